Background: an optimization exercise with open tools, aiming at small area, a short achievable clock period and few clock cycles per item. Do not read the settings as production practice. Only simulation tests tie the RTL to the original design; equivalence was not proved. Runs are listed by start time; runs that overlapped did not see each other's results, and the first one shown may already differ from the original design. Not every run is shown, and edits may drop behaviour that the tests do not exercise. Power is estimated from default activity; no workload was simulated.

$ cat flow/run.sh
#!/bin/bash
# synth_recipe.tcl (not shown) runs the flow's synth.tcl, then flattens the netlist and writes it again
# the make line also repeats each setting of config.mk as NAME=value (left out here)
make -C /OpenROAD-flow-scripts/flow DESIGN_CONFIG=/design/flow/config.mk WORK_HOME=/design/flow/orfs CLKGATE_MAP_FILE= SYNTH_SCRIPT=/design/flow/synth_recipe.tcl finish
$ cat flow/design.v
package alu_pkg;
  typedef enum logic [3:0] {
    OP_PASSB = 4'b0000,
    OP_ADD   = 4'b0010,
    OP_SUB   = 4'b0011,
    OP_AND   = 4'b0100,
    OP_OR    = 4'b0101,
    OP_XOR   = 4'b0110,
    OP_MUL   = 4'b1000,
    OP_LSL   = 4'b1001,
    OP_LSR   = 4'b1010
  } alu_op_e;
  typedef enum logic {
    IDLE = 1'b0,
    MUL  = 1'b1
  } mc_alu_state_e;
  typedef struct packed {
    logic zero;
    logic negative;
    logic overflow;
    logic carry_out;
  } alu_flags_t;
endpackage
module alu_iter_mul #(
  parameter int WIDTH = 64
) (
  input  logic               clk,
  input  logic               reset_n,
  input  logic               start,
  input  logic               abort,
  input  logic [WIDTH-1:0]   a,
  input  logic [WIDTH-1:0]   b,
  output logic               done,
  output logic [2*WIDTH-1:0] product
);
  localparam int CW = $clog2(WIDTH) + 1;
  logic [CW-1:0]      cnt_q, cnt_d;
  logic [2*WIDTH-1:0] acc_q, acc_d;
  logic [2*WIDTH-1:0] mcand_q, mcand_d;
  logic [WIDTH-1:0]   mplier_q, mplier_d;
  logic [2*WIDTH-1:0] addend;
  logic [2*WIDTH-1:0] sum;
  always_comb begin
    addend   = mplier_q[0] ? mcand_q : '0;
    sum      = acc_q + addend;
    done     = (cnt_q == CW'(1));
    product  = sum;
    cnt_d    = cnt_q;
    acc_d    = acc_q;
    mcand_d  = mcand_q;
    mplier_d = mplier_q;
    if (abort) begin
      cnt_d = '0;
    end else if (start) begin
      cnt_d    = CW'(WIDTH);
      acc_d    = '0;
      mcand_d  = {{WIDTH{1'b0}}, a};
      mplier_d = b;
    end else if (cnt_q != '0) begin
      cnt_d    = cnt_q - CW'(1);
      acc_d    = sum;
      mcand_d  = mcand_q << 1;
      mplier_d = mplier_q >> 1;
    end
  end
  always_ff @(posedge clk or negedge reset_n) begin
    if (!reset_n) begin
      cnt_q    <= '0;
      acc_q    <= '0;
      mcand_q  <= '0;
      mplier_q <= '0;
    end else begin
      cnt_q    <= cnt_d;
      acc_q    <= acc_d;
      mcand_q  <= mcand_d;
      mplier_q <= mplier_d;
    end
  end
endmodule
module mc_alu #(
  parameter int WIDTH = 64
) (
  input  logic             clk,
  input  logic             reset_n,
  input  logic             in_valid,
  output logic             in_ready,
  input  logic [3:0]       op,
  input  logic [WIDTH-1:0] a,
  input  logic [WIDTH-1:0] b,
  input  logic             flush,
  output logic             out_valid,
  input  logic             out_ready,
  output logic [WIDTH-1:0] result,
  output logic             zero,
  output logic             negative,
  output logic             overflow,
  output logic             carry_out
);
  localparam int SHW = $clog2(WIDTH);
  alu_pkg::mc_alu_state_e    state_q, state_d;
  logic             out_valid_q, out_valid_d;
  logic [WIDTH-1:0] res_q, res_d;
  alu_pkg::alu_flags_t       flags_q, flags_d;
  logic [WIDTH:0]     add_w, sub_w;
  logic [SHW-1:0]     shamt;
  logic [WIDTH-1:0]   core_res;
  alu_pkg::alu_flags_t         core_flags;
  logic               accept;
  logic               mul_start;
  logic               mul_done;
  logic [2*WIDTH-1:0] mul_prod;
  always_comb begin
    add_w = {1'b0, a} + {1'b0, b};
    sub_w = {1'b0, a} + {1'b0, ~b} + {{WIDTH{1'b0}}, 1'b1};
    shamt = b[SHW-1:0];
    core_res   = '0;
    core_flags = '0;
    unique case (op)
      alu_pkg::OP_PASSB: core_res = b;
      alu_pkg::OP_ADD: begin
        core_res = add_w[WIDTH-1:0];
        core_flags.carry_out = add_w[WIDTH];
        core_flags.overflow = a[WIDTH-1] ^ b[WIDTH-1]
                            ^ add_w[WIDTH-1] ^ add_w[WIDTH];
      end
      alu_pkg::OP_SUB: begin
        core_res = sub_w[WIDTH-1:0];
        core_flags.carry_out = sub_w[WIDTH];
        core_flags.overflow = a[WIDTH-1] ^ ~b[WIDTH-1]
                            ^ sub_w[WIDTH-1] ^ sub_w[WIDTH];
      end
      alu_pkg::OP_AND:  core_res = a & b;
      alu_pkg::OP_OR:   core_res = a | b;
      alu_pkg::OP_XOR:  core_res = a ^ b;
      alu_pkg::OP_LSL:  core_res = a << shamt;
      alu_pkg::OP_LSR:  core_res = a >> shamt;
      default: core_res = '0;
    endcase
    core_flags.zero     = (core_res == '0);
    core_flags.negative = core_res[WIDTH-1];
  end
  assign in_ready = (state_q == alu_pkg::IDLE)
                 && (!out_valid_q || out_ready);
  assign accept   = in_valid && in_ready && !flush;
  assign mul_start = accept && (op == alu_pkg::OP_MUL);
  alu_iter_mul #(.WIDTH(WIDTH)) u_mul (
    .clk     (clk),
    .reset_n (reset_n),
    .start   (mul_start),
    .abort   (flush),
    .a       (a),
    .b       (b),
    .done    (mul_done),
    .product (mul_prod)
  );
  always_comb begin
    state_d     = state_q;
    out_valid_d = out_valid_q && !out_ready;
    res_d       = res_q;
    flags_d     = flags_q;
    if (flush) begin
      state_d     = alu_pkg::IDLE;
      out_valid_d = 1'b0;
    end else begin
      unique case (state_q)
        alu_pkg::IDLE: begin
          if (mul_start) begin
            state_d = alu_pkg::MUL;
          end else if (accept) begin
            res_d       = core_res;
            flags_d     = core_flags;
            out_valid_d = 1'b1;
          end
        end
        alu_pkg::MUL: begin
          if (mul_done) begin
            res_d              = mul_prod[WIDTH-1:0];
            flags_d.zero       = (mul_prod[WIDTH-1:0] == '0);
            flags_d.negative   = mul_prod[WIDTH-1];
            flags_d.overflow   = 1'b0;
            flags_d.carry_out  = |mul_prod[2*WIDTH-1:WIDTH];
            out_valid_d        = 1'b1;
            state_d            = alu_pkg::IDLE;
          end
        end
        default: state_d = alu_pkg::IDLE;
      endcase
    end
  end
  always_ff @(posedge clk or negedge reset_n) begin
    if (!reset_n) begin
      state_q     <= alu_pkg::IDLE;
      out_valid_q <= 1'b0;
      res_q       <= '0;
      flags_q     <= '0;
    end else begin
      state_q     <= state_d;
      out_valid_q <= out_valid_d;
      res_q       <= res_d;
      flags_q     <= flags_d;
    end
  end
  assign out_valid = out_valid_q;
  assign result    = res_q;
  assign zero      = flags_q.zero;
  assign negative  = flags_q.negative;
  assign overflow  = flags_q.overflow;
  assign carry_out = flags_q.carry_out;
endmodule
$ cat flow/config.mk
export PLATFORM = sky130hd
export DESIGN_NAME = mc_alu
export DESIGN_NICKNAME = mc_alu
export VERILOG_FILES = /design/flow/design.v
export SDC_FILE = /design/flow/constraint.sdc
export NUM_CORES = 4
export LEC_CHECK = 0
export CAP_MARGIN = 20
export CORE_MARGIN = 2
export CORE_UTILIZATION = 40
export SLEW_MARGIN = 20
$ cat flow/constraint.sdc
create_clock -name core_clock -period 8.0 [get_ports {clk}]
set_input_delay 1.6000 -clock core_clock [delete_from_list [all_inputs] [get_ports {clk}]]
set_output_delay 1.6000 -clock core_clock [all_outputs]
set_load 0.01 [all_outputs]
==> impl_metrics.yaml, run 1 <==
run_status:
  status: "complete, no violations"
setup_path:
  cp-start-kind: "flop"
  crit_path_end_kind: "flop"
  arrival_ns: 8.09
  critical_path_class: "reg2reg"
  worstPathRequired_ns: 8.51
  critPathMaxFanout: 71
floorplanning:
  num_rows: 125
  start_util_pct: 40.3
  die-area_um2: 120000
  core_area_um2: 116000
  io_pins: 207
  die_h_um: 346
  die_w_um: 346
sta:
  rsz0062_at_grt: "no"
  layout_min_cycle_time_ns: 7.57
  skew_ns: 0.0315
  fmax_ghz: 0.132
  finalSetupViolations: 0
  slew_violations: 0
  relSlewSlack_pct: 18.3
  tightestPinTransition_ns: 1.21
  final.period_utilization_pct: 94.6
  setup_tns_ns: 0
  hold_viol: 0
logic_synthesis:
  synth_fa_ha_area_share_pct: 9.19
  muxShareOfSynthArea_pct: 12.3
  synth-simple-area-share_pct: 20.5
  synth_compound_area_share_pct: 28.2
  synth_area_um2: 46800
  synth_cell_type_count: 91
  synth_area_leaders: "dfrtp_1, ha_1, o21ai_0"
  synth_xor_area_share_pct: 2.98
  synth_seq_cells: 396
  yosysSeqAreaShare_pct: 21.2
  ys_async_sr_fraction_pct: 100
  avgSynthCellArea_um2: 7.67
  synth_flop_cell: "dfrtp_1"
  synth-edff-count: 0
  ys_top_cells_by_count: "nand2_1, o21ai_0, nor2_1"
  synth_top_cell_by_area: "dfrtp_1"
  syn-num-nets: 6580
  synth_comb_area_leader: "compound AO/OA/AOI/OAI gates"
  synth_top_cell_area_share_pct: 21.2
  yosysMostFrequentCell: "nand2_1"
  syn_inst: 6101
  ys_warn_count: 2
clock_network:
  cts_hold_repair.buffers: 0
  ctsResizeCount: 0
  cts_buffers: 50
  cts_tree: "built"
  post-cts-setup-buffers: 0
  cts_root_buf: "clkbuf_16"
  htree_levels: 2
  cts_buffer_depth: 3
  clk_pin_slew_ns: 0.06
  clkLatencyLatePin_ns: 0.70
  clock-sinks: 396
global_routing:
  grt_pass1_wl_um: 389000
  antenna_found_initial: 39
  grt_overflow: 0
  grt_max_degree: 170
  grt_pass1_vias: 51200
  grt_usage_pct: 44.7
placement:
  dp_hpwl_um: 221000
  port_buffers: 206
  routabilityCongestion: 1.07
drt:
  drtAntennaViolNets: 0
  wirelength_um: 277000
  routedWlPerCell_um: 35.3
  via_per_inst: 6.86
  drt-initial-drc-count: 7540
  first_pass_iters: 7
  vias: 53800
  drc: 0
power:
  leakagePower_uw: 0.0231
  ir_drop_v: 0.000475
  power_density_nw_per_um2: 198
final_layout:
  area_growth_pct: 15.3
  final_util_pct: 46.5
  final_layout_size_suffix_gt1_share_pct: 10.7
  finalNetCount: 6750
flow_run:
  cap_violations: 0
hold_path:
  hp-class: "reg2reg"
## where the power goes
group          total, uW  switching, uW  leakage (uW)  internal [uW]
Combinational       4980           3380        0.0168           1600
Sequential          3000            482       0.00541           2520
Clock               2700           1070      0.000929           1630
Total              10700           4930        0.0231           5750
## flip-flops by register name, summed over array words and instances, names as in the netlist
| register | cells |
|---|---|
| flags_q | 4 |
| out_valid_q | 1 |
| res_q | 63 |
| state_q | 1 |
| u_mul.acc_q | 128 |
| u_mul.cnt_q | 7 |
| u_mul.mcand_q | 128 |
| u_mul.mplier_q | 64 |
## final timing paths
path                              startpoint            endpoint  slack [ns]  cells past startpoint
max                        u_mul.mplier_q[0]          flags_q[0]        0.43                     21
max reg2reg                u_mul.mplier_q[0]          flags_q[0]        0.43                     21
min reg2reg                         res_q[1]            res_q[1]        0.47                      2
min                                 res_q[1]            res_q[1]        0.47                      2
min in group asynchronous            reset_n     u_mul.acc_q[13]        0.85                      1
max in group asynchronous            reset_n  u_mul.mcand_q[117]        5.67                      2
## cell usage in the layout, fill, tap and decap left out, drive strengths merged, types with 61 or more instances in the layout
master,Yosys,final
a31oi,65,65
inv,238,241
mux4,111,111
o21ai,564,564
a22o,157,157
mux2i,271,271
and2,146,146
xnor2,98,98
ha,339,339
nand3,111,111
clkdlybuf4s50,0,197
dfrtp,396,396
buf,80,354
nor4,93,93
a21o,89,89
nor2,546,546
xor2,61,61
nand2,680,680
nor3,128,128
o21bai,69,69
nand4,120,120
o211ai,65,65
clkbuf,354,64
a211oi,72,72
a21oi,531,531
## worst max-delay path, cell delays in order, from the launching register on
cell,delay [ns]
dfrtp_2,0.81
buf_12,0.31
and2_1,0.17
ha_1,0.33
a21oi_1,0.28
o21ai_0,0.25
a211oi_1,0.57
o221ai_1,0.40
a221oi_1,0.31
buf_4,0.19
nand3_1,0.10
buf_4,0.20
xnor2_1,0.25
buf_4,0.21
or4b_1,0.50
or4_1,0.47
or4_1,0.55
nor4_1,0.26
buf_4,0.18
nand4_1,0.08
nor4_1,0.74
a31oi_1,0.17
## stage by stage
stage	cells	instance area [um^2]	hold WS [ns]	total power (uW)	setup slack [ns]
after floorplan	6101	46800	0.445	5530	1.25
after global routing	7837	53900	0.501	11100	0.168
after global placement	7742	52000	0.455	7760	0.577
after CTS	7837	53900	0.470	10500	0.705
after detailed placement	7743	52000	0.457	7790	0.663
final	7841	54000	0.471	10700	0.429
## layer usage
layer	vias up	routed length [um]	GRT usage [%]
met2	3513	115000	65.7
met4	34	18400	24.4
met1	26500	111000	59.1
met3	835	33300	12.5
met5	-	222	0
li1	23000	-	-
## cells by family after synthesis
group           count (synthesis)
compound gates               2055
simple gates                 2043
buf+inv                       674
mux                           432
flops                         396
fa+ha+maj                     342
xor+xnor                      159
## area by class of cell
class	instances	area, um^2
fill	11700	62100
multi-input combinational	5031	34400
sequential	396	9910
timing repair buffer	552	4850
tap	1524	1910
clock buffer	63	1380
inverter	240	903
clock inverter	31	566
antenna	4	10.0
Testbench counts, summed over its fixed seeds: cycles 31,880, items 3,200.
==> run 2: changes to the inputs <==
==> flow/design.v (replaced) <==
package alu_pkg;
  localparam logic [3:0] OP_PASSB = 4'b0000;
  localparam logic [3:0] OP_ADD   = 4'b0010;
  localparam logic [3:0] OP_SUB   = 4'b0011;
  localparam logic [3:0] OP_AND   = 4'b0100;
  localparam logic [3:0] OP_OR    = 4'b0101;
  localparam logic [3:0] OP_XOR   = 4'b0110;
  localparam logic [3:0] OP_MUL   = 4'b1000;
  localparam logic [3:0] OP_LSL   = 4'b1001;
  localparam logic [3:0] OP_LSR   = 4'b1010;
endpackage
module alu_iter_mul (
  input  logic [63:0] acc,
  input  logic [63:0] m,
  input  logic [7:0]  d,
  output logic [71:0] sum
);
  logic [71:0] pp [8];
  always_comb
    for (int j = 0; j < 8; j++)
      pp[j] = {8'd0, m & {64{d[j]}}} << j;
  function automatic logic [143:0] csa(input logic [71:0] x, input logic [71:0] y,
                                       input logic [71:0] z);
    logic [71:0] s, c;
    s = x ^ y ^ z;
    c = ((x & y) | (x & z) | (y & z)) << 1;
    csa = {s, c};
  endfunction
  logic [71:0] s1, c1, s2, c2, s3, c3, s4, c4, s5, c5, s6, c6, s7, c7;
  always_comb begin
    {s1, c1} = csa({8'd0, acc}, pp[0], pp[1]);
    {s2, c2} = csa(pp[2], pp[3], pp[4]);
    {s3, c3} = csa(pp[5], pp[6], pp[7]);
    {s4, c4} = csa(s1, c1, s2);
    {s5, c5} = csa(c2, s3, c3);
    {s6, c6} = csa(s4, c4, s5);
    {s7, c7} = csa(s6, c6, c5);
    sum = s7 + c7;
  end
endmodule
module mc_alu (
  input  logic        clk,
  input  logic        reset_n,
  input  logic        in_valid,
  output logic        in_ready,
  input  logic [3:0]  op,
  input  logic [63:0] a,
  input  logic [63:0] b,
  input  logic        flush,
  output logic        out_valid,
  input  logic        out_ready,
  output logic [63:0] result,
  output logic        zero,
  output logic        negative,
  output logic        overflow,
  output logic        carry_out
);
  logic [3:0]  cnt_q;         
  logic        out_valid_q;
  logic [63:0] res_q;         
  logic [63:0] hi_q;          
  logic [63:0] mcand_q;       
  logic        ovf_q, cry_q;
  logic        accept, is_mul, busy;
  logic [63:0] core_res;
  logic        core_ovf, core_cry;
  logic [71:0] step;
  logic        sub;
  logic [63:0] bx;
  logic [64:0] sum;
  logic [63:0] sh_in, sh_out;
  logic [5:0]  shamt;
  always_comb begin
    sub   = (op == alu_pkg::OP_SUB);
    bx    = b ^ {64{sub}};
    sum   = {1'b0, a} + {1'b0, bx} + {64'd0, sub};
    shamt = b[5:0];
    for (int i = 0; i < 64; i++)
      sh_in[i] = (op == alu_pkg::OP_LSL) ? a[63-i] : a[i];
    sh_out = sh_in >> shamt;
    core_res = '0;
    core_ovf = 1'b0;
    core_cry = 1'b0;
    case (op)
      alu_pkg::OP_PASSB, alu_pkg::OP_MUL: core_res = b;
      alu_pkg::OP_ADD, alu_pkg::OP_SUB: begin
        core_res = sum[63:0];
        core_cry = sum[64];
        core_ovf = (a[63] == bx[63]) && (sum[63] != a[63]);
      end
      alu_pkg::OP_AND:  core_res = a & b;
      alu_pkg::OP_OR:   core_res = a | b;
      alu_pkg::OP_XOR:  core_res = a ^ b;
      alu_pkg::OP_LSL:
        for (int i = 0; i < 64; i++) core_res[i] = sh_out[63-i];
      alu_pkg::OP_LSR:  core_res = sh_out;
      default:          core_res = '0;
    endcase
  end
  alu_iter_mul u_step (
    .acc (hi_q),
    .m   (mcand_q),
    .d   (res_q[7:0]),
    .sum (step)
  );
  assign busy     = (cnt_q != 4'd0);
  assign in_ready = !busy && (!out_valid_q || out_ready);
  assign accept   = in_valid && in_ready && !flush;
  assign is_mul   = (op == alu_pkg::OP_MUL);
  always_ff @(posedge clk or negedge reset_n) begin
    if (!reset_n) begin
      cnt_q       <= 4'd0;
      out_valid_q <= 1'b0;
    end else if (flush) begin
      cnt_q       <= 4'd0;
      out_valid_q <= 1'b0;
    end else if (accept) begin
      cnt_q       <= is_mul ? 4'd8 : 4'd0;
      out_valid_q <= !is_mul;
    end else if (busy) begin
      cnt_q       <= cnt_q - 4'd1;
      out_valid_q <= (cnt_q == 4'd1);
    end else begin
      out_valid_q <= out_valid_q && !out_ready;
    end
  end
  always_ff @(posedge clk) begin
    if (accept) begin
      res_q   <= core_res;
      hi_q    <= '0;
      mcand_q <= a;
      ovf_q   <= core_ovf;
      cry_q   <= core_cry;
    end else if (busy) begin
      res_q   <= {step[7:0], res_q[63:8]};
      hi_q    <= step[71:8];
    end
  end
  assign out_valid = out_valid_q;
  assign result    = res_q;
  assign zero      = (res_q == 64'd0);
  assign negative  = res_q[63];
  assign overflow  = ovf_q;
  assign carry_out = cry_q | (|hi_q);
endmodule
==> run 2 against run 1 <==
Net effect:
- clock skew shrank 0.0095 ns
- hold slack improved by 0.043 ns
- register-to-register slack better by 0.51 ns
- area after synthesis is 16% lower
- critical endpoint is now hi_q[58]
- sequential cell count fell by 197
- wire length down 41%
- cell area fell by 20%
- critical path depth decreased by 2
- count of clock-buffer cells in the layout down 44
- highest routed layer unchanged
- die area fell by 16%
- largest cell class unchanged
==> impl_metrics.yaml, run 2 <==
hold_path:
  hold_path_depth: 2
  hp-class: "reg2reg"
sta:
  hold_viol: 0
  setup_tns_ns: 0
  slew_violations: 0
  final.period_utilization_pct: 88.3
  finalSetupViolations: 0
  layout_min_cycle_time_ns: 7.06
  rsz0062_at_grt: "no"
  tightestPinTransition_ns: 1.24
  fmax_ghz: 0.142
  relSlewSlack_pct: 16.9
  skew_ns: 0.0221
setup_path:
  path_cells: "buf_4 > and2_1 > fa_1 > fa_1 > inv_1 > fa_1 > fa_1 > inv_1 > ha_1 > o21ai_0 > o21ai_0 > o221ai_1 > o32ai_1 > o31ai_1 > a2111oi_0 > a211oi_1 > a21oi_1 > or3_1 > a32o_1"
  critPathBufInv: 3
  max_stage_delay_ns: 1.05
  worstPathRequired_ns: 8.42
  critPathSlowestCell: "edfxtp_1"
  crit_path_end_kind: "flop"
  critical_path.most_common_cell: "fa_1"
  path_depth: 19
  arrival_ns: 7.49
  critPathMaxFanout: 20
  endpoint: "hi_q[58]"
  r2r-end: "hi_q[58]"
  regToRegStartpoint: "res_q[6]"
  cp_top_family: "compound AO/OA/AOI/OAI gates"
  worstRegToRegCells: 19
  r2r_setup_slack_ns: 0.94
  critical_path_class: "reg2reg"
  worstSetupStartpoint: "res_q[6]"
  cp-start-kind: "flop"
logic_synthesis:
  syn_inst: 4510
  synth_area_leaders: "fa_1, edfxtp_1, ha_1"
  ys_top_cells_by_count: "inv_1, and2_1, fa_1"
  syn-num-nets: 5365
  synth-edff-count: 130
  avgSynthCellArea_um2: 8.69
  ys_warn_count: 3
  ys_async_sr_fraction_pct: 2.51
  synth_cell_type_count: 87
  yosysMostFrequentCell: "inv_1"
  synth_top_cell_by_area: "fa_1"
  synth_seq_cells: 199
  synth_flop_cell: "edfxtp_1"
  synth_area_um2: 39200
  synth_top_cell_area_share_pct: 22.4
  yosysSeqAreaShare_pct: 13.6
drt:
  drt-initial-drc-count: 3962
  wirelength_um: 162000
  drc: 0
  via_per_inst: 6.13
  vias: 35800
  drtAntennaViolNets: 0
  routedWlPerCell_um: 27.8
  first_pass_iters: 24
floorplanning:
  die_w_um: 317
  num_rows: 114
  die-area_um2: 100000
  die_h_um: 317
  start_util_pct: 40.5
  io_pins: 207
  core_area_um2: 96900
placement:
  routabilityCongestion: 1.05
  dp_hpwl_um: 128000
  port_buffers: 206
final_layout:
  ff_latch_area_um2: 5310
  mostFrequentLayoutCells: "inv_1, and2_1, fa_1"
  fill_cells: 9596
  multiInputGateArea_um2: 30700
  area_growth_pct: 9.75
  top_regs: "hi_q x64, mcand_q x64, res_q x64"
  final_layout_size_suffix_gt1_share_pct: 5.52
  finalNetCount: 5404
  final_common_cell: "inv_1"
global_routing:
  grt_overflow: 0
  grt_usage_pct: 32.5
  met2_usage_pct: 51.1
  grt_pass1_vias: 35600
  grt_pass1_wl_um: 239000
  grt.busiest_layer: "met2"
  gr-usage-met1_pct: 41.9
  grt_max_degree: 68
  met3_usage_pct: 5.33
  antenna_found_initial: 6
clock_network:
  cts_tree: "built"
  cts_buffers: 17
  cts_buffer_depth: 2
  ctsResizeCount: 0
  cts_hold_repair.buffers: 0
  post-cts-setup-buffers: 0
  clk_pin_slew_ns: 0.09
  clock-sinks: 199
  cts_root_buf: "clkbuf_16"
  clkLatencyLatePin_ns: 0.54
  htree_levels: 4
run_status:
  status: "complete, no violations"
flow_run:
  cap_violations: 0
run 2: cell count changes after synthesis, sizes merged, moves of 136 or more:
| cell | previous run | this run |
|---|---|---|
| o21ai | 564 | 219 |
| dfrtp | 396 | 5 |
| nand2 | 680 | 393 |
| fa | 3 | 439 |
| and2 | 146 | 517 |
| a22o | 157 | 12 |
| mux2i | 271 | 86 |
| a21oi | 531 | 255 |
| inv | 238 | 565 |
| clkbuf | 354 | 218 |
| nor2 | 546 | 168 |
run 2: per-layer routing:
layer	vias to the layer above	wire [um]	part of all wire, %
met2	1851	72600	45
met4	4	11800	7.2
met1	17900	65300	40
li1	15600	-	-
met3	417	12700	7.8
met5	-	26	0.016
run 2: worst min-delay path, cell delays in order (launching register included):
cell,delay (ns)
dfxtp_1,0.35
nand2_1,0.06
o21ai_0,0.06
run 2: per-stage QoR:
stage | std cells | cell area [um^2] | utilization [%] | hold slack [ns] | worst slack, ns
6_report | 5841 | 43000 | 44.4 | 0.513 | 0.936
5_1_grt | 5838 | 43000 | 44.4 | 0.543 | 0.543
4_1_cts | 5838 | 43000 | 44.4 | 0.520 | 0.952
3_5_place_dp | 5806 | 42400 | 43.8 | 0.508 | 0.997
3_3_place_gp | 5806 | 42400 | 43.8 | 0.495 | 1.06
2_1_floorplan | 4510 | 39200 | - | 0.455 | 2.10
run 2: worst min-delay path by stage:
stage          startpoint       end
3_5_place_dp     hi_q[38]  hi_q[38]
6_report         hi_q[38]  hi_q[38]
5_1_grt          hi_q[55]  hi_q[55]
3_3_place_gp     hi_q[38]  hi_q[38]
4_1_cts          hi_q[38]  hi_q[38]
2_1_floorplan     hi_q[0]   hi_q[0]
run 2: cells by family after synthesis:
group	Yosys count	synth area share (%)
flops	199	13.6
buf+inv	836	8.17
fa+ha+maj	718	31.3
compound gates	1055	17.9
mux	186	7.43
xor+xnor	172	3.84
simple gates	1344	17.7
run 2: area by class of cell:
class,count,area share [%]
Sequential cell,199,12.3
Inverter,568,4.96
Timing Repair Buffer,288,6.20
Clock inverter,13,0.314
Multi-Input combinational cell,3475,71.4
Antenna cell,3,0.0175
Tap cell,1276,3.71
Clock buffer,19,1.01
Testbench counts for the RTL of run 2, summed over its fixed seeds: cycles 6,792, items 3,200.
Power of run 2 is left out: the tool's default activity adds up to more than one toggle a clock period on the data nets, which glitch-free logic cannot reach.
==> run 3: changes to the inputs <==
==> flow/design.v (replaced) <==
package alu_pkg;
  localparam logic [3:0] OP_PASSB = 4'b0000;
  localparam logic [3:0] OP_ADD   = 4'b0010;
  localparam logic [3:0] OP_SUB   = 4'b0011;
  localparam logic [3:0] OP_AND   = 4'b0100;
  localparam logic [3:0] OP_OR    = 4'b0101;
  localparam logic [3:0] OP_XOR   = 4'b0110;
  localparam logic [3:0] OP_MUL   = 4'b1000;
  localparam logic [3:0] OP_LSL   = 4'b1001;
  localparam logic [3:0] OP_LSR   = 4'b1010;
endpackage
module alu_iter_mul (
  input  logic [65:0] hs,
  input  logic [65:0] hc,
  input  logic        cin,
  input  logic [63:0] m,
  input  logic [3:0]  p1,     
  input  logic [3:0]  n1,     
  input  logic [3:0]  p2,     
  input  logic [3:0]  n2,     
  input  logic        last,
  input  logic        corr,
  output logic [7:0]  lo,
  output logic        cout,
  output logic [65:0] hs_n,
  output logic [65:0] hc_n
);
  logic [3:0]  neg;
  logic [64:0] e0, e1, e2, e3;
  logic [64:0] mp, mn, mp2, mn2;
  logic [63:0] cr;
  assign neg = n1 | n2;
  assign mp  = {1'b0, m};
  assign mn  = ~{1'b0, m};
  assign mp2 = {m, 1'b0};
  assign mn2 = ~{m, 1'b0};
  assign e0 = ({65{p1[0]}} & mp) | ({65{n1[0]}} & mn) | ({65{p2[0]}} & mp2) | ({65{n2[0]}} & mn2);
  assign e1 = ({65{p1[1]}} & mp) | ({65{n1[1]}} & mn) | ({65{p2[1]}} & mp2) | ({65{n2[1]}} & mn2);
  assign e2 = ({65{p1[2]}} & mp) | ({65{n1[2]}} & mn) | ({65{p2[2]}} & mp2) | ({65{n2[2]}} & mn2);
  assign e3 = ({65{p1[3]}} & mp) | ({65{n1[3]}} & mn) | ({65{p2[3]}} & mp2) | ({65{n2[3]}} & mn2);
  assign cr = m & {64{corr}};
  logic fs0, fc0, fs1, fc1, fs2, fc2, fs3, fc3, fs4, fc4, fs5, fc5, fs6, fc6, fs7, fc7, fs8, fc8, fs9, fc9, fs10, fc10, fs11, fc11, fs12, fc12, fs13, fc13, fs14, fc14, fs15, fc15, fs16, fc16, fs17, fc17, fs18, fc18, fs19, fc19, fs20, fc20, fs21, fc21, fs22, fc22, fs23, fc23, fs24, fc24, fs25, fc25, fs26, fc26, fs27, fc27, fs28, fc28, fs29, fc29, fs30, fc30, fs31, fc31, fs32, fc32, fs33, fc33, fs34, fc34, fs35, fc35, fs36, fc36, fs37, fc37, fs38, fc38, fs39, fc39, fs40, fc40, fs41, fc41, fs42, fc42, fs43, fc43, fs44, fc44, fs45, fc45, fs46, fc46, fs47, fc47, fs48, fc48, fs49, fc49, fs50, fc50, fs51, fc51, fs52, fc52, fs53, fc53, fs54, fc54, fs55, fc55, fs56, fc56, fs57, fc57, fs58, fc58, fs59, fc59, fs60, fc60, fs61, fc61, fs62, fc62, fs63, fc63, fs64, fc64, fs65, fc65, fs66, fc66, fs67, fc67, fs68, fc68, fs69, fc69, fs70, fc70, fs71, fc71, fs72, fc72, fs73, fc73, fs74, fc74, fs75, fc75, fs76, fc76, fs77, fc77, fs78, fc78, fs79, fc79, fs80, fc80, fs81, fc81, fs82, fc82, fs83, fc83, fs84, fc84, fs85, fc85, fs86, fc86, fs87, fc87, fs88, fc88, fs89, fc89, fs90, fc90, fs91, fc91, fs92, fc92, fs93, fc93, fs94, fc94, fs95, fc95, fs96, fc96, fs97, fc97, fs98, fc98, fs99, fc99, fs100, fc100, fs101, fc101, fs102, fc102, fs103, fc103, fs104, fc104, fs105, fc105, fs106, fc106, fs107, fc107, fs108, fc108, fs109, fc109, fs110, fc110, fs111, fc111, fs112, fc112, fs113, fc113, fs114, fc114, fs115, fc115, fs116, fc116, fs117, fc117, fs118, fc118, fs119, fc119, fs120, fc120, fs121, fc121, fs122, fc122, fs123, fc123, fs124, fc124, fs125, fc125, fs126, fc126, fs127, fc127, fs128, fc128, fs129, fc129, fs130, fc130, fs131, fc131, fs132, fc132, fs133, fc133, fs134, fc134, fs135, fc135, fs136, fc136, fs137, fc137, fs138, fc138, fs139, fc139, fs140, fc140, fs141, fc141, fs142, fc142, fs143, fc143, fs144, fc144, fs145, fc145, fs146, fc146, fs147, fc147, fs148, fc148, fs149, fc149, fs150, fc150, fs151, fc151, fs152, fc152, fs153, fc153, fs154, fc154, fs155, fc155, fs156, fc156, fs157, fc157, fs158, fc158, fs159, fc159, fs160, fc160, fs161, fc161, fs162, fc162, fs163, fc163, fs164, fc164, fs165, fc165, fs166, fc166, fs167, fc167, fs168, fc168, fs169, fc169, fs170, fc170, fs171, fc171, fs172, fc172, fs173, fc173, fs174, fc174, fs175, fc175, fs176, fc176, fs177, fc177, fs178, fc178, fs179, fc179, fs180, fc180, fs181, fc181, fs182, fc182, fs183, fc183, fs184, fc184, fs185, fc185, fs186, fc186, fs187, fc187, fs188, fc188, fs189, fc189, fs190, fc190, fs191, fc191, fs192, fc192, fs193, fc193, fs194, fc194, fs195, fc195, fs196, fc196, fs197, fc197, fs198, fc198, fs199, fc199, fs200, fc200, fs201, fc201, fs202, fc202, fs203, fc203, fs204, fc204, fs205, fc205, fs206, fc206, fs207, fc207, fs208, fc208, fs209, fc209, fs210, fc210, fs211, fc211, fs212, fc212, fs213, fc213, fs214, fc214, fs215, fc215, fs216, fc216, fs217, fc217, fs218, fc218, fs219, fc219, fs220, fc220, fs221, fc221, fs222, fc222, fs223, fc223, fs224, fc224, fs225, fc225, fs226, fc226, fs227, fc227, fs228, fc228, fs229, fc229, fs230, fc230, fs231, fc231, fs232, fc232, fs233, fc233, fs234, fc234, fs235, fc235, fs236, fc236, fs237, fc237, fs238, fc238, fs239, fc239, fs240, fc240, fs241, fc241, fs242, fc242, fs243, fc243, fs244, fc244, fs245, fc245, fs246, fc246, fs247, fc247, fs248, fc248, fs249, fc249, fs250, fc250, fs251, fc251, fs252, fc252, fs253, fc253, fs254, fc254, fs255, fc255, fs256, fc256, fs257, fc257, fs258, fc258, fs259, fc259, fs260, fc260, fs261, fc261, fs262, fc262, fs263, fc263, fs264, fc264, fs265, fc265, fs266, fc266, fs267, fc267, fs268, fc268, fs269, fc269, fs270, fc270, fs271, fc271, fs272, fc272, fs273, fc273, fs274, fc274, fs275, fc275, fs276, fc276, fs277, fc277, fs278, fc278, fs279, fc279, fs280, fc280, fs281, fc281, fs282, fc282, fs283, fc283, fs284, fc284, fs285, fc285, fs286, fc286, fs287, fc287, fs288, fc288, fs289, fc289, fs290, fc290, fs291, fc291, fs292, fc292, fs293, fc293, fs294, fc294, fs295, fc295, fs296, fc296, fs297, fc297, fs298, fc298, fs299, fc299, fs300, fc300, fs301, fc301, fs302, fc302, fs303, fc303, fs304, fc304, fs305, fc305, fs306, fc306, fs307, fc307, fs308, fc308, fs309, fc309, fs310, fc310, fs311, fc311, fs312, fc312, fs313, fc313, fs314, fc314, fs315, fc315, fs316, fc316, fs317, fc317, fs318, fc318, fs319, fc319, fs320, fc320, fs321, fc321, fs322, fc322, fs323, fc323, fs324, fc324, fs325, fc325, fs326, fc326, fs327, fc327, fs328, fc328, fs329, fc329, fs330, fc330, fs331, fc331, fs332, fc332, fs333, fc333, fs334, fc334, fs335, fc335, fs336, fc336, fs337, fc337;
  assign fs0 = hs[6] ^ hc[6];
  assign fc0 = hs[6] & hc[6];
  assign fs1 = hs[7] ^ hc[7];
  assign fc1 = hs[7] & hc[7];
  assign fs2 = hs[8] ^ hc[8] ^ e0[8];
  assign fc2 = (hs[8] & hc[8]) | (hs[8] & e0[8]) | (hc[8] & e0[8]);
  assign fs3 = hs[9] ^ hc[9] ^ e0[9];
  assign fc3 = (hs[9] & hc[9]) | (hs[9] & e0[9]) | (hc[9] & e0[9]);
  assign fs4 = hs[10] ^ hc[10] ^ e0[10];
  assign fc4 = (hs[10] & hc[10]) | (hs[10] & e0[10]) | (hc[10] & e0[10]);
  assign fs5 = hs[11] ^ hc[11] ^ e0[11];
  assign fc5 = (hs[11] & hc[11]) | (hs[11] & e0[11]) | (hc[11] & e0[11]);
  assign fs6 = hs[12] ^ hc[12] ^ e0[12];
  assign fc6 = (hs[12] & hc[12]) | (hs[12] & e0[12]) | (hc[12] & e0[12]);
  assign fs7 = hs[13] ^ hc[13] ^ e0[13];
  assign fc7 = (hs[13] & hc[13]) | (hs[13] & e0[13]) | (hc[13] & e0[13]);
  assign fs8 = hs[14] ^ hc[14] ^ e0[14];
  assign fc8 = (hs[14] & hc[14]) | (hs[14] & e0[14]) | (hc[14] & e0[14]);
  assign fs9 = hs[15] ^ hc[15] ^ e0[15];
  assign fc9 = (hs[15] & hc[15]) | (hs[15] & e0[15]) | (hc[15] & e0[15]);
  assign fs10 = hs[16] ^ hc[16] ^ e0[16];
  assign fc10 = (hs[16] & hc[16]) | (hs[16] & e0[16]) | (hc[16] & e0[16]);
  assign fs11 = hs[17] ^ hc[17] ^ e0[17];
  assign fc11 = (hs[17] & hc[17]) | (hs[17] & e0[17]) | (hc[17] & e0[17]);
  assign fs12 = hs[18] ^ hc[18] ^ e0[18];
  assign fc12 = (hs[18] & hc[18]) | (hs[18] & e0[18]) | (hc[18] & e0[18]);
  assign fs13 = hs[19] ^ hc[19] ^ e0[19];
  assign fc13 = (hs[19] & hc[19]) | (hs[19] & e0[19]) | (hc[19] & e0[19]);
  assign fs14 = hs[20] ^ hc[20] ^ e0[20];
  assign fc14 = (hs[20] & hc[20]) | (hs[20] & e0[20]) | (hc[20] & e0[20]);
  assign fs15 = hs[21] ^ hc[21] ^ e0[21];
  assign fc15 = (hs[21] & hc[21]) | (hs[21] & e0[21]) | (hc[21] & e0[21]);
  assign fs16 = hs[22] ^ hc[22] ^ e0[22];
  assign fc16 = (hs[22] & hc[22]) | (hs[22] & e0[22]) | (hc[22] & e0[22]);
  assign fs17 = hs[23] ^ hc[23] ^ e0[23];
  assign fc17 = (hs[23] & hc[23]) | (hs[23] & e0[23]) | (hc[23] & e0[23]);
  assign fs18 = hs[24] ^ hc[24] ^ e0[24];
  assign fc18 = (hs[24] & hc[24]) | (hs[24] & e0[24]) | (hc[24] & e0[24]);
  assign fs19 = hs[25] ^ hc[25] ^ e0[25];
  assign fc19 = (hs[25] & hc[25]) | (hs[25] & e0[25]) | (hc[25] & e0[25]);
  assign fs20 = hs[26] ^ hc[26] ^ e0[26];
  assign fc20 = (hs[26] & hc[26]) | (hs[26] & e0[26]) | (hc[26] & e0[26]);
  assign fs21 = hs[27] ^ hc[27] ^ e0[27];
  assign fc21 = (hs[27] & hc[27]) | (hs[27] & e0[27]) | (hc[27] & e0[27]);
  assign fs22 = hs[28] ^ hc[28] ^ e0[28];
  assign fc22 = (hs[28] & hc[28]) | (hs[28] & e0[28]) | (hc[28] & e0[28]);
  assign fs23 = hs[29] ^ hc[29] ^ e0[29];
  assign fc23 = (hs[29] & hc[29]) | (hs[29] & e0[29]) | (hc[29] & e0[29]);
  assign fs24 = hs[30] ^ hc[30] ^ e0[30];
  assign fc24 = (hs[30] & hc[30]) | (hs[30] & e0[30]) | (hc[30] & e0[30]);
  assign fs25 = hs[31] ^ hc[31] ^ e0[31];
  assign fc25 = (hs[31] & hc[31]) | (hs[31] & e0[31]) | (hc[31] & e0[31]);
  assign fs26 = hs[32] ^ hc[32] ^ e0[32];
  assign fc26 = (hs[32] & hc[32]) | (hs[32] & e0[32]) | (hc[32] & e0[32]);
  assign fs27 = hs[33] ^ hc[33] ^ e0[33];
  assign fc27 = (hs[33] & hc[33]) | (hs[33] & e0[33]) | (hc[33] & e0[33]);
  assign fs28 = hs[34] ^ hc[34] ^ e0[34];
  assign fc28 = (hs[34] & hc[34]) | (hs[34] & e0[34]) | (hc[34] & e0[34]);
  assign fs29 = hs[35] ^ hc[35] ^ e0[35];
  assign fc29 = (hs[35] & hc[35]) | (hs[35] & e0[35]) | (hc[35] & e0[35]);
  assign fs30 = hs[36] ^ hc[36] ^ e0[36];
  assign fc30 = (hs[36] & hc[36]) | (hs[36] & e0[36]) | (hc[36] & e0[36]);
  assign fs31 = hs[37] ^ hc[37] ^ e0[37];
  assign fc31 = (hs[37] & hc[37]) | (hs[37] & e0[37]) | (hc[37] & e0[37]);
  assign fs32 = hs[38] ^ hc[38] ^ e0[38];
  assign fc32 = (hs[38] & hc[38]) | (hs[38] & e0[38]) | (hc[38] & e0[38]);
  assign fs33 = hs[39] ^ hc[39] ^ e0[39];
  assign fc33 = (hs[39] & hc[39]) | (hs[39] & e0[39]) | (hc[39] & e0[39]);
  assign fs34 = hs[40] ^ hc[40] ^ e0[40];
  assign fc34 = (hs[40] & hc[40]) | (hs[40] & e0[40]) | (hc[40] & e0[40]);
  assign fs35 = hs[41] ^ hc[41] ^ e0[41];
  assign fc35 = (hs[41] & hc[41]) | (hs[41] & e0[41]) | (hc[41] & e0[41]);
  assign fs36 = hs[42] ^ hc[42] ^ e0[42];
  assign fc36 = (hs[42] & hc[42]) | (hs[42] & e0[42]) | (hc[42] & e0[42]);
  assign fs37 = hs[43] ^ hc[43] ^ e0[43];
  assign fc37 = (hs[43] & hc[43]) | (hs[43] & e0[43]) | (hc[43] & e0[43]);
  assign fs38 = hs[44] ^ hc[44] ^ e0[44];
  assign fc38 = (hs[44] & hc[44]) | (hs[44] & e0[44]) | (hc[44] & e0[44]);
  assign fs39 = hs[45] ^ hc[45] ^ e0[45];
  assign fc39 = (hs[45] & hc[45]) | (hs[45] & e0[45]) | (hc[45] & e0[45]);
  assign fs40 = hs[46] ^ hc[46] ^ e0[46];
  assign fc40 = (hs[46] & hc[46]) | (hs[46] & e0[46]) | (hc[46] & e0[46]);
  assign fs41 = hs[47] ^ hc[47] ^ e0[47];
  assign fc41 = (hs[47] & hc[47]) | (hs[47] & e0[47]) | (hc[47] & e0[47]);
  assign fs42 = hs[48] ^ hc[48] ^ e0[48];
  assign fc42 = (hs[48] & hc[48]) | (hs[48] & e0[48]) | (hc[48] & e0[48]);
  assign fs43 = hs[49] ^ hc[49] ^ e0[49];
  assign fc43 = (hs[49] & hc[49]) | (hs[49] & e0[49]) | (hc[49] & e0[49]);
  assign fs44 = hs[50] ^ hc[50] ^ e0[50];
  assign fc44 = (hs[50] & hc[50]) | (hs[50] & e0[50]) | (hc[50] & e0[50]);
  assign fs45 = hs[51] ^ hc[51] ^ e0[51];
  assign fc45 = (hs[51] & hc[51]) | (hs[51] & e0[51]) | (hc[51] & e0[51]);
  assign fs46 = hs[52] ^ hc[52] ^ e0[52];
  assign fc46 = (hs[52] & hc[52]) | (hs[52] & e0[52]) | (hc[52] & e0[52]);
  assign fs47 = hs[53] ^ hc[53] ^ e0[53];
  assign fc47 = (hs[53] & hc[53]) | (hs[53] & e0[53]) | (hc[53] & e0[53]);
  assign fs48 = hs[54] ^ hc[54] ^ e0[54];
  assign fc48 = (hs[54] & hc[54]) | (hs[54] & e0[54]) | (hc[54] & e0[54]);
  assign fs49 = hs[55] ^ hc[55] ^ e0[55];
  assign fc49 = (hs[55] & hc[55]) | (hs[55] & e0[55]) | (hc[55] & e0[55]);
  assign fs50 = hs[56] ^ hc[56] ^ e0[56];
  assign fc50 = (hs[56] & hc[56]) | (hs[56] & e0[56]) | (hc[56] & e0[56]);
  assign fs51 = hs[57] ^ hc[57] ^ e0[57];
  assign fc51 = (hs[57] & hc[57]) | (hs[57] & e0[57]) | (hc[57] & e0[57]);
  assign fs52 = hs[58] ^ hc[58] ^ e0[58];
  assign fc52 = (hs[58] & hc[58]) | (hs[58] & e0[58]) | (hc[58] & e0[58]);
  assign fs53 = hs[59] ^ hc[59] ^ e0[59];
  assign fc53 = (hs[59] & hc[59]) | (hs[59] & e0[59]) | (hc[59] & e0[59]);
  assign fs54 = hs[60] ^ hc[60] ^ e0[60];
  assign fc54 = (hs[60] & hc[60]) | (hs[60] & e0[60]) | (hc[60] & e0[60]);
  assign fs55 = hs[61] ^ hc[61] ^ e0[61];
  assign fc55 = (hs[61] & hc[61]) | (hs[61] & e0[61]) | (hc[61] & e0[61]);
  assign fs56 = hs[62] ^ hc[62] ^ e0[62];
  assign fc56 = (hs[62] & hc[62]) | (hs[62] & e0[62]) | (hc[62] & e0[62]);
  assign fs57 = hs[63] ^ hc[63] ^ e0[63];
  assign fc57 = (hs[63] & hc[63]) | (hs[63] & e0[63]) | (hc[63] & e0[63]);
  assign fs58 = e1[61] ^ e2[59];
  assign fc58 = e1[61] & e2[59];
  assign fs59 = hs[64] ^ hc[64] ^ e0[64];
  assign fc59 = (hs[64] & hc[64]) | (hs[64] & e0[64]) | (hc[64] & e0[64]);
  assign fs60 = e1[62] ^ e2[60] ^ e3[58];
  assign fc60 = (e1[62] & e2[60]) | (e1[62] & e3[58]) | (e2[60] & e3[58]);
  assign fs61 = hs[65] ^ hc[65] ^ ~neg[0];
  assign fc61 = (hs[65] & hc[65]) | (hs[65] & ~neg[0]) | (hc[65] & ~neg[0]);
  assign fs62 = e1[63] ^ e2[61] ^ e3[59];
  assign fc62 = (e1[63] & e2[61]) | (e1[63] & e3[59]) | (e2[61] & e3[59]);
  assign fs63 = hs[2] ^ hc[2];
  assign fc63 = hs[2] & hc[2];
  assign fs64 = hs[3] ^ hc[3];
  assign fc64 = hs[3] & hc[3];
  assign fs65 = hs[4] ^ hc[4] ^ e0[4];
  assign fc65 = (hs[4] & hc[4]) | (hs[4] & e0[4]) | (hc[4] & e0[4]);
  assign fs66 = e1[2] ^ e2[0];
  assign fc66 = e1[2] & e2[0];
  assign fs67 = hs[5] ^ hc[5] ^ e0[5];
  assign fc67 = (hs[5] & hc[5]) | (hs[5] & e0[5]) | (hc[5] & e0[5]);
  assign fs68 = e1[3] ^ e2[1];
  assign fc68 = e1[3] & e2[1];
  assign fs69 = e0[6] ^ e1[4] ^ e2[2];
  assign fc69 = (e0[6] & e1[4]) | (e0[6] & e2[2]) | (e1[4] & e2[2]);
  assign fs70 = e3[0] ^ neg[3] ^ fs0;
  assign fc70 = (e3[0] & neg[3]) | (e3[0] & fs0) | (neg[3] & fs0);
  assign fs71 = e0[7] ^ e1[5] ^ e2[3];
  assign fc71 = (e0[7] & e1[5]) | (e0[7] & e2[3]) | (e1[5] & e2[3]);
  assign fs72 = e3[1] ^ fc0 ^ fs1;
  assign fc72 = (e3[1] & fc0) | (e3[1] & fs1) | (fc0 & fs1);
  assign fs73 = e1[6] ^ e2[4] ^ e3[2];
  assign fc73 = (e1[6] & e2[4]) | (e1[6] & e3[2]) | (e2[4] & e3[2]);
  assign fs74 = cr[0] ^ fc1 ^ fs2;
  assign fc74 = (cr[0] & fc1) | (cr[0] & fs2) | (fc1 & fs2);
  assign fs75 = e1[7] ^ e2[5] ^ e3[3];
  assign fc75 = (e1[7] & e2[5]) | (e1[7] & e3[3]) | (e2[5] & e3[3]);
  assign fs76 = cr[1] ^ fc2 ^ fs3;
  assign fc76 = (cr[1] & fc2) | (cr[1] & fs3) | (fc2 & fs3);
  assign fs77 = e1[8] ^ e2[6] ^ e3[4];
  assign fc77 = (e1[8] & e2[6]) | (e1[8] & e3[4]) | (e2[6] & e3[4]);
  assign fs78 = cr[2] ^ fc3 ^ fs4;
  assign fc78 = (cr[2] & fc3) | (cr[2] & fs4) | (fc3 & fs4);
  assign fs79 = e1[9] ^ e2[7] ^ e3[5];
  assign fc79 = (e1[9] & e2[7]) | (e1[9] & e3[5]) | (e2[7] & e3[5]);
  assign fs80 = cr[3] ^ fc4 ^ fs5;
  assign fc80 = (cr[3] & fc4) | (cr[3] & fs5) | (fc4 & fs5);
  assign fs81 = e1[10] ^ e2[8] ^ e3[6];
  assign fc81 = (e1[10] & e2[8]) | (e1[10] & e3[6]) | (e2[8] & e3[6]);
  assign fs82 = cr[4] ^ fc5 ^ fs6;
  assign fc82 = (cr[4] & fc5) | (cr[4] & fs6) | (fc5 & fs6);
  assign fs83 = e1[11] ^ e2[9] ^ e3[7];
  assign fc83 = (e1[11] & e2[9]) | (e1[11] & e3[7]) | (e2[9] & e3[7]);
  assign fs84 = cr[5] ^ fc6 ^ fs7;
  assign fc84 = (cr[5] & fc6) | (cr[5] & fs7) | (fc6 & fs7);
  assign fs85 = e1[12] ^ e2[10] ^ e3[8];
  assign fc85 = (e1[12] & e2[10]) | (e1[12] & e3[8]) | (e2[10] & e3[8]);
  assign fs86 = cr[6] ^ fc7 ^ fs8;
  assign fc86 = (cr[6] & fc7) | (cr[6] & fs8) | (fc7 & fs8);
  assign fs87 = e1[13] ^ e2[11] ^ e3[9];
  assign fc87 = (e1[13] & e2[11]) | (e1[13] & e3[9]) | (e2[11] & e3[9]);
  assign fs88 = cr[7] ^ fc8 ^ fs9;
  assign fc88 = (cr[7] & fc8) | (cr[7] & fs9) | (fc8 & fs9);
  assign fs89 = e1[14] ^ e2[12] ^ e3[10];
  assign fc89 = (e1[14] & e2[12]) | (e1[14] & e3[10]) | (e2[12] & e3[10]);
  assign fs90 = cr[8] ^ fc9 ^ fs10;
  assign fc90 = (cr[8] & fc9) | (cr[8] & fs10) | (fc9 & fs10);
  assign fs91 = e1[15] ^ e2[13] ^ e3[11];
  assign fc91 = (e1[15] & e2[13]) | (e1[15] & e3[11]) | (e2[13] & e3[11]);
  assign fs92 = cr[9] ^ fc10 ^ fs11;
  assign fc92 = (cr[9] & fc10) | (cr[9] & fs11) | (fc10 & fs11);
  assign fs93 = e1[16] ^ e2[14] ^ e3[12];
  assign fc93 = (e1[16] & e2[14]) | (e1[16] & e3[12]) | (e2[14] & e3[12]);
  assign fs94 = cr[10] ^ fc11 ^ fs12;
  assign fc94 = (cr[10] & fc11) | (cr[10] & fs12) | (fc11 & fs12);
  assign fs95 = e1[17] ^ e2[15] ^ e3[13];
  assign fc95 = (e1[17] & e2[15]) | (e1[17] & e3[13]) | (e2[15] & e3[13]);
  assign fs96 = cr[11] ^ fc12 ^ fs13;
  assign fc96 = (cr[11] & fc12) | (cr[11] & fs13) | (fc12 & fs13);
  assign fs97 = e1[18] ^ e2[16] ^ e3[14];
  assign fc97 = (e1[18] & e2[16]) | (e1[18] & e3[14]) | (e2[16] & e3[14]);
  assign fs98 = cr[12] ^ fc13 ^ fs14;
  assign fc98 = (cr[12] & fc13) | (cr[12] & fs14) | (fc13 & fs14);
  assign fs99 = e1[19] ^ e2[17] ^ e3[15];
  assign fc99 = (e1[19] & e2[17]) | (e1[19] & e3[15]) | (e2[17] & e3[15]);
  assign fs100 = cr[13] ^ fc14 ^ fs15;
  assign fc100 = (cr[13] & fc14) | (cr[13] & fs15) | (fc14 & fs15);
  assign fs101 = e1[20] ^ e2[18] ^ e3[16];
  assign fc101 = (e1[20] & e2[18]) | (e1[20] & e3[16]) | (e2[18] & e3[16]);
  assign fs102 = cr[14] ^ fc15 ^ fs16;
  assign fc102 = (cr[14] & fc15) | (cr[14] & fs16) | (fc15 & fs16);
  assign fs103 = e1[21] ^ e2[19] ^ e3[17];
  assign fc103 = (e1[21] & e2[19]) | (e1[21] & e3[17]) | (e2[19] & e3[17]);
  assign fs104 = cr[15] ^ fc16 ^ fs17;
  assign fc104 = (cr[15] & fc16) | (cr[15] & fs17) | (fc16 & fs17);
  assign fs105 = e1[22] ^ e2[20] ^ e3[18];
  assign fc105 = (e1[22] & e2[20]) | (e1[22] & e3[18]) | (e2[20] & e3[18]);
  assign fs106 = cr[16] ^ fc17 ^ fs18;
  assign fc106 = (cr[16] & fc17) | (cr[16] & fs18) | (fc17 & fs18);
  assign fs107 = e1[23] ^ e2[21] ^ e3[19];
  assign fc107 = (e1[23] & e2[21]) | (e1[23] & e3[19]) | (e2[21] & e3[19]);
  assign fs108 = cr[17] ^ fc18 ^ fs19;
  assign fc108 = (cr[17] & fc18) | (cr[17] & fs19) | (fc18 & fs19);
  assign fs109 = e1[24] ^ e2[22] ^ e3[20];
  assign fc109 = (e1[24] & e2[22]) | (e1[24] & e3[20]) | (e2[22] & e3[20]);
  assign fs110 = cr[18] ^ fc19 ^ fs20;
  assign fc110 = (cr[18] & fc19) | (cr[18] & fs20) | (fc19 & fs20);
  assign fs111 = e1[25] ^ e2[23] ^ e3[21];
  assign fc111 = (e1[25] & e2[23]) | (e1[25] & e3[21]) | (e2[23] & e3[21]);
  assign fs112 = cr[19] ^ fc20 ^ fs21;
  assign fc112 = (cr[19] & fc20) | (cr[19] & fs21) | (fc20 & fs21);
  assign fs113 = e1[26] ^ e2[24] ^ e3[22];
  assign fc113 = (e1[26] & e2[24]) | (e1[26] & e3[22]) | (e2[24] & e3[22]);
  assign fs114 = cr[20] ^ fc21 ^ fs22;
  assign fc114 = (cr[20] & fc21) | (cr[20] & fs22) | (fc21 & fs22);
  assign fs115 = e1[27] ^ e2[25] ^ e3[23];
  assign fc115 = (e1[27] & e2[25]) | (e1[27] & e3[23]) | (e2[25] & e3[23]);
  assign fs116 = cr[21] ^ fc22 ^ fs23;
  assign fc116 = (cr[21] & fc22) | (cr[21] & fs23) | (fc22 & fs23);
  assign fs117 = e1[28] ^ e2[26] ^ e3[24];
  assign fc117 = (e1[28] & e2[26]) | (e1[28] & e3[24]) | (e2[26] & e3[24]);
  assign fs118 = cr[22] ^ fc23 ^ fs24;
  assign fc118 = (cr[22] & fc23) | (cr[22] & fs24) | (fc23 & fs24);
  assign fs119 = e1[29] ^ e2[27] ^ e3[25];
  assign fc119 = (e1[29] & e2[27]) | (e1[29] & e3[25]) | (e2[27] & e3[25]);
  assign fs120 = cr[23] ^ fc24 ^ fs25;
  assign fc120 = (cr[23] & fc24) | (cr[23] & fs25) | (fc24 & fs25);
  assign fs121 = e1[30] ^ e2[28] ^ e3[26];
  assign fc121 = (e1[30] & e2[28]) | (e1[30] & e3[26]) | (e2[28] & e3[26]);
  assign fs122 = cr[24] ^ fc25 ^ fs26;
  assign fc122 = (cr[24] & fc25) | (cr[24] & fs26) | (fc25 & fs26);
  assign fs123 = e1[31] ^ e2[29] ^ e3[27];
  assign fc123 = (e1[31] & e2[29]) | (e1[31] & e3[27]) | (e2[29] & e3[27]);
  assign fs124 = cr[25] ^ fc26 ^ fs27;
  assign fc124 = (cr[25] & fc26) | (cr[25] & fs27) | (fc26 & fs27);
  assign fs125 = e1[32] ^ e2[30] ^ e3[28];
  assign fc125 = (e1[32] & e2[30]) | (e1[32] & e3[28]) | (e2[30] & e3[28]);
  assign fs126 = cr[26] ^ fc27 ^ fs28;
  assign fc126 = (cr[26] & fc27) | (cr[26] & fs28) | (fc27 & fs28);
  assign fs127 = e1[33] ^ e2[31] ^ e3[29];
  assign fc127 = (e1[33] & e2[31]) | (e1[33] & e3[29]) | (e2[31] & e3[29]);
  assign fs128 = cr[27] ^ fc28 ^ fs29;
  assign fc128 = (cr[27] & fc28) | (cr[27] & fs29) | (fc28 & fs29);
  assign fs129 = e1[34] ^ e2[32] ^ e3[30];
  assign fc129 = (e1[34] & e2[32]) | (e1[34] & e3[30]) | (e2[32] & e3[30]);
  assign fs130 = cr[28] ^ fc29 ^ fs30;
  assign fc130 = (cr[28] & fc29) | (cr[28] & fs30) | (fc29 & fs30);
  assign fs131 = e1[35] ^ e2[33] ^ e3[31];
  assign fc131 = (e1[35] & e2[33]) | (e1[35] & e3[31]) | (e2[33] & e3[31]);
  assign fs132 = cr[29] ^ fc30 ^ fs31;
  assign fc132 = (cr[29] & fc30) | (cr[29] & fs31) | (fc30 & fs31);
  assign fs133 = e1[36] ^ e2[34] ^ e3[32];
  assign fc133 = (e1[36] & e2[34]) | (e1[36] & e3[32]) | (e2[34] & e3[32]);
  assign fs134 = cr[30] ^ fc31 ^ fs32;
  assign fc134 = (cr[30] & fc31) | (cr[30] & fs32) | (fc31 & fs32);
  assign fs135 = e1[37] ^ e2[35] ^ e3[33];
  assign fc135 = (e1[37] & e2[35]) | (e1[37] & e3[33]) | (e2[35] & e3[33]);
  assign fs136 = cr[31] ^ fc32 ^ fs33;
  assign fc136 = (cr[31] & fc32) | (cr[31] & fs33) | (fc32 & fs33);
  assign fs137 = e1[38] ^ e2[36] ^ e3[34];
  assign fc137 = (e1[38] & e2[36]) | (e1[38] & e3[34]) | (e2[36] & e3[34]);
  assign fs138 = cr[32] ^ fc33 ^ fs34;
  assign fc138 = (cr[32] & fc33) | (cr[32] & fs34) | (fc33 & fs34);
  assign fs139 = e1[39] ^ e2[37] ^ e3[35];
  assign fc139 = (e1[39] & e2[37]) | (e1[39] & e3[35]) | (e2[37] & e3[35]);
  assign fs140 = cr[33] ^ fc34 ^ fs35;
  assign fc140 = (cr[33] & fc34) | (cr[33] & fs35) | (fc34 & fs35);
  assign fs141 = e1[40] ^ e2[38] ^ e3[36];
  assign fc141 = (e1[40] & e2[38]) | (e1[40] & e3[36]) | (e2[38] & e3[36]);
  assign fs142 = cr[34] ^ fc35 ^ fs36;
  assign fc142 = (cr[34] & fc35) | (cr[34] & fs36) | (fc35 & fs36);
  assign fs143 = e1[41] ^ e2[39] ^ e3[37];
  assign fc143 = (e1[41] & e2[39]) | (e1[41] & e3[37]) | (e2[39] & e3[37]);
  assign fs144 = cr[35] ^ fc36 ^ fs37;
  assign fc144 = (cr[35] & fc36) | (cr[35] & fs37) | (fc36 & fs37);
  assign fs145 = e1[42] ^ e2[40] ^ e3[38];
  assign fc145 = (e1[42] & e2[40]) | (e1[42] & e3[38]) | (e2[40] & e3[38]);
  assign fs146 = cr[36] ^ fc37 ^ fs38;
  assign fc146 = (cr[36] & fc37) | (cr[36] & fs38) | (fc37 & fs38);
  assign fs147 = e1[43] ^ e2[41] ^ e3[39];
  assign fc147 = (e1[43] & e2[41]) | (e1[43] & e3[39]) | (e2[41] & e3[39]);
  assign fs148 = cr[37] ^ fc38 ^ fs39;
  assign fc148 = (cr[37] & fc38) | (cr[37] & fs39) | (fc38 & fs39);
  assign fs149 = e1[44] ^ e2[42] ^ e3[40];
  assign fc149 = (e1[44] & e2[42]) | (e1[44] & e3[40]) | (e2[42] & e3[40]);
  assign fs150 = cr[38] ^ fc39 ^ fs40;
  assign fc150 = (cr[38] & fc39) | (cr[38] & fs40) | (fc39 & fs40);
  assign fs151 = e1[45] ^ e2[43] ^ e3[41];
  assign fc151 = (e1[45] & e2[43]) | (e1[45] & e3[41]) | (e2[43] & e3[41]);
  assign fs152 = cr[39] ^ fc40 ^ fs41;
  assign fc152 = (cr[39] & fc40) | (cr[39] & fs41) | (fc40 & fs41);
  assign fs153 = e1[46] ^ e2[44] ^ e3[42];
  assign fc153 = (e1[46] & e2[44]) | (e1[46] & e3[42]) | (e2[44] & e3[42]);
  assign fs154 = cr[40] ^ fc41 ^ fs42;
  assign fc154 = (cr[40] & fc41) | (cr[40] & fs42) | (fc41 & fs42);
  assign fs155 = e1[47] ^ e2[45] ^ e3[43];
  assign fc155 = (e1[47] & e2[45]) | (e1[47] & e3[43]) | (e2[45] & e3[43]);
  assign fs156 = cr[41] ^ fc42 ^ fs43;
  assign fc156 = (cr[41] & fc42) | (cr[41] & fs43) | (fc42 & fs43);
  assign fs157 = e1[48] ^ e2[46] ^ e3[44];
  assign fc157 = (e1[48] & e2[46]) | (e1[48] & e3[44]) | (e2[46] & e3[44]);
  assign fs158 = cr[42] ^ fc43 ^ fs44;
  assign fc158 = (cr[42] & fc43) | (cr[42] & fs44) | (fc43 & fs44);
  assign fs159 = e1[49] ^ e2[47] ^ e3[45];
  assign fc159 = (e1[49] & e2[47]) | (e1[49] & e3[45]) | (e2[47] & e3[45]);
  assign fs160 = cr[43] ^ fc44 ^ fs45;
  assign fc160 = (cr[43] & fc44) | (cr[43] & fs45) | (fc44 & fs45);
  assign fs161 = e1[50] ^ e2[48] ^ e3[46];
  assign fc161 = (e1[50] & e2[48]) | (e1[50] & e3[46]) | (e2[48] & e3[46]);
  assign fs162 = cr[44] ^ fc45 ^ fs46;
  assign fc162 = (cr[44] & fc45) | (cr[44] & fs46) | (fc45 & fs46);
  assign fs163 = e1[51] ^ e2[49] ^ e3[47];
  assign fc163 = (e1[51] & e2[49]) | (e1[51] & e3[47]) | (e2[49] & e3[47]);
  assign fs164 = cr[45] ^ fc46 ^ fs47;
  assign fc164 = (cr[45] & fc46) | (cr[45] & fs47) | (fc46 & fs47);
  assign fs165 = e1[52] ^ e2[50] ^ e3[48];
  assign fc165 = (e1[52] & e2[50]) | (e1[52] & e3[48]) | (e2[50] & e3[48]);
  assign fs166 = cr[46] ^ fc47 ^ fs48;
  assign fc166 = (cr[46] & fc47) | (cr[46] & fs48) | (fc47 & fs48);
  assign fs167 = e1[53] ^ e2[51] ^ e3[49];
  assign fc167 = (e1[53] & e2[51]) | (e1[53] & e3[49]) | (e2[51] & e3[49]);
  assign fs168 = cr[47] ^ fc48 ^ fs49;
  assign fc168 = (cr[47] & fc48) | (cr[47] & fs49) | (fc48 & fs49);
  assign fs169 = e1[54] ^ e2[52] ^ e3[50];
  assign fc169 = (e1[54] & e2[52]) | (e1[54] & e3[50]) | (e2[52] & e3[50]);
  assign fs170 = cr[48] ^ fc49 ^ fs50;
  assign fc170 = (cr[48] & fc49) | (cr[48] & fs50) | (fc49 & fs50);
  assign fs171 = e1[55] ^ e2[53] ^ e3[51];
  assign fc171 = (e1[55] & e2[53]) | (e1[55] & e3[51]) | (e2[53] & e3[51]);
  assign fs172 = cr[49] ^ fc50 ^ fs51;
  assign fc172 = (cr[49] & fc50) | (cr[49] & fs51) | (fc50 & fs51);
  assign fs173 = e1[56] ^ e2[54] ^ e3[52];
  assign fc173 = (e1[56] & e2[54]) | (e1[56] & e3[52]) | (e2[54] & e3[52]);
  assign fs174 = cr[50] ^ fc51 ^ fs52;
  assign fc174 = (cr[50] & fc51) | (cr[50] & fs52) | (fc51 & fs52);
  assign fs175 = e1[57] ^ e2[55] ^ e3[53];
  assign fc175 = (e1[57] & e2[55]) | (e1[57] & e3[53]) | (e2[55] & e3[53]);
  assign fs176 = cr[51] ^ fc52 ^ fs53;
  assign fc176 = (cr[51] & fc52) | (cr[51] & fs53) | (fc52 & fs53);
  assign fs177 = e1[58] ^ e2[56] ^ e3[54];
  assign fc177 = (e1[58] & e2[56]) | (e1[58] & e3[54]) | (e2[56] & e3[54]);
  assign fs178 = cr[52] ^ fc53 ^ fs54;
  assign fc178 = (cr[52] & fc53) | (cr[52] & fs54) | (fc53 & fs54);
  assign fs179 = e1[59] ^ e2[57] ^ e3[55];
  assign fc179 = (e1[59] & e2[57]) | (e1[59] & e3[55]) | (e2[57] & e3[55]);
  assign fs180 = cr[53] ^ fc54 ^ fs55;
  assign fc180 = (cr[53] & fc54) | (cr[53] & fs55) | (fc54 & fs55);
  assign fs181 = e1[60] ^ e2[58] ^ e3[56];
  assign fc181 = (e1[60] & e2[58]) | (e1[60] & e3[56]) | (e2[58] & e3[56]);
  assign fs182 = cr[54] ^ fc55 ^ fs56;
  assign fc182 = (cr[54] & fc55) | (cr[54] & fs56) | (fc55 & fs56);
  assign fs183 = e3[57] ^ cr[55] ^ 1'b1;
  assign fc183 = (e3[57] & cr[55]) | (e3[57] & 1'b1) | (cr[55] & 1'b1);
  assign fs184 = fc56 ^ fs57 ^ fs58;
  assign fc184 = (fc56 & fs57) | (fc56 & fs58) | (fs57 & fs58);
  assign fs185 = cr[56] ^ 1'b1 ^ fc57;
  assign fc185 = (cr[56] & 1'b1) | (cr[56] & fc57) | (1'b1 & fc57);
  assign fs186 = fc58 ^ fs59 ^ fs60;
  assign fc186 = (fc58 & fs59) | (fc58 & fs60) | (fs59 & fs60);
  assign fs187 = cr[57] ^ 1'b1 ^ fc59;
  assign fc187 = (cr[57] & 1'b1) | (cr[57] & fc59) | (1'b1 & fc59);
  assign fs188 = fc60 ^ fs61 ^ fs62;
  assign fc188 = (fc60 & fs61) | (fc60 & fs62) | (fs61 & fs62);
  assign fs189 = e1[64] ^ e2[62] ^ e3[60];
  assign fc189 = (e1[64] & e2[62]) | (e1[64] & e3[60]) | (e2[62] & e3[60]);
  assign fs190 = cr[58] ^ fc61 ^ fc62;
  assign fc190 = (cr[58] & fc61) | (cr[58] & fc62) | (fc61 & fc62);
  assign fs191 = ~neg[1] ^ e2[63] ^ e3[61];
  assign fc191 = (~neg[1] & e2[63]) | (~neg[1] & e3[61]) | (e2[63] & e3[61]);
  assign fs192 = e2[64] ^ e3[62];
  assign fc192 = e2[64] & e3[62];
  assign fs193 = hs[0] ^ hc[0];
  assign fc193 = hs[0] & hc[0];
  assign fs194 = hs[1] ^ hc[1];
  assign fc194 = hs[1] & hc[1];
  assign fs195 = e0[2] ^ e1[0] ^ neg[1];
  assign fc195 = (e0[2] & e1[0]) | (e0[2] & neg[1]) | (e1[0] & neg[1]);
  assign fs196 = e0[3] ^ e1[1] ^ fc63;
  assign fc196 = (e0[3] & e1[1]) | (e0[3] & fc63) | (e1[1] & fc63);
  assign fs197 = neg[2] ^ fc64 ^ fs65;
  assign fc197 = (neg[2] & fc64) | (neg[2] & fs65) | (fc64 & fs65);
  assign fs198 = fc65 ^ fc66 ^ fs67;
  assign fc198 = (fc65 & fc66) | (fc65 & fs67) | (fc66 & fs67);
  assign fs199 = fc67 ^ fc68 ^ fs69;
  assign fc199 = (fc67 & fc68) | (fc67 & fs69) | (fc68 & fs69);
  assign fs200 = fc69 ^ fc70 ^ fs71;
  assign fc200 = (fc69 & fc70) | (fc69 & fs71) | (fc70 & fs71);
  assign fs201 = fc71 ^ fc72 ^ fs73;
  assign fc201 = (fc71 & fc72) | (fc71 & fs73) | (fc72 & fs73);
  assign fs202 = fc73 ^ fc74 ^ fs75;
  assign fc202 = (fc73 & fc74) | (fc73 & fs75) | (fc74 & fs75);
  assign fs203 = fc75 ^ fc76 ^ fs77;
  assign fc203 = (fc75 & fc76) | (fc75 & fs77) | (fc76 & fs77);
  assign fs204 = fc77 ^ fc78 ^ fs79;
  assign fc204 = (fc77 & fc78) | (fc77 & fs79) | (fc78 & fs79);
  assign fs205 = fc79 ^ fc80 ^ fs81;
  assign fc205 = (fc79 & fc80) | (fc79 & fs81) | (fc80 & fs81);
  assign fs206 = fc81 ^ fc82 ^ fs83;
  assign fc206 = (fc81 & fc82) | (fc81 & fs83) | (fc82 & fs83);
  assign fs207 = fc83 ^ fc84 ^ fs85;
  assign fc207 = (fc83 & fc84) | (fc83 & fs85) | (fc84 & fs85);
  assign fs208 = fc85 ^ fc86 ^ fs87;
  assign fc208 = (fc85 & fc86) | (fc85 & fs87) | (fc86 & fs87);
  assign fs209 = fc87 ^ fc88 ^ fs89;
  assign fc209 = (fc87 & fc88) | (fc87 & fs89) | (fc88 & fs89);
  assign fs210 = fc89 ^ fc90 ^ fs91;
  assign fc210 = (fc89 & fc90) | (fc89 & fs91) | (fc90 & fs91);
  assign fs211 = fc91 ^ fc92 ^ fs93;
  assign fc211 = (fc91 & fc92) | (fc91 & fs93) | (fc92 & fs93);
  assign fs212 = fc93 ^ fc94 ^ fs95;
  assign fc212 = (fc93 & fc94) | (fc93 & fs95) | (fc94 & fs95);
  assign fs213 = fc95 ^ fc96 ^ fs97;
  assign fc213 = (fc95 & fc96) | (fc95 & fs97) | (fc96 & fs97);
  assign fs214 = fc97 ^ fc98 ^ fs99;
  assign fc214 = (fc97 & fc98) | (fc97 & fs99) | (fc98 & fs99);
  assign fs215 = fc99 ^ fc100 ^ fs101;
  assign fc215 = (fc99 & fc100) | (fc99 & fs101) | (fc100 & fs101);
  assign fs216 = fc101 ^ fc102 ^ fs103;
  assign fc216 = (fc101 & fc102) | (fc101 & fs103) | (fc102 & fs103);
  assign fs217 = fc103 ^ fc104 ^ fs105;
  assign fc217 = (fc103 & fc104) | (fc103 & fs105) | (fc104 & fs105);
  assign fs218 = fc105 ^ fc106 ^ fs107;
  assign fc218 = (fc105 & fc106) | (fc105 & fs107) | (fc106 & fs107);
  assign fs219 = fc107 ^ fc108 ^ fs109;
  assign fc219 = (fc107 & fc108) | (fc107 & fs109) | (fc108 & fs109);
  assign fs220 = fc109 ^ fc110 ^ fs111;
  assign fc220 = (fc109 & fc110) | (fc109 & fs111) | (fc110 & fs111);
  assign fs221 = fc111 ^ fc112 ^ fs113;
  assign fc221 = (fc111 & fc112) | (fc111 & fs113) | (fc112 & fs113);
  assign fs222 = fc113 ^ fc114 ^ fs115;
  assign fc222 = (fc113 & fc114) | (fc113 & fs115) | (fc114 & fs115);
  assign fs223 = fc115 ^ fc116 ^ fs117;
  assign fc223 = (fc115 & fc116) | (fc115 & fs117) | (fc116 & fs117);
  assign fs224 = fc117 ^ fc118 ^ fs119;
  assign fc224 = (fc117 & fc118) | (fc117 & fs119) | (fc118 & fs119);
  assign fs225 = fc119 ^ fc120 ^ fs121;
  assign fc225 = (fc119 & fc120) | (fc119 & fs121) | (fc120 & fs121);
  assign fs226 = fc121 ^ fc122 ^ fs123;
  assign fc226 = (fc121 & fc122) | (fc121 & fs123) | (fc122 & fs123);
  assign fs227 = fc123 ^ fc124 ^ fs125;
  assign fc227 = (fc123 & fc124) | (fc123 & fs125) | (fc124 & fs125);
  assign fs228 = fc125 ^ fc126 ^ fs127;
  assign fc228 = (fc125 & fc126) | (fc125 & fs127) | (fc126 & fs127);
  assign fs229 = fc127 ^ fc128 ^ fs129;
  assign fc229 = (fc127 & fc128) | (fc127 & fs129) | (fc128 & fs129);
  assign fs230 = fc129 ^ fc130 ^ fs131;
  assign fc230 = (fc129 & fc130) | (fc129 & fs131) | (fc130 & fs131);
  assign fs231 = fc131 ^ fc132 ^ fs133;
  assign fc231 = (fc131 & fc132) | (fc131 & fs133) | (fc132 & fs133);
  assign fs232 = fc133 ^ fc134 ^ fs135;
  assign fc232 = (fc133 & fc134) | (fc133 & fs135) | (fc134 & fs135);
  assign fs233 = fc135 ^ fc136 ^ fs137;
  assign fc233 = (fc135 & fc136) | (fc135 & fs137) | (fc136 & fs137);
  assign fs234 = fc137 ^ fc138 ^ fs139;
  assign fc234 = (fc137 & fc138) | (fc137 & fs139) | (fc138 & fs139);
  assign fs235 = fc139 ^ fc140 ^ fs141;
  assign fc235 = (fc139 & fc140) | (fc139 & fs141) | (fc140 & fs141);
  assign fs236 = fc141 ^ fc142 ^ fs143;
  assign fc236 = (fc141 & fc142) | (fc141 & fs143) | (fc142 & fs143);
  assign fs237 = fc143 ^ fc144 ^ fs145;
  assign fc237 = (fc143 & fc144) | (fc143 & fs145) | (fc144 & fs145);
  assign fs238 = fc145 ^ fc146 ^ fs147;
  assign fc238 = (fc145 & fc146) | (fc145 & fs147) | (fc146 & fs147);
  assign fs239 = fc147 ^ fc148 ^ fs149;
  assign fc239 = (fc147 & fc148) | (fc147 & fs149) | (fc148 & fs149);
  assign fs240 = fc149 ^ fc150 ^ fs151;
  assign fc240 = (fc149 & fc150) | (fc149 & fs151) | (fc150 & fs151);
  assign fs241 = fc151 ^ fc152 ^ fs153;
  assign fc241 = (fc151 & fc152) | (fc151 & fs153) | (fc152 & fs153);
  assign fs242 = fc153 ^ fc154 ^ fs155;
  assign fc242 = (fc153 & fc154) | (fc153 & fs155) | (fc154 & fs155);
  assign fs243 = fc155 ^ fc156 ^ fs157;
  assign fc243 = (fc155 & fc156) | (fc155 & fs157) | (fc156 & fs157);
  assign fs244 = fc157 ^ fc158 ^ fs159;
  assign fc244 = (fc157 & fc158) | (fc157 & fs159) | (fc158 & fs159);
  assign fs245 = fc159 ^ fc160 ^ fs161;
  assign fc245 = (fc159 & fc160) | (fc159 & fs161) | (fc160 & fs161);
  assign fs246 = fc161 ^ fc162 ^ fs163;
  assign fc246 = (fc161 & fc162) | (fc161 & fs163) | (fc162 & fs163);
  assign fs247 = fc163 ^ fc164 ^ fs165;
  assign fc247 = (fc163 & fc164) | (fc163 & fs165) | (fc164 & fs165);
  assign fs248 = fc165 ^ fc166 ^ fs167;
  assign fc248 = (fc165 & fc166) | (fc165 & fs167) | (fc166 & fs167);
  assign fs249 = fc167 ^ fc168 ^ fs169;
  assign fc249 = (fc167 & fc168) | (fc167 & fs169) | (fc168 & fs169);
  assign fs250 = fc169 ^ fc170 ^ fs171;
  assign fc250 = (fc169 & fc170) | (fc169 & fs171) | (fc170 & fs171);
  assign fs251 = fc171 ^ fc172 ^ fs173;
  assign fc251 = (fc171 & fc172) | (fc171 & fs173) | (fc172 & fs173);
  assign fs252 = fc173 ^ fc174 ^ fs175;
  assign fc252 = (fc173 & fc174) | (fc173 & fs175) | (fc174 & fs175);
  assign fs253 = fc175 ^ fc176 ^ fs177;
  assign fc253 = (fc175 & fc176) | (fc175 & fs177) | (fc176 & fs177);
  assign fs254 = fc177 ^ fc178 ^ fs179;
  assign fc254 = (fc177 & fc178) | (fc177 & fs179) | (fc178 & fs179);
  assign fs255 = fc179 ^ fc180 ^ fs181;
  assign fc255 = (fc179 & fc180) | (fc179 & fs181) | (fc180 & fs181);
  assign fs256 = fc181 ^ fc182 ^ fs183;
  assign fc256 = (fc181 & fc182) | (fc181 & fs183) | (fc182 & fs183);
  assign fs257 = fc183 ^ fc184 ^ fs185;
  assign fc257 = (fc183 & fc184) | (fc183 & fs185) | (fc184 & fs185);
  assign fs258 = fc185 ^ fc186 ^ fs187;
  assign fc258 = (fc185 & fc186) | (fc185 & fs187) | (fc186 & fs187);
  assign fs259 = fc187 ^ fc188 ^ fs189;
  assign fc259 = (fc187 & fc188) | (fc187 & fs189) | (fc188 & fs189);
  assign fs260 = cr[59] ^ fc189 ^ fc190;
  assign fc260 = (cr[59] & fc189) | (cr[59] & fc190) | (fc189 & fc190);
  assign fs261 = cr[60] ^ 1'b1 ^ fc191;
  assign fc261 = (cr[60] & 1'b1) | (cr[60] & fc191) | (1'b1 & fc191);
  assign fs262 = ~neg[2] ^ e3[63] ^ cr[61];
  assign fc262 = (~neg[2] & e3[63]) | (~neg[2] & cr[61]) | (e3[63] & cr[61]);
  assign fs263 = e3[64] ^ cr[62];
  assign fc263 = e3[64] & cr[62];
  assign fs264 = ~neg[3] ^ cr[63];
  assign fc264 = ~neg[3] & cr[63];
  assign fs265 = e0[0] ^ neg[0];
  assign fc265 = e0[0] & neg[0];
  assign fs266 = e0[1] ^ fc193 ^ fs194;
  assign fc266 = (e0[1] & fc193) | (e0[1] & fs194) | (fc193 & fs194);
  assign fs267 = fs63 ^ fc194 ^ fs195;
  assign fc267 = (fs63 & fc194) | (fs63 & fs195) | (fc194 & fs195);
  assign fs268 = fs64 ^ fc195 ^ fs196;
  assign fc268 = (fs64 & fc195) | (fs64 & fs196) | (fc195 & fs196);
  assign fs269 = fs66 ^ fc196 ^ fs197;
  assign fc269 = (fs66 & fc196) | (fs66 & fs197) | (fc196 & fs197);
  assign fs270 = fs68 ^ fc197 ^ fs198;
  assign fc270 = (fs68 & fc197) | (fs68 & fs198) | (fc197 & fs198);
  assign fs271 = fs70 ^ fc198 ^ fs199;
  assign fc271 = (fs70 & fc198) | (fs70 & fs199) | (fc198 & fs199);
  assign fs272 = fs72 ^ fc199 ^ fs200;
  assign fc272 = (fs72 & fc199) | (fs72 & fs200) | (fc199 & fs200);
  assign fs273 = fs74 ^ fc200 ^ fs201;
  assign fc273 = (fs74 & fc200) | (fs74 & fs201) | (fc200 & fs201);
  assign fs274 = fs76 ^ fc201 ^ fs202;
  assign fc274 = (fs76 & fc201) | (fs76 & fs202) | (fc201 & fs202);
  assign fs275 = fs78 ^ fc202 ^ fs203;
  assign fc275 = (fs78 & fc202) | (fs78 & fs203) | (fc202 & fs203);
  assign fs276 = fs80 ^ fc203 ^ fs204;
  assign fc276 = (fs80 & fc203) | (fs80 & fs204) | (fc203 & fs204);
  assign fs277 = fs82 ^ fc204 ^ fs205;
  assign fc277 = (fs82 & fc204) | (fs82 & fs205) | (fc204 & fs205);
  assign fs278 = fs84 ^ fc205 ^ fs206;
  assign fc278 = (fs84 & fc205) | (fs84 & fs206) | (fc205 & fs206);
  assign fs279 = fs86 ^ fc206 ^ fs207;
  assign fc279 = (fs86 & fc206) | (fs86 & fs207) | (fc206 & fs207);
  assign fs280 = fs88 ^ fc207 ^ fs208;
  assign fc280 = (fs88 & fc207) | (fs88 & fs208) | (fc207 & fs208);
  assign fs281 = fs90 ^ fc208 ^ fs209;
  assign fc281 = (fs90 & fc208) | (fs90 & fs209) | (fc208 & fs209);
  assign fs282 = fs92 ^ fc209 ^ fs210;
  assign fc282 = (fs92 & fc209) | (fs92 & fs210) | (fc209 & fs210);
  assign fs283 = fs94 ^ fc210 ^ fs211;
  assign fc283 = (fs94 & fc210) | (fs94 & fs211) | (fc210 & fs211);
  assign fs284 = fs96 ^ fc211 ^ fs212;
  assign fc284 = (fs96 & fc211) | (fs96 & fs212) | (fc211 & fs212);
  assign fs285 = fs98 ^ fc212 ^ fs213;
  assign fc285 = (fs98 & fc212) | (fs98 & fs213) | (fc212 & fs213);
  assign fs286 = fs100 ^ fc213 ^ fs214;
  assign fc286 = (fs100 & fc213) | (fs100 & fs214) | (fc213 & fs214);
  assign fs287 = fs102 ^ fc214 ^ fs215;
  assign fc287 = (fs102 & fc214) | (fs102 & fs215) | (fc214 & fs215);
  assign fs288 = fs104 ^ fc215 ^ fs216;
  assign fc288 = (fs104 & fc215) | (fs104 & fs216) | (fc215 & fs216);
  assign fs289 = fs106 ^ fc216 ^ fs217;
  assign fc289 = (fs106 & fc216) | (fs106 & fs217) | (fc216 & fs217);
  assign fs290 = fs108 ^ fc217 ^ fs218;
  assign fc290 = (fs108 & fc217) | (fs108 & fs218) | (fc217 & fs218);
  assign fs291 = fs110 ^ fc218 ^ fs219;
  assign fc291 = (fs110 & fc218) | (fs110 & fs219) | (fc218 & fs219);
  assign fs292 = fs112 ^ fc219 ^ fs220;
  assign fc292 = (fs112 & fc219) | (fs112 & fs220) | (fc219 & fs220);
  assign fs293 = fs114 ^ fc220 ^ fs221;
  assign fc293 = (fs114 & fc220) | (fs114 & fs221) | (fc220 & fs221);
  assign fs294 = fs116 ^ fc221 ^ fs222;
  assign fc294 = (fs116 & fc221) | (fs116 & fs222) | (fc221 & fs222);
  assign fs295 = fs118 ^ fc222 ^ fs223;
  assign fc295 = (fs118 & fc222) | (fs118 & fs223) | (fc222 & fs223);
  assign fs296 = fs120 ^ fc223 ^ fs224;
  assign fc296 = (fs120 & fc223) | (fs120 & fs224) | (fc223 & fs224);
  assign fs297 = fs122 ^ fc224 ^ fs225;
  assign fc297 = (fs122 & fc224) | (fs122 & fs225) | (fc224 & fs225);
  assign fs298 = fs124 ^ fc225 ^ fs226;
  assign fc298 = (fs124 & fc225) | (fs124 & fs226) | (fc225 & fs226);
  assign fs299 = fs126 ^ fc226 ^ fs227;
  assign fc299 = (fs126 & fc226) | (fs126 & fs227) | (fc226 & fs227);
  assign fs300 = fs128 ^ fc227 ^ fs228;
  assign fc300 = (fs128 & fc227) | (fs128 & fs228) | (fc227 & fs228);
  assign fs301 = fs130 ^ fc228 ^ fs229;
  assign fc301 = (fs130 & fc228) | (fs130 & fs229) | (fc228 & fs229);
  assign fs302 = fs132 ^ fc229 ^ fs230;
  assign fc302 = (fs132 & fc229) | (fs132 & fs230) | (fc229 & fs230);
  assign fs303 = fs134 ^ fc230 ^ fs231;
  assign fc303 = (fs134 & fc230) | (fs134 & fs231) | (fc230 & fs231);
  assign fs304 = fs136 ^ fc231 ^ fs232;
  assign fc304 = (fs136 & fc231) | (fs136 & fs232) | (fc231 & fs232);
  assign fs305 = fs138 ^ fc232 ^ fs233;
  assign fc305 = (fs138 & fc232) | (fs138 & fs233) | (fc232 & fs233);
  assign fs306 = fs140 ^ fc233 ^ fs234;
  assign fc306 = (fs140 & fc233) | (fs140 & fs234) | (fc233 & fs234);
  assign fs307 = fs142 ^ fc234 ^ fs235;
  assign fc307 = (fs142 & fc234) | (fs142 & fs235) | (fc234 & fs235);
  assign fs308 = fs144 ^ fc235 ^ fs236;
  assign fc308 = (fs144 & fc235) | (fs144 & fs236) | (fc235 & fs236);
  assign fs309 = fs146 ^ fc236 ^ fs237;
  assign fc309 = (fs146 & fc236) | (fs146 & fs237) | (fc236 & fs237);
  assign fs310 = fs148 ^ fc237 ^ fs238;
  assign fc310 = (fs148 & fc237) | (fs148 & fs238) | (fc237 & fs238);
  assign fs311 = fs150 ^ fc238 ^ fs239;
  assign fc311 = (fs150 & fc238) | (fs150 & fs239) | (fc238 & fs239);
  assign fs312 = fs152 ^ fc239 ^ fs240;
  assign fc312 = (fs152 & fc239) | (fs152 & fs240) | (fc239 & fs240);
  assign fs313 = fs154 ^ fc240 ^ fs241;
  assign fc313 = (fs154 & fc240) | (fs154 & fs241) | (fc240 & fs241);
  assign fs314 = fs156 ^ fc241 ^ fs242;
  assign fc314 = (fs156 & fc241) | (fs156 & fs242) | (fc241 & fs242);
  assign fs315 = fs158 ^ fc242 ^ fs243;
  assign fc315 = (fs158 & fc242) | (fs158 & fs243) | (fc242 & fs243);
  assign fs316 = fs160 ^ fc243 ^ fs244;
  assign fc316 = (fs160 & fc243) | (fs160 & fs244) | (fc243 & fs244);
  assign fs317 = fs162 ^ fc244 ^ fs245;
  assign fc317 = (fs162 & fc244) | (fs162 & fs245) | (fc244 & fs245);
  assign fs318 = fs164 ^ fc245 ^ fs246;
  assign fc318 = (fs164 & fc245) | (fs164 & fs246) | (fc245 & fs246);
  assign fs319 = fs166 ^ fc246 ^ fs247;
  assign fc319 = (fs166 & fc246) | (fs166 & fs247) | (fc246 & fs247);
  assign fs320 = fs168 ^ fc247 ^ fs248;
  assign fc320 = (fs168 & fc247) | (fs168 & fs248) | (fc247 & fs248);
  assign fs321 = fs170 ^ fc248 ^ fs249;
  assign fc321 = (fs170 & fc248) | (fs170 & fs249) | (fc248 & fs249);
  assign fs322 = fs172 ^ fc249 ^ fs250;
  assign fc322 = (fs172 & fc249) | (fs172 & fs250) | (fc249 & fs250);
  assign fs323 = fs174 ^ fc250 ^ fs251;
  assign fc323 = (fs174 & fc250) | (fs174 & fs251) | (fc250 & fs251);
  assign fs324 = fs176 ^ fc251 ^ fs252;
  assign fc324 = (fs176 & fc251) | (fs176 & fs252) | (fc251 & fs252);
  assign fs325 = fs178 ^ fc252 ^ fs253;
  assign fc325 = (fs178 & fc252) | (fs178 & fs253) | (fc252 & fs253);
  assign fs326 = fs180 ^ fc253 ^ fs254;
  assign fc326 = (fs180 & fc253) | (fs180 & fs254) | (fc253 & fs254);
  assign fs327 = fs182 ^ fc254 ^ fs255;
  assign fc327 = (fs182 & fc254) | (fs182 & fs255) | (fc254 & fs255);
  assign fs328 = fs184 ^ fc255 ^ fs256;
  assign fc328 = (fs184 & fc255) | (fs184 & fs256) | (fc255 & fs256);
  assign fs329 = fs186 ^ fc256 ^ fs257;
  assign fc329 = (fs186 & fc256) | (fs186 & fs257) | (fc256 & fs257);
  assign fs330 = fs188 ^ fc257 ^ fs258;
  assign fc330 = (fs188 & fc257) | (fs188 & fs258) | (fc257 & fs258);
  assign fs331 = fs190 ^ fc258 ^ fs259;
  assign fc331 = (fs190 & fc258) | (fs190 & fs259) | (fc258 & fs259);
  assign fs332 = fs191 ^ fc259 ^ fs260;
  assign fc332 = (fs191 & fc259) | (fs191 & fs260) | (fc259 & fs260);
  assign fs333 = fs192 ^ fc260 ^ fs261;
  assign fc333 = (fs192 & fc260) | (fs192 & fs261) | (fc260 & fs261);
  assign fs334 = fc192 ^ fc261 ^ fs262;
  assign fc334 = (fc192 & fc261) | (fc192 & fs262) | (fc261 & fs262);
  assign fs335 = 1'b1 ^ fc262 ^ fs263;
  assign fc335 = (1'b1 & fc262) | (1'b1 & fs263) | (fc262 & fs263);
  assign fs336 = ~last ^ fc263 ^ fs264;
  assign fc336 = (~last & fc263) | (~last & fs264) | (fc263 & fs264);
  assign fs337 = 1'b1 ^ fc264;
  assign fc337 = 1'b1 & fc264;
  logic [73:0] x, y;
  assign x = {fc337, fc336, fc335, fc334, fc333, fc332, fc331, fc330, fc329, fc328, fc327, fc326, fc325, fc324, fc323, fc322, fc321, fc320, fc319, fc318, fc317, fc316, fc315, fc314, fc313, fc312, fc311, fc310, fc309, fc308, fc307, fc306, fc305, fc304, fc303, fc302, fc301, fc300, fc299, fc298, fc297, fc296, fc295, fc294, fc293, fc292, fc291, fc290, fc289, fc288, fc287, fc286, fc285, fc284, fc283, fc282, fc281, fc280, fc279, fc278, fc277, fc276, fc275, fc274, fc273, fc272, fc271, fc270, fc269, fc268, fc267, fc266, fc265, fs193};
  assign y = {1'b0, fs337, fs336, fs335, fs334, fs333, fs332, fs331, fs330, fs329, fs328, fs327, fs326, fs325, fs324, fs323, fs322, fs321, fs320, fs319, fs318, fs317, fs316, fs315, fs314, fs313, fs312, fs311, fs310, fs309, fs308, fs307, fs306, fs305, fs304, fs303, fs302, fs301, fs300, fs299, fs298, fs297, fs296, fs295, fs294, fs293, fs292, fs291, fs290, fs289, fs288, fs287, fs286, fs285, fs284, fs283, fs282, fs281, fs280, fs279, fs278, fs277, fs276, fs275, fs274, fs273, fs272, fs271, fs270, fs269, fs268, fs267, fs266, fs265};
  assign {cout, lo} = {1'b0, x[7:0]} + {1'b0, y[7:0]} + {8'd0, cin};
  assign hs_n = x[73:8];
  assign hc_n = y[73:8];
endmodule
module mc_alu (
  input  logic        clk,
  input  logic        reset_n,
  input  logic        in_valid,
  output logic        in_ready,
  input  logic [3:0]  op,
  input  logic [63:0] a,
  input  logic [63:0] b,
  input  logic        flush,
  output logic        out_valid,
  input  logic        out_ready,
  output logic [63:0] result,
  output logic        zero,
  output logic        negative,
  output logic        overflow,
  output logic        carry_out
);
  localparam logic [65:0] HS_INIT = {2'b10, 64'h8000_0000_0000_0000};
  typedef struct packed {
    logic mul;      
    logic sub;      
    logic arith;    
    logic and_;
    logic or_;
    logic xor_;
    logic passb;
    logic lsl;
    logic lsr;
  } dec_t;
  function automatic logic [15:0] booth_sel(input logic [8:0] bits);
    logic [3:0] p1, n1, p2, n2;
    for (int j = 0; j < 4; j++) begin
      p1[j] = ~bits[2*j+2] & (bits[2*j+1] ^ bits[2*j]);
      n1[j] =  bits[2*j+2] & (bits[2*j+1] ^ bits[2*j]);
      p2[j] = ~bits[2*j+2] & bits[2*j+1] & bits[2*j];
      n2[j] =  bits[2*j+2] & ~bits[2*j+1] & ~bits[2*j];
    end
    booth_sel = {p1, n1, p2, n2};
  endfunction
  logic        e_valid_q;     
  logic [3:0]  cnt_q;         
  logic        out_valid_q;
  dec_t        e_q;
  logic [63:0] a_q;           
  logic [63:0] b_q;           
  logic [65:0] hs_q, hc_q;    
  logic        cin_q;
  logic [15:0] sel_q;         
  logic        last_q;        
  logic [63:0] res_q;
  logic        ovf_q, cry_q;
  logic        mulres_q;      
  dec_t  dec;
  logic  a_zero, b_zero;
  always_comb begin
    a_zero    = (a == 64'd0);
    b_zero    = (b == 64'd0);
    dec       = '0;
    dec.sub   = (op == alu_pkg::OP_SUB);
    dec.arith = (op == alu_pkg::OP_ADD) || (op == alu_pkg::OP_SUB);
    dec.and_  = (op == alu_pkg::OP_AND);
    dec.or_   = (op == alu_pkg::OP_OR);
    dec.xor_  = (op == alu_pkg::OP_XOR);
    dec.passb = (op == alu_pkg::OP_PASSB);
    dec.lsl   = (op == alu_pkg::OP_LSL);
    dec.lsr   = (op == alu_pkg::OP_LSR);
    dec.mul   = (op == alu_pkg::OP_MUL) && !a_zero && !b_zero;
  end
  logic [63:0] bx, p, g, cy;
  logic [63:0] pl [7];
  logic [63:0] gl [7];
  logic [63:0] sh_in, sh_out, sh_rev;
  logic [63:0] core_res;
  logic        core_ovf, core_cry;
  always_comb begin
    bx  = b_q ^ {64{e_q.sub}};
    p   = a_q ^ bx;
    g   = a_q & bx;
    pl[0] = p;
    gl[0] = g;
    gl[0][0] = g[0] | (p[0] & e_q.sub);
    for (int l = 0; l < 6; l++) begin
      for (int i = 0; i < 64; i++) begin
        if (((i >> l) & 1) == 1) begin
          gl[l+1][i] = gl[l][i] | (pl[l][i] & gl[l][((i >> l) << l) - 1]);
          pl[l+1][i] = pl[l][i] & pl[l][((i >> l) << l) - 1];
        end else begin
          gl[l+1][i] = gl[l][i];
          pl[l+1][i] = pl[l][i];
        end
      end
    end
    cy = {gl[6][62:0], e_q.sub};    
    for (int i = 0; i < 64; i++)
      sh_in[i] = e_q.lsl ? a_q[63-i] : a_q[i];
    sh_out = sh_in >> b_q[5:0];
    for (int i = 0; i < 64; i++)
      sh_rev[i] = sh_out[63-i];
    core_res = ({64{e_q.arith}} & (p ^ cy))
             | ({64{e_q.and_}}  & g)
             | ({64{e_q.or_}}   & (p | g))
             | ({64{e_q.xor_}}  & p)
             | ({64{e_q.passb}} & b_q)
             | ({64{e_q.lsl}}   & sh_rev)
             | ({64{e_q.lsr}}   & sh_out);
    core_cry = e_q.arith & gl[6][63];
    core_ovf = e_q.arith & (cy[63] ^ gl[6][63]);
  end
  logic [7:0]  step_lo;
  logic        step_cout;
  logic [65:0] step_hs, step_hc;
  alu_iter_mul u_step (
    .hs   (hs_q),
    .hc   (hc_q),
    .cin  (cin_q),
    .m    (a_q),
    .p1   (sel_q[15:12]),
    .n1   (sel_q[11:8]),
    .p2   (sel_q[7:4]),
    .n2   (sel_q[3:0]),
    .last (last_q),
    .corr (last_q && b_q[7]),
    .lo   (step_lo),
    .cout (step_cout),
    .hs_n (step_hs),
    .hc_n (step_hc)
  );
  logic res_free, e_fin, e_go, step_en, mul_block, accept;
  assign res_free  = !out_valid_q || out_ready;
  assign e_fin     = !e_q.mul || (cnt_q == 4'd1);
  assign e_go      = e_valid_q && e_fin && res_free;
  assign step_en   = e_valid_q && e_q.mul && (cnt_q != 4'd1 || res_free);
  assign mul_block = (e_valid_q && e_q.mul) || (out_valid_q && mulres_q && !out_ready);
  assign in_ready  = (!e_valid_q || (e_fin && res_free))
                  && !(op == alu_pkg::OP_MUL && mul_block);
  assign accept    = in_valid && in_ready && !flush;
  always_ff @(posedge clk or negedge reset_n) begin
    if (!reset_n) begin
      e_valid_q   <= 1'b0;
      cnt_q       <= 4'd0;
      out_valid_q <= 1'b0;
    end else if (flush) begin
      e_valid_q   <= 1'b0;
      cnt_q       <= 4'd0;
      out_valid_q <= 1'b0;
    end else begin
      if (accept)       e_valid_q <= 1'b1;
      else if (e_go)    e_valid_q <= 1'b0;
      if (accept && dec.mul) cnt_q <= 4'd8;
      else if (step_en)      cnt_q <= cnt_q - 4'd1;
      if (e_go)           out_valid_q <= 1'b1;
      else if (out_ready) out_valid_q <= 1'b0;
    end
  end
  always_ff @(posedge clk) begin
    if (accept) begin
      e_q <= dec;
      a_q <= a;
      b_q <= b;
    end else if (step_en) begin
      b_q <= {step_lo, b_q[63:8]};
    end
    if (accept && dec.mul) begin
      hs_q   <= HS_INIT;
      hc_q   <= 66'd0;
      cin_q  <= 1'b0;
      sel_q  <= booth_sel({b[7:0], 1'b0});
      last_q <= 1'b0;
    end else if (step_en) begin
      hs_q   <= step_hs;
      hc_q   <= step_hc;
      cin_q  <= step_cout;
      sel_q  <= booth_sel(b_q[15:7]);
      last_q <= (cnt_q == 4'd2);
    end
    if (e_go) begin
      if (e_q.mul) begin
        res_q    <= {step_lo, b_q[63:8]};
        ovf_q    <= 1'b0;
        cry_q    <= 1'b0;
        mulres_q <= 1'b1;
      end else begin
        res_q    <= core_res;
        ovf_q    <= core_ovf;
        cry_q    <= core_cry;
        mulres_q <= 1'b0;
      end
    end
  end
  logic [63:0] hx, ht;
  assign hx = hs_q[63:0] ^ hc_q[63:0];
  assign ht = {hs_q[62:0] | hc_q[62:0], cin_q};
  assign out_valid = out_valid_q;
  assign result    = res_q;
  assign zero      = (res_q == 64'd0);
  assign negative  = res_q[63];
  assign overflow  = ovf_q;
  assign carry_out = cry_q | (mulres_q && (hx != ht));
endmodule
--- a/flow/config.mk
+++ b/flow/config.mk
@@ -9,3 +9,5 @@
 export CORE_MARGIN = 2
 export CORE_UTILIZATION = 40
+export SETUP_SLACK_MARGIN = 3.8
 export SLEW_MARGIN = 20
+export TNS_END_PERCENT = 100
==> run 3 against run 2 <==
Net effect:
- still clean
- critical path depth is 11 lower
- cell area increased by 19%
- count of clock-buffer cells in the layout grew 36
- global-route usage shrank 0.20 points
- worst setup slack better by 2.2 ns
- register-to-register slack improved by 2.9 ns
- final cell count up 6.3%
- non-clock buffer count rose by 134
==> impl_metrics.yaml, run 3 <==
logic_synthesis:
  synth-edff-count: 219
  syn-num-nets: 5419
  syn_inst: 4735
  avgSynthCellArea_um2: 9.30
  synth_area_leaders: "edfxtp_1, fa_1, mux2_2"
  yosysMostFrequentCell: "inv_1"
  yosysSeqAreaShare_pct: 21.4
  synth_comb_area_leader: "adder cells"
  ys_top_cells_by_count: "inv_1, nand2_1, clkbuf_1"
  muxShareOfSynthArea_pct: 17.0
  synth-simple-area-share_pct: 12.2
  synth_fa_ha_area_share_pct: 21.1
  synth_compound_area_share_pct: 16.0
  synth_cell_type_count: 91
  synth_seq_cells: 359
  ys_async_sr_fraction_pct: 1.67
  synth_top_cell_by_area: "edfxtp_1"
  synth_xor_area_share_pct: 3.28
  ys_warn_count: 3
  synth_area_um2: 44100
  synth_flop_cell: "edfxtp_1"
  synth_top_cell_area_share_pct: 14.9
placement:
  dp_hpwl_um: 132000
  routabilityCongestion: 0.997
  port_buffers: 206
sta:
  skew_ns: 0.0182
  rsz0062_at_grt: "yes"
  relSlewSlack_pct: 27.8
  layout_min_cycle_time_ns: 4.82
  final.period_utilization_pct: 60.3
  hold_viol: 0
  setup_tns_ns: 0
  finalSetupViolations: 0
  fmax_ghz: 0.207
  slew_violations: 0
  tightestPinTransition_ns: 1.08
power:
  power_density_nw_per_um2: 275
  power_switching_share_pct: 48.0
  leakagePower_uw: 0.0205
  seqPwrFrac_pct: 19.5
  internal_power_uw: 7340
  combPwrFrac_pct: 65.7
  pwr-share-clk_pct: 14.8
  p_switching_uw: 6780
  ir_drop_v: 0.000448
final_layout:
  area_growth_pct: 16.6
  final_util_pct: 47.1
  fill_cells: 10300
  largest_register_ffs: 66
  top_register: "hs_q"
  top_regs: "hs_q x66, hc_q x65"
  mostFrequentLayoutCells: "inv_1, nand2_1, fa_1"
  final_common_cell: "inv_1"
  finalNetCount: 5444
  final_layout_size_suffix_gt1_share_pct: 19.8
hold_path:
  hp-class: "reg2reg"
drt:
  vias: 39500
  drc: 0
  routedWlPerCell_um: 30.3
  via_per_inst: 6.36
  drt-initial-drc-count: 5169
  drtAntennaViolNets: 0
  wirelength_um: 188000
  first_pass_iters: 6
floorplanning:
  die_w_um: 336
  io_pins: 207
  start_util_pct: 40.4
  num_rows: 121
  die_h_um: 336
  die-area_um2: 113000
  core_area_um2: 109000
setup_path:
  critPathSlowestCell: "nand4_1"
  max_stage_delay_ns: 0.54
  path_cells: "inv_1 > ha_1 > xor2_2 > nand4_1 > nor4_4 > nand4_1 > a21o_1 > buf_6"
  worstPathRequired_ns: 6.40
  critical_path.most_common_cell: "nand4_1"
  critPathMaxFanout: 3
  crit_path_end_kind: "output pin"
  arrival_ns: 3.22
  critical_path_class: "reg2out"
  cp-start-kind: "flop"
clock_network:
  clock-sinks: 359
  cts_tree: "built"
  clk_pin_slew_ns: 0.07
  cts_buffer_depth: 3
  cts_buffers: 43
  htree_levels: 2
  cts_root_buf: "clkbuf_16"
  clkLatencyLatePin_ns: 0.63
global_routing:
  grt_usage_pct: 32.3
  grt_pass1_vias: 37400
  grt_max_degree: 174
  antenna_found_initial: 8
  grt_overflow: 0
  grt_pass1_wl_um: 268000
flow_run:
  cap_violations: 0
run_status:
  status: "complete, no violations"
==> run 3: path summary, 6_finish.rpt <==
| kind | startpoint | to | slack (ns) | cells after the start |
|---|---|---|---|---|
| max reg2reg | b_q[1] | res_q[40] | 3.79 | 10 |
| max | hs_q[42] | carry_out | 3.18 | 8 |
| min in group asynchronous | reset_n | cnt_q[1] | 1.23 | 1 |
| min reg2reg | hs_q[0] | hs_q[0] | 0.48 | 2 |
| min | hs_q[0] | hs_q[0] | 0.48 | 2 |
| max in group asynchronous | reset_n | e_valid_q | 6.52 | 1 |
==> run 3: timing repair <==
action | in CTS | in global routing
setup buffers | 41 | 37
pin swaps | 37 | 58
hold buffers | 0 | 0
resized for setup | 174 | 178
endpoints found under the setup margin | 253 | 176
gates cloned | 9 | 8
==> run 3: power by group through the flow <==
stage	clock network, uW	logic [uW]	registers [uW]
CTS	2110	8710	2730
floorplan	0	5240	2660
global placement	0	8060	2770
finish	2090	9270	2760
detailed placement	0	8100	2770
global route	2180	10100	2780
==> run 3: routing by layer <==
layer	up-vias	wire length, um	track usage (%)
met2	2507	78200	46.3
li1	16700	-	-
met3	391	23000	8.32
met5	-	53	0
met1	19900	78000	46.3
met4	8	9070	12.2
==> run 3: final cells by class <==
cell class / count / area [um^2] / area share (%)
clock buffer: 55 / 1170 / 2.28
tap: 1414 / 1770 / 3.44
clock inverter: 23 / 267 / 0.519
inverter: 563 / 2150 / 4.18
antenna: 1 / 2.50 / 0.00487
sequential: 359 / 9420 / 18.3
timing repair buffer: 422 / 4280 / 8.32
multi-input combinational: 3371 / 32300 / 62.9
==> run 3: worst max-delay path, delay by kind of cell (launching register included) <==
family | cells | cell delay, ns
xor+xnor | 1 | 0.23
fa+ha+maj | 1 | 0.35
buf+inv | 2 | 0.23
flops | 1 | 0.31
compound gates | 1 | 0.36
simple gates | 3 | 1.13
==> run 3: cell families (layout without fill, tap and decap cells) <==
kind of cell,count (synthesis),count (layout)
DFF,359,359
AOI/OAI and AO/OA,998,998
muxes,554,554
xor gates and xnor gates,165,165
adders and majority gates,547,547
other,0,1
buffers and inverters,1008,1063
and+or+nand+nor,1104,1107
==> run 3: through the flow <==
step / power, uW / setup WS, ns / hold WS (ns) / area [um^2] / instances
after floorplan: 7900 / 3.81 / 0.443 / 44100 / 4735
after global placement: 10800 / 1.78 / 0.469 / 47100 / 6034
after detailed placement: 10900 / 2.23 / 0.474 / 47100 / 6034
after CTS: 13600 / 3.21 / 0.483 / 50000 / 6162
after global routing: 15100 / 3.09 / 0.497 / 51400 / 6207
final: 14100 / 3.18 / 0.485 / 51400 / 6208
Testbench counts for the RTL of run 3, summed over its fixed seeds: cycles 5,987, items 3,200.
==> run 4: changes to the inputs <==
--- a/flow/design.v
+++ b/flow/design.v
@@ -773,12 +773,17 @@
   logic [15:0] sel_q;         
   logic        last_q;        
+  logic [5:0]  pa_q, pb_q;    
+  logic        big_q, mid_q;  
+  logic [2:0]  hb_q;          
+  logic [2:0]  ohb_q;         
   logic [63:0] res_q;
   logic        ovf_q, cry_q;
-  logic        mulres_q;      
+  logic        omid_q;        
+  logic [6:0] a_msb, b_msb;     
   dec_t  dec;
   logic  a_zero, b_zero;
   always_comb begin
-    a_zero    = (a == 64'd0);
-    b_zero    = (b == 64'd0);
+    a_zero    = !a_msb[6];
+    b_zero    = !b_msb[6];
     dec       = '0;
     dec.sub   = (op == alu_pkg::OP_SUB);
@@ -799,5 +804,5 @@
   logic        core_ovf, core_cry;
   always_comb begin
-    bx  = b_q ^ {64{e_q.sub}};
+    bx  = b_q;                      
     p   = a_q ^ bx;
     g   = a_q & bx;
@@ -851,12 +856,29 @@
     .hc_n (step_hc)
   );
-  logic res_free, e_fin, e_go, step_en, mul_block, accept;
+  function automatic logic [6:0] msb_pos(input logic [63:0] x);
+    logic [63:0] nz;
+    logic [5:0]  pos [64];
+    for (int i = 0; i < 64; i++) begin
+      nz[i]  = x[i];
+      pos[i] = 6'd0;
+    end
+    for (int l = 0; l < 6; l++)
+      for (int i = 0; i < (32 >> l); i++) begin
+        pos[i] = nz[2*i+1] ? (pos[2*i+1] | (6'd1 << l)) : pos[2*i];
+        nz[i]  = nz[2*i+1] | nz[2*i];
+      end
+    msb_pos = {nz[0], pos[0]};
+  endfunction
+  logic [6:0] pos_sum;
+  assign a_msb   = msb_pos(a);
+  assign b_msb   = msb_pos(b);
+  assign pos_sum = {1'b0, pa_q} + {1'b0, pb_q};
+  logic res_free, first, e_fin, e_go, step_en, accept;
   assign res_free  = !out_valid_q || out_ready;
-  assign e_fin     = !e_q.mul || (cnt_q == 4'd1);
+  assign first     = (cnt_q == 4'd8);
+  assign e_fin     = !e_q.mul || (cnt_q <= 4'd1);
   assign e_go      = e_valid_q && e_fin && res_free;
-  assign step_en   = e_valid_q && e_q.mul && (cnt_q != 4'd1 || res_free);
-  assign mul_block = (e_valid_q && e_q.mul) || (out_valid_q && mulres_q && !out_ready);
-  assign in_ready  = (!e_valid_q || (e_fin && res_free))
-                  && !(op == alu_pkg::OP_MUL && mul_block);
+  assign step_en   = e_valid_q && e_q.mul && (cnt_q != 4'd0);
+  assign in_ready  = !e_valid_q || (e_fin && res_free);
   assign accept    = in_valid && in_ready && !flush;
   always_ff @(posedge clk or negedge reset_n) begin
@@ -880,11 +902,13 @@
   always_ff @(posedge clk) begin
     if (accept) begin
-      e_q <= dec;
-      a_q <= a;
-      b_q <= b;
+      e_q  <= dec;
+      a_q  <= a;
+      b_q  <= b ^ {64{dec.sub}};    
+      pa_q <= a_msb[5:0];
+      pb_q <= b_msb[5:0];
     end else if (step_en) begin
       b_q <= {step_lo, b_q[63:8]};
     end
-    if (accept && dec.mul) begin
+    if (accept) begin
       hs_q   <= HS_INIT;
       hc_q   <= 66'd0;
@@ -892,5 +916,5 @@
       sel_q  <= booth_sel({b[7:0], 1'b0});
       last_q <= 1'b0;
-    end else if (step_en) begin
+    end else begin
       hs_q   <= step_hs;
       hc_q   <= step_hc;
@@ -899,21 +923,26 @@
       last_q <= (cnt_q == 4'd2);
     end
+    if (e_valid_q && first) begin
+      big_q <= pos_sum[6];
+      mid_q <= (pos_sum[5:0] == 6'h3f);
+    end
+    if (step_en && last_q) begin
+      hb_q <= {step_hs[0], step_hc[0], step_cout};
+    end
     if (e_go) begin
       if (e_q.mul) begin
-        res_q    <= {step_lo, b_q[63:8]};
-        ovf_q    <= 1'b0;
-        cry_q    <= 1'b0;
-        mulres_q <= 1'b1;
+        res_q  <= (cnt_q == 4'd0) ? b_q : {step_lo, b_q[63:8]};
+        ovf_q  <= 1'b0;
+        cry_q  <= big_q;
+        omid_q <= mid_q;
+        ohb_q  <= (cnt_q == 4'd0) ? hb_q : {step_hs[0], step_hc[0], step_cout};
       end else begin
-        res_q    <= core_res;
-        ovf_q    <= core_ovf;
-        cry_q    <= core_cry;
-        mulres_q <= 1'b0;
+        res_q  <= core_res;
+        ovf_q  <= core_ovf;
+        cry_q  <= core_cry;
+        omid_q <= 1'b0;
       end
     end
   end
-  logic [63:0] hx, ht;
-  assign hx = hs_q[63:0] ^ hc_q[63:0];
-  assign ht = {hs_q[62:0] | hc_q[62:0], cin_q};
   assign out_valid = out_valid_q;
   assign result    = res_q;
@@ -921,4 +950,4 @@
   assign negative  = res_q[63];
   assign overflow  = ovf_q;
-  assign carry_out = cry_q | (mulres_q && (hx != ht));
+  assign carry_out = cry_q | (omid_q && (^ohb_q));
 endmodule
--- a/flow/config.mk
+++ b/flow/config.mk
@@ -8,5 +8,6 @@
 export CAP_MARGIN = 20
 export CORE_MARGIN = 2
-export CORE_UTILIZATION = 40
+export CORE_UTILIZATION = 60
+export PLACE_DENSITY = 0.68
 export SETUP_SLACK_MARGIN = 3.8
 export SLEW_MARGIN = 20
==> run 4 against run 3 <==
Net effect:
- worst setup slack better by 0.59 ns
- via count down 2.6%
- first-iteration DRC count up 21%
- maximum frequency grew 14%
- clock power increased by 9%
- sequential power rose by 4%
- synthesized cell count is 0.91% lower
- clock skew grew 0.023 ns
- largest cell class unchanged
==> impl_metrics.yaml, run 4 <==
run_status:
  status: "complete, no violations"
floorplanning:
  die_w_um: 268
  die_h_um: 268
  num_rows: 96
  io_pins: 207
  core_area_um2: 68900
  start_util_pct: 60.9
  die-area_um2: 72100
clock_network:
  clock-sinks: 379
  cts_buffer_depth: 3
  cts_hold_repair.buffers: 0
  cts_root_buf: "clkbuf_16"
  clkLatencyLatePin_ns: 0.64
  cts_tree: "built"
  htree_levels: 2
  cts_buffers: 46
  clk_pin_slew_ns: 0.06
global_routing:
  grt_usage_pct: 45.7
  antenna_found_initial: 18
  grt_pass1_vias: 36200
  grt_overflow: 0
  grt_pass1_wl_um: 242000
  grt_max_degree: 140
logic_synthesis:
  syn_inst: 4692
  ys_async_sr_fraction_pct: 1.58
  synth_cell_type_count: 80
  synth_area_leaders: "edfxtp_1, fa_1, dfxtp_1"
  synth_flop_cell: "edfxtp_1"
  ys_top_cells_by_count: "inv_1, nand2_1, fa_1"
  synth-edff-count: 224
  synth_top_cell_by_area: "edfxtp_1"
  yosysMostFrequentCell: "inv_1"
  yosysSeqAreaShare_pct: 23.5
  syn-num-nets: 5321
  synth_area_um2: 42000
  avgSynthCellArea_um2: 8.95
  ys_warn_count: 5
  synth_seq_cells: 379
  synth_top_cell_area_share_pct: 16.0
placement:
  port_buffers: 206
  dpl-instance-area_um2: 44500
  routabilityCongestion: 1.11
  dp_hpwl_um: 118000
power:
  combPwrFrac_pct: 58.3
  power_density_nw_per_um2: 263
  pwr-share-clk_pct: 18.4
  total_power_uw: 12300
  p_switching_uw: 5280
  power_switching_share_pct: 42.8
  leakagePower_uw: 0.0191
  seqPwrFrac_pct: 23.3
  ir_drop_v: 0.000276
  internal_power_uw: 7040
setup_path:
  worstPathRequired_ns: 8.34
  regToRegStartpoint: "b_q[18]"
  r2r_setup_slack_ns: 3.77
  critical_path_class: "reg2reg"
  cp-start-kind: "flop"
  arrival_ns: 4.57
  crit_path_end_kind: "flop"
  worstRegToRegCells: 12
  r2r-end: "res_q[61]"
  critPathMaxFanout: 10
drt:
  routedWlPerCell_um: 29.8
  wirelength_um: 169000
  first_pass_iters: 9
  via_per_inst: 6.77
  drt-initial-drc-count: 6278
  vias: 38500
  drc: 0
  drtAntennaViolNets: 0
sta:
  skew_ns: 0.0409
  final.period_utilization_pct: 52.9
  finalSetupViolations: 0
  hold_viol: 0
  layout_min_cycle_time_ns: 4.23
  setup_tns_ns: 0
  relSlewSlack_pct: 18.1
  rsz0062_at_grt: "yes"
  slew_violations: 0
  tightestPinTransition_ns: 1.23
  fmax_ghz: 0.236
hold_path:
  hp-start: "hb_q[1]"
  hold_path_depth: 2
  hp-class: "reg2reg"
  min_to: "ohb_q[1]"
final_layout:
  top_register: "hs_q"
  top_regs: "hs_q x66, hc_q x65"
  finalNetCount: 5326
  mostFrequentLayoutCells: "inv_1, nand2_1, fa_1"
  final_common_cell: "inv_1"
  finalInstanceArea_um2: 46900
  final_layout_size_suffix_gt1_share_pct: 12.6
  largest_register_ffs: 66
  area_growth_pct: 11.7
flow_run:
  cap_violations: 0
==> run 4: cell types whose count changed after synthesis, moves of 35 or more <==
cell     previous run  this run
xor2_1            143        88
ha_1              221       164
nor2b_1           131       278
a21oi_1           136       204
o21ai_0           130       185
nor2_1            104       260
inv_1             559       521
o31ai_1           132        13
nand2_1           487       423
a31oi_1            16        51
mux4_2            120        60
mux2_2            302       255
==> run 4: cells by family (layout without fill, tap and decap cells) <==
family / Yosys count / after routing / share of synthesized area [%]
muxes: 439 / 439 / 13.2
and+or+nand+nor: 1299 / 1299 / 15.2
AOI/OAI and AO/OA: 1030 / 1030 / 16.4
other: 0 / 17 / 0
adders and majority gates: 492 / 492 / 20.5
buffers and inverters: 925 / 964 / 8.53
DFF: 379 / 379 / 23.5
xor gates and xnor gates: 128 / 128 / 2.67
==> run 4: per-layer routing <==
| metal | vias to the layer above | share of wire [%] | GRT usage (%) |
|---|---|---|---|
| met3 | 589 | 16 | 17.4 |
| met1 | 18300 | 38 | 63.2 |
| li1 | 16300 | - | - |
| met2 | 3211 | 40 | 61.8 |
| met4 | 22 | 6.1 | 23.8 |
| met5 | - | 0.11 | 0 |
==> run 4: power by group through the flow <==
stage	Sequential (uW)	Combinational, uW	Clock [uW]
after floorplan	2790	4850	0
after global placement	2910	6790	0
after detailed placement	2910	6860	0
after CTS	2870	6960	2260
after global routing	2890	8020	2330
final	2870	7180	2270
==> run 4: repair_timing <==
item	4_1_cts	5_1_grt
setup buffers	12	25
endpoints found under the setup margin	111	63
cloned	0	5
gates resized for setup	28	40
pin swaps	2	5
==> run 4: cell type report <==
class,instances,area [um^2]
clock buffer,55,1220
sequential,379,9900
clock inverter,27,354
inverter,528,2030
antenna,17,42.5
timing repair inverter,1,8.76
fill,5660,22100
timing repair buffer,353,3500
tap,931,1160
multi-input combinational,3388,28700
==> run 4: through the flow <==
step / utilization [%] / setup WS (ns) / cells / hold WS [ns]
after global placement: 64.5 / 3.08 / 5538 / 0.487
after floorplan: - / 4.00 / 4692 / 0.484
after CTS: 67.2 / 3.74 / 5632 / 0.555
after detailed placement: 64.5 / 3.00 / 5538 / 0.524
after global routing: 67.9 / 3.75 / 5662 / 0.581
final: 68.0 / 3.77 / 5679 / 0.549
==> run 4: critical path, stage by stage, from the launching register on <==
cell	delay, ns
edfxtp_1	0.66
inv_1	0.30
ha_1	0.41
nand2_1	0.10
o21ai_0	0.14
a221o_1	0.41
a21oi_1	0.40
a21bo_4	0.34
a41oi_4	0.47
o21ai_2	0.20
a41oi_1	0.27
xor2_1	0.16
o22ai_1	0.09
==> run 4: worst max path at each step <==
stage,to,cells after the start,slack (ns),start
after CTS,ovf_q,13,3.74,b_q[4]
after floorplan,ohb_q[0],16,4.00,sel_q[8]
after global placement,b_q[3],8,3.08,out_ready
after detailed placement,b_q[7],8,3.00,out_ready
after global routing,res_q[61],13,3.75,a_q[19]
final,res_q[61],12,3.77,b_q[18]
Testbench counts for the RTL of run 4, summed over its fixed seeds: cycles 5,939, items 3,200.
==> run 5: changes to the inputs <==
==> flow/flow/run.sh (new file) <==
#!/bin/bash
set -euo pipefail
export BUFFER_PORTS_ARGS="-buffer_cell sky130_fd_sc_hd__buf_2"
bash standard.sh > standard.log 2>&1
==> flow/standard.sh (new file) <==
#!/bin/bash
# synth_recipe.tcl (not shown) runs the flow's synth.tcl, then flattens the netlist and writes it again
# the make line also repeats each setting of config.mk as NAME=value (left out here)
make -C /OpenROAD-flow-scripts/flow DESIGN_CONFIG=/design/flow/config.mk WORK_HOME=/design/flow/orfs CLKGATE_MAP_FILE= SYNTH_SCRIPT=/design/flow/synth_recipe.tcl "${@:-finish}"
removed: flow/run.sh
==> run 5 against run 4 <==
Net effect:
- clock skew fell by 0.014 ns
- critical endpoint is now res_q[11]
- via count rose by 1.2%
- sequential power barely moved
- wire length rose by 2.9%
- sequential share of layout area rose by 0.36 points
- still clean
- die area did not move
- highest routed layer unchanged
- area after synthesis did not move
- cell area fell by 1.8%
- first-iteration DRC count rose by 0.59%
==> impl_metrics.yaml, run 5 <==
floorplanning:
  die_w_um: 268
  core_area_um2: 68900
  start_util_pct: 60.9
  io_pins: 207
  num_rows: 96
  die_h_um: 268
  die-area_um2: 72100
logic_synthesis:
  yosysSeqAreaShare_pct: 23.5
  muxShareOfSynthArea_pct: 13.2
  ys_warn_count: 5
  synth_comb_area_leader: "adder cells"
  syn-num-nets: 5321
  synth_xor_area_share_pct: 2.67
  synth_compound_area_share_pct: 16.4
  synth_flop_cell: "edfxtp_1"
  synth-edff-count: 224
  ys_async_sr_fraction_pct: 1.58
  synth_area_um2: 42000
  synth-simple-area-share_pct: 15.2
  yosysMostFrequentCell: "inv_1"
  synth_fa_ha_area_share_pct: 20.5
  synth_top_cell_area_share_pct: 16.0
  synth_top_cell_by_area: "edfxtp_1"
  avgSynthCellArea_um2: 8.95
  synth_area_leaders: "edfxtp_1, fa_1, dfxtp_1"
  synth_seq_cells: 379
  ys_top_cells_by_count: "inv_1, nand2_1, fa_1"
  syn_inst: 4692
  synth_cell_type_count: 80
power:
  power_density_nw_per_um2: 272
  leakagePower_uw: 0.0192
  ir_drop_v: 0.000261
  total_power_uw: 12500
global_routing:
  grt_pass1_vias: 36500
  grt_pass1_wl_um: 249000
  grt_overflow: 0
  antenna_found_initial: 15
  grt_usage_pct: 47.3
  grt_max_degree: 177
final_layout:
  area_growth_pct: 9.69
  finalNetCount: 5345
  mostFrequentLayoutCells: "inv_1, nand2_1, fa_1"
  final_common_cell: "inv_1"
  final_util_pct: 66.8
  largest_register_ffs: 66
  final_layout_size_suffix_gt1_share_pct: 17.5
  top_regs: "hs_q x66, hc_q x65"
  top_register: "hs_q"
sta:
  hold_slack_ns: 0.530
  layout_min_cycle_time_ns: 4.24
  setup_ws_ns: 3.76
  skew_ns: 0.0272
  relSlewSlack_pct: 15.0
  rsz0062_at_grt: "yes"
  setup_tns_ns: 0
  tightestPinTransition_ns: 1.28
  slew_violations: 0
  final.period_utilization_pct: 53.0
  finalSetupViolations: 0
  fmax_ghz: 0.236
  hold_viol: 0
clock_network:
  cts_root_buf: "clkbuf_16"
  clk_pin_slew_ns: 0.07
  clock-sinks: 379
  cts_tree: "built"
  clkLatencyLatePin_ns: 0.63
  cts_buffer_depth: 3
  cts_buffers: 47
  htree_levels: 2
setup_path:
  arrival_ns: 4.63
  r2r_setup_slack_ns: 3.76
  cp-start-kind: "flop"
  critPathMaxFanout: 59
  worstRegToRegCells: 11
  critical_path_class: "reg2reg"
  worstPathRequired_ns: 8.39
  crit_path_end_kind: "flop"
  regToRegStartpoint: "b_q[1]"
  r2r-end: "res_q[11]"
hold_path:
  hold_path_depth: 1
  hp-start: "mid_q"
  hp-class: "reg2reg"
  min_to: "omid_q"
drt:
  drt-initial-drc-count: 6315
  via_per_inst: 6.84
  routedWlPerCell_um: 30.6
  drc: 0
  vias: 38900
  first_pass_iters: 11
  drtAntennaViolNets: 0
  wirelength_um: 174000
placement:
  dp_hpwl_um: 122000
  routabilityCongestion: 1.08
  port_buffers: 206
  post-place-ws_ns: 3.25
flow_run:
  cap_violations: 0
run_status:
  status: "complete, no violations"
## run 5: metal layers
metal  GRT usage, %  vias up  part of all wire, %
li1               -    16300                    -
met1           64.4    18700                   38
met2           64.5     3219                   40
met3           18.8      632                   16
met4           24.9       22                  6.4
met5              0        -                 0.12
## run 5: cell families after synthesis
logic type | after synthesis
adder cells (fa/ha/maj) | 492
AO/OA/AOI/OAI | 1030
multiplexers | 439
XOR/XNOR | 128
buffers and inverters | 925
flip-flops | 379
AND/OR/NAND/NOR | 1299
## run 5: what timing repair did
item	in CTS	in global routing
gates resized for setup	15	36
setup buffers	15	39
endpoints found under the setup margin	57	35
hold buffers	0	0
cloned	0	5
pin swaps	0	4
## run 5: power breakdown
group	total (uW)	switching, uW	internal [uW]
registers	2850	228	2630
logic	7180	4120	3060
clock network	2490	1020	1460
total	12500	5370	7150
## run 5: worst max-delay path, stage by stage (launching register included)
cell       delay, ns
edfxtp_1        0.38
buf_6           0.22
inv_2           0.12
buf_4           0.63
nor2_1          0.12
nor2_1          0.31
nor2_1          0.07
a2111oi_0       0.87
a31oi_1         0.07
o21ai_1         0.51
a221oi_1        0.22
a31oi_1         0.35
## run 5: stage by stage
| stage | cells | area [um^2] |
|---|---|---|
| 2_1_floorplan | 4692 | 42000 |
| 3_5_place_dp | 5539 | 43500 |
| 4_1_cts | 5641 | 45400 |
| 6_report | 5691 | 46000 |
| 5_1_grt | 5685 | 46000 |
| 3_3_place_gp | 5539 | 43500 |
## run 5: area by class of cell
cell class	count	area, um^2
tap	931	1160
clock inverter	34	493
timing repair inverter	1	5.00
antenna	6	15.0
timing repair buffer	371	2560
clock buffer	53	1250
fill	5722	22900
multi-input combinational	3388	28700
sequential	379	9890
inverter	528	2000
## run 5: worst max path at each step
stage,start,end,depth (start not counted)
final,b_q[1],res_q[11],11
after global routing,b_q[3],res_q[38],15
after CTS,b_q[5],res_q[61],13
after detailed placement,sel_q[4],res_q[61],14
after global placement,sel_q[4],res_q[61],14
after floorplan,sel_q[8],ohb_q[0],16
==> run 6: changes to the inputs <==
==> flow/run.sh (new file) <==
#!/bin/bash
# synth_recipe.tcl (not shown) runs the flow's synth.tcl, then flattens the netlist and writes it again
# the make line also repeats each setting of config.mk as NAME=value (left out here)
make -C /OpenROAD-flow-scripts/flow DESIGN_CONFIG=/design/flow/config.mk WORK_HOME=/design/flow/orfs CLKGATE_MAP_FILE= SYNTH_SCRIPT=/design/flow/synth_recipe.tcl finish
--- a/flow/config.mk
+++ b/flow/config.mk
@@ -8,7 +8,7 @@
 export CAP_MARGIN = 20
 export CORE_MARGIN = 2
-export CORE_UTILIZATION = 60
-export PLACE_DENSITY = 0.68
-export SETUP_SLACK_MARGIN = 3.8
+export CORE_UTILIZATION = 65
+export PLACE_DENSITY = 0.72
+export SETUP_SLACK_MARGIN = 4.1
 export SLEW_MARGIN = 20
 export TNS_END_PERCENT = 100
removed: flow/flow/run.sh
removed: flow/standard.sh
==> run 6 against run 5 <==
Net effect:
- still clean on timing, DRC and antenna
- wire length grew 2.2%
- count of clock-buffer cells in the layout grew 5
- power up 3.6%
- maximum frequency up 5.9%
- synthesized cell count unchanged
- largest power group unchanged
==> impl_metrics.yaml, run 6 <==
hold_path:
  min_to: "ohb_q[1]"
  hp-start: "hb_q[1]"
  hold_path_depth: 2
  hp-class: "reg2reg"
drt:
  wirelength_um: 178000
  drt-initial-drc-count: 6854
  routedWlPerCell_um: 31.3
  drc: 0
  drtAntennaViolNets: 0
  via_per_inst: 7.09
  vias: 40200
  first_pass_iters: 10
global_routing:
  grt_overflow: 0
  grt_pass1_vias: 38400
  grt_usage_pct: 51.8
  grt_max_degree: 156
  antenna_found_initial: 12
  grt_pass1_wl_um: 256000
placement:
  post-place-ws_ns: 3.26
  routabilityCongestion: 1.08
  dpl-instance-area_um2: 44300
  dp_hpwl_um: 118000
  port_buffers: 206
final_layout:
  top_register: "hs_q"
  area_growth_pct: 14.2
  finalInstanceArea_um2: 47900
  fill_cells: 4585
  top_regs: "hs_q x66, hc_q x65"
  mostFrequentLayoutCells: "inv_1, nand2_1, fa_1"
  finalNetCount: 5403
  final_layout_size_suffix_gt1_share_pct: 15.3
  final_common_cell: "inv_1"
  largest_register_ffs: 66
sta:
  fmax_ghz: 0.250
  rsz0062_at_grt: "yes"
  skew_ns: 0.0543
  final.period_utilization_pct: 50.1
  tightestPinTransition_ns: 1.26
  setup_ws_ns: 3.99
  slew_violations: 0
  finalSetupViolations: 0
  setup_tns_ns: 0
  hold_viol: 0
  relSlewSlack_pct: 16.1
  hold_slack_ns: 0.524
  layout_min_cycle_time_ns: 4.01
logic_synthesis:
  synth-edff-count: 224
  synth_top_cell_by_area: "edfxtp_1"
  synth_cell_type_count: 80
  yosysMostFrequentCell: "inv_1"
  ys_top_cells_by_count: "inv_1, nand2_1, fa_1"
  synth_top_cell_area_share_pct: 16.0
  syn-num-nets: 5321
  avgSynthCellArea_um2: 8.95
  synth_area_um2: 42000
  synth_flop_cell: "edfxtp_1"
  synth_area_leaders: "edfxtp_1, fa_1, dfxtp_1"
  synth_seq_cells: 379
  ys_async_sr_fraction_pct: 1.58
  syn_inst: 4692
  ys_warn_count: 5
  yosysSeqAreaShare_pct: 23.5
setup_path:
  critPathMaxFanout: 14
  regToRegStartpoint: "a_q[1]"
  worstRegToRegCells: 15
  cp-start-kind: "flop"
  critical_path_class: "reg2reg"
  worstPathRequired_ns: 8.32
  crit_path_end_kind: "flop"
  arrival_ns: 4.33
  r2r-end: "res_q[23]"
  r2r_setup_slack_ns: 3.99
clock_network:
  clock-sinks: 379
  htree_levels: 2
  cts_buffer_depth: 3
  cts_root_buf: "clkbuf_16"
  cts_tree: "built"
  cts_hold_repair.buffers: 0
  cts_buffers: 46
  clk_pin_slew_ns: 0.06
  clkLatencyLatePin_ns: 0.65
flow_run:
  cap_violations: 0
floorplanning:
  die_w_um: 258
  io_pins: 207
  die_h_um: 258
  start_util_pct: 65.5
  die-area_um2: 66600
  num_rows: 93
  core_area_um2: 64100
power:
  power_density_nw_per_um2: 271
  leakagePower_uw: 0.0196
  ir_drop_v: 0.000328
run_status:
  status: "complete, no violations"
[run 6: cell counts after synthesis]
No cell type changed its count.
[run 6: area by class of cell]
cell class,count,area (um^2),share of cell area (%)
diodes,14,35.0,0.0731
clock buffers,58,1230,2.56
clock inverters,26,324,0.676
inverters,528,2050,4.27
multi-input cells,3389,29000,60.6
flip-flops and latches,379,9890,20.6
well taps,855,1070,2.23
repair buffers,430,4310,8.99
[run 6: worst max-delay path by stage]
| stage | start | to | depth (start not counted) |
|---|---|---|---|
| floorplan | sel_q[1] | res_q[62] | 15 |
| global placement | b[11] | pb_q[1] | 11 |
| detailed placement | sel_q[4] | res_q[61] | 14 |
| CTS | a_q[12] | res_q[62] | 14 |
| global route | sel_q[9] | res_q[63] | 15 |
| finish | a_q[1] | res_q[23] | 15 |
[run 6: logic make-up after synthesis]
kind of cell | share of synthesized area [%]
buffers and inverters | 8.53
muxes | 13.2
xor gates and xnor gates | 2.67
adders and majority gates | 20.5
DFF | 23.5
AOI/OAI and AO/OA | 16.4
and+or+nand+nor | 15.2
[run 6: where the power goes]
part / leakage [uW] / total, uW / internal (uW) / switching [uW]
Sequential: 0.00340 / 2850 / 2630 / 220
Clock: 0.000746 / 2270 / 1280 / 981
Combinational: 0.0154 / 7860 / 3420 / 4440
[run 6: through the flow]
step                cells  util [%]  total power (uW)
CTS                  5607      73.2             12500
floorplan            4692         -              7630
finish               5679      74.8             13000
global route         5665      74.7             13800
detailed placement   5457      69.1              9840
global placement     5457      69.1              9650
[run 6: timing repair]
| item | in CTS | in global routing |
|---|---|---|
| pin swaps | 13 | 32 |
| setup buffers | 61 | 53 |
| setup endpoints to repair | 87 | 63 |
| gates cloned | 5 | 5 |
| gates resized for setup | 94 | 96 |
[run 6: routing by layer]
layer	up-vias	part of all wire [%]	track usage (%)
li1	16400	-	-
met1	19100	35	67.9
met2	3834	39	70.8
met3	856	18	22.5
met4	20	8.0	30.7
met5	-	0.23	1.28
[run 6: worst max-delay path, cell delays in order, from the launching register on]
cell	delay, ns
edfxtp_1	0.35
buf_6	0.25
inv_1	0.18
fa_1	0.49
nand2b_1	0.20
a21oi_2	0.18
o21ai_2	0.11
o311ai_4	0.27
buf_4	0.21
buf_4	0.19
a21o_1	0.17
a21oi_1	0.12
o21ai_0	0.31
xor2_1	0.11
a221oi_1	0.45
a31oi_1	0.07
==> run 7: changes to the inputs <==
--- a/flow/design.v
+++ b/flow/design.v
@@ -827,11 +827,11 @@
     for (int i = 0; i < 64; i++)
       sh_rev[i] = sh_out[63-i];
-    core_res = ({64{e_q.arith}} & (p ^ cy))
+    core_res = ({64{e_q.arith | e_q.xor_}} & p)
              | ({64{e_q.and_}}  & g)
              | ({64{e_q.or_}}   & (p | g))
-             | ({64{e_q.xor_}}  & p)
              | ({64{e_q.passb}} & b_q)
              | ({64{e_q.lsl}}   & sh_rev)
              | ({64{e_q.lsr}}   & sh_out);
+    core_res = core_res ^ ({64{e_q.arith}} & cy);
     core_cry = e_q.arith & gl[6][63];
     core_ovf = e_q.arith & (cy[63] ^ gl[6][63]);
==> run 7 against run 6 <==
Net effect:
- global-route usage decreased by 0.55 points
- hold slack improved by 0.0089 ns
- largest cell class unchanged
- synthesized cell count decreased by 0.53%
- still clean on timing, DRC and antenna
- highest routed layer unchanged
- sequential share of layout area decreased by 0.25 points
- combinational power increased by 5.2%
- non-clock buffer count decreased by 6
- sequential power about the same
- count of clock-buffer cells in the layout increased by 5
- register-to-register slack improved by 0.04 ns
==> impl_metrics.yaml, run 7 <==
clock_network:
  htree_levels: 2
  clk_pin_slew_ns: 0.06
  cts_tree: "built"
  clock-sinks: 379
  cts_buffers: 44
  cts_root_buf: "clkbuf_16"
  cts_buffer_depth: 3
  clkLatencyLatePin_ns: 0.63
  cts_hold_repair.buffers: 0
placement:
  routabilityCongestion: 1.21
  dp_hpwl_um: 121000
  port_buffers: 206
sta:
  fmax_ghz: 0.233
  hold_viol: 0
  final.period_utilization_pct: 53.7
  setup_tns_ns: 0
  slew_violations: 0
  finalSetupViolations: 0
  rsz0062_at_grt: "yes"
  skew_ns: 0.0522
  hold_slack_ns: 0.533
  relSlewSlack_pct: 21.8
  tightestPinTransition_ns: 1.17
  layout_min_cycle_time_ns: 4.29
final_layout:
  final_layout_size_suffix_gt1_share_pct: 17.2
  area_growth_pct: 14.0
  fill_cells: 4506
  top_regs: "hs_q x66, hc_q x65"
  mostFrequentLayoutCells: "inv_1, nand2_1, fa_1"
  top_register: "hs_q"
  finalNetCount: 5364
  final_common_cell: "inv_1"
  largest_register_ffs: 66
setup_path:
  max_stage_delay_ns: 0.58
  critPathMaxFanout: 2
  worstRegToRegCells: 15
  arrival_ns: 2.69
  critPathSlowestCell: "nor4_4"
  regToRegStartpoint: "a_q[3]"
  r2r-end: "ohb_q[0]"
  r2r_setup_slack_ns: 4.03
  worstPathRequired_ns: 6.40
  cp-start-kind: "flop"
  path_cells: "nor4_4 > nand4_1 > nor4_1 > buf_2"
  crit_path_end_kind: "output pin"
  critical_path_class: "reg2out"
drt:
  vias: 40400
  drtAntennaViolNets: 0
  drc: 0
  via_per_inst: 7.17
  first_pass_iters: 15
  wirelength_um: 177000
  routedWlPerCell_um: 31.4
  drt-initial-drc-count: 7454
hold_path:
  hold_path_depth: 2
  min_to: "ohb_q[2]"
  hp-class: "reg2reg"
  hp-start: "hb_q[2]"
global_routing:
  grt_pass1_wl_um: 254000
  grt_overflow: 0
  antenna_found_initial: 14
  grt_max_degree: 128
  grt_usage_pct: 51.3
  grt_pass1_vias: 38400
power:
  power_density_nw_per_um2: 271
  ir_drop_v: 0.000370
  total_power_uw: 13100
  leakagePower_uw: 0.0195
floorplanning:
  num_rows: 93
  io_pins: 207
  die_h_um: 260
  die-area_um2: 67500
  start_util_pct: 65.9
  core_area_um2: 64600
  die_w_um: 260
logic_synthesis:
  synth_area_leaders: "edfxtp_1, fa_1, mux2_2"
  yosysMostFrequentCell: "inv_1"
  ys_top_cells_by_count: "inv_1, nand2_1, fa_1"
  synth_cell_type_count: 89
  syn-num-nets: 5289
  ys_warn_count: 5
  yosysSeqAreaShare_pct: 23.2
  synth_area_um2: 42500
  synth-edff-count: 224
  ys_async_sr_fraction_pct: 1.58
  synth_top_cell_by_area: "edfxtp_1"
  synth_flop_cell: "edfxtp_1"
  syn_inst: 4667
  synth_seq_cells: 379
  avgSynthCellArea_um2: 9.12
  synth_top_cell_area_share_pct: 15.8
run_status:
  status: "complete, no violations"
flow_run:
  cap_violations: 0
==> run 7: cell count changes after synthesis, moves of 20 or more <==
cell,change
a21oi_1,-85
a221o_1,+26
a31oi_1,-34
mux4_2,+20
nand2_1,+27
nor2_1,-80
o211ai_1,-20
o21ai_0,+91
xnor2_1,+22
==> run 7: logic make-up (layout without fill, tap and decap cells) <==
group / after synthesis / in the layout / share of synthesized area, %
buffers and inverters: 909 / 1019 / 8.36
AOI/OAI and AO/OA: 1035 / 1035 / 16.6
other: 0 / 5 / 0
muxes: 476 / 476 / 14.6
and+or+nand+nor: 1237 / 1237 / 14.4
adders and majority gates: 485 / 485 / 19.9
DFF: 379 / 379 / 23.2
xor gates and xnor gates: 146 / 146 / 3.01
==> run 7: worst max-delay path by stage <==
stage	from	endpoint
4_1_cts	res_q[38]	zero
3_3_place_gp	a[43]	pa_q[2]
3_5_place_dp	a[43]	pa_q[2]
6_report	res_q[21]	zero
5_1_grt	res_q[21]	zero
2_1_floorplan	sel_q[0]	b_q[63]
==> run 7: per-stage QoR <==
step | instance area [um^2] | std cells | setup WS (ns) | util, %
2_1_floorplan | 42600 | 4667 | 4.10 | -
3_3_place_gp | 45100 | 5456 | 2.52 | 69.8
3_5_place_dp | 45100 | 5456 | 2.49 | 69.8
4_1_cts | 47500 | 5594 | 3.75 | 73.5
5_1_grt | 48500 | 5632 | 3.75 | 75.1
6_report | 48500 | 5637 | 3.71 | 75.1
==> run 7: repair_timing <==
action | CTS | global route
endpoints found under the setup margin | 332 | 86
gates cloned | 4 | 5
resized for setup | 126 | 146
setup buffers | 53 | 33
pin swaps | 32 | 31
==> run 7: worst max-delay path: cells and delay by family (launching register included) <==
kind | cells | cell delay, ns
buffers and inverters | 1 | 0.19
AND/OR/NAND/NOR | 3 | 1.48
flip-flops | 1 | 0.44
==> run 7: area by class of cell <==
cell class	count	area [um^2]	area share [%]
Tap cell	855	1070	2.21
Inverter	513	2030	4.19
Multi-Input combinational cell	3379	29900	61.7
Antenna cell	5	12.5	0.0258
Clock buffer	63	1210	2.50
Clock inverter	18	161	0.333
Timing Repair Buffer	424	4190	8.65
Sequential cell	379	9880	20.4
Timing Repair inverter	1	8.76	0.0181
==> run 7: layer usage <==
metal	global-route usage (%)	wire length, um	part of all wire, %
met1	64.8	60600	34
met2	70.2	70400	40
met3	23.0	30600	17
met4	33.3	14900	8.4
met5	5.84	432	0.24
==> run 7: where the power goes <==
part	switching, uW	internal, uW
logic	4630	3640
registers	214	2630
clock network	917	1090
total	5760	7370
Testbench counts for the RTL of run 7, summed over its fixed seeds: cycles 5,939, items 3,200.

-- static timing again, ports no longer ideal --
No port has a modelled driver above. Below, the same layouts with a new extraction and two added sets of constraints.
Step 1 sets driving cells, clkbuf_16 on the clock port and buf_2 on the other inputs (assumed; they add their load-dependent delay and slew).
Step 2, shift: input delay + t, output delay - t, t = (earliest + latest rising clock arrival at the registers) / 2. This alone moves slack from input paths to output paths.
a / b / c = ideal ports / drivers / drivers and shift; a / b = the first two.
run	t, ns	slack for setup (ns)	hold slack, ns
run 1	0.765	0.429 / 0.429 / 0.429	0.471 / 0.471 / 0.471
run 2	0.597	0.936 / 0.936 / 0.936	0.513 / 0.513 / 0.513
run 3	0.690	3.178 / 3.110 / 3.100	0.485 / 0.485 / 0.485
run 4	0.697	3.769 / 3.769 / 3.219	0.549 / 0.549 / 0.549
run 5	0.693	3.758 / 3.756 / 3.277	0.530 / 0.530 / 0.530
run 6	0.698	3.993 / 3.993 / 3.416	0.524 / 0.524 / 0.524
run 7	0.678	3.708 / 3.634 / 3.267	0.533 / 0.533 / 0.533
After both steps every run listed still meets setup and hold. For run 6, which loses most, drivers alone change the setup slack by 0.000 ns; drivers and shift together by -0.577 ns.
